Source: an optimization exercise on an open RTL-to-GDS flow (aim: small area, a short achievable clock period and few clock cycles per item). Production flows keep margins and buffers that such runs may drop. At most, simulation tests tie the RTL to the original design; equivalence was not proved. Runs are listed by start time; runs that overlapped did not see each other's results, and the first one shown may already differ from the original design. Not every run is shown, and edits may drop behaviour that the tests do not exercise. For run 2, only the layout was checked, not whether the RTL still works. No activity file was given, so power comes from the tool's default toggle rates.

==> design/flow/design.v <==
`timescale 1ns/1ps
`default_nettype none
package ooo_pkg;
    localparam int REG_ADDR_LEN = 5;    
    localparam int REG_NUM      = 32;   
    localparam int DATA_WIDTH   = 32;   
    localparam int FUNC_WIDTH = 3;
    localparam logic [FUNC_WIDTH-1:0] ALU_ADD = 3'd0;   
    localparam logic [FUNC_WIDTH-1:0] ALU_SUB = 3'd1;   
    localparam logic [FUNC_WIDTH-1:0] ALU_AND = 3'd2;
    localparam logic [FUNC_WIDTH-1:0] ALU_OR  = 3'd3;
    localparam logic [FUNC_WIDTH-1:0] ALU_XOR = 3'd4;
    localparam logic [FUNC_WIDTH-1:0] ALU_SLL = 3'd5;   
    localparam logic [FUNC_WIDTH-1:0] ALU_SRL = 3'd6;   
    localparam logic [FUNC_WIDTH-1:0] ALU_SLT = 3'd7;
endpackage
`default_nettype wire
`timescale 1ns/1ps
`default_nettype none
import ooo_pkg::*;
module dispatch_buffer #(
    parameter int FIFO_DEPTH = 4
) (
    input  wire                     clk,
    input  wire                     reset,
    input  wire                     disp_valid,
    input  wire  [FUNC_WIDTH-1:0]   func,
    input  wire  [REG_ADDR_LEN-1:0] dst,
    input  wire  [REG_ADDR_LEN-1:0] inp1,
    input  wire  [REG_ADDR_LEN-1:0] inp2,
    input  wire                     is_full,
    output logic                    disp_full,
    output logic                    load,
    output logic [FUNC_WIDTH-1:0]   load_func,
    output logic [REG_ADDR_LEN-1:0] load_dst,
    output logic [REG_ADDR_LEN-1:0] load_inp1,
    output logic [REG_ADDR_LEN-1:0] load_inp2
);
    localparam int PTR_W = (FIFO_DEPTH > 1) ? $clog2(FIFO_DEPTH) : 1;
    localparam int CNT_W = $clog2(FIFO_DEPTH + 1);   
    logic [FUNC_WIDTH-1:0]   func_mem [FIFO_DEPTH];
    logic [REG_ADDR_LEN-1:0] dst_mem  [FIFO_DEPTH];
    logic [REG_ADDR_LEN-1:0] inp1_mem [FIFO_DEPTH];
    logic [REG_ADDR_LEN-1:0] inp2_mem [FIFO_DEPTH];
    logic [PTR_W-1:0]        rd_ptr;
    logic [PTR_W-1:0]        wr_ptr;
    logic [CNT_W-1:0]        count;
    logic                    push;
    logic                    pop;
    function automatic logic [PTR_W-1:0] next_ptr(input logic [PTR_W-1:0] ptr);
        next_ptr = (ptr == PTR_W'(FIFO_DEPTH - 1)) ? '0 : ptr + 1'b1;
    endfunction
    assign disp_full = (count == CNT_W'(FIFO_DEPTH));
    assign push      = disp_valid && !disp_full;   
    assign pop       = (count != '0) && !is_full && !load;
    always_ff @(posedge clk) begin
        if (push) begin
            func_mem[wr_ptr] <= func;
            dst_mem[wr_ptr]  <= dst;
            inp1_mem[wr_ptr] <= inp1;
            inp2_mem[wr_ptr] <= inp2;
        end
        if (pop) begin   
            load_func <= func_mem[rd_ptr];
            load_dst  <= dst_mem[rd_ptr];
            load_inp1 <= inp1_mem[rd_ptr];
            load_inp2 <= inp2_mem[rd_ptr];
        end
    end
    always_ff @(posedge clk) begin
        if (reset) begin
            rd_ptr <= '0;
            wr_ptr <= '0;
            count  <= '0;
            load   <= 1'b0;
        end else begin
            load <= pop;   
            if (push) wr_ptr <= next_ptr(wr_ptr);
            if (pop) rd_ptr <= next_ptr(rd_ptr);
            count <= count + CNT_W'(push) - CNT_W'(pop);
        end
    end
endmodule
`default_nettype wire
`timescale 1ns/1ps
`default_nettype none
module age_select #(
    parameter  int NUM_ENTRIES = 4,
    localparam int AGE_W       = (NUM_ENTRIES > 1) ? $clog2(NUM_ENTRIES) : 1,
    localparam int IDX_W       = AGE_W   
) (
    input  wire  [NUM_ENTRIES-1:0]       ready_flags,   
    input  wire  [NUM_ENTRIES*AGE_W-1:0] ages,          
    output logic                         exist_ready,
    output logic [IDX_W-1:0]             sel_idx,
    output logic [AGE_W-1:0]             sel_age
);
    always_comb begin
        exist_ready = 1'b0;
        sel_idx     = '0;
        sel_age     = '0;
        for (int i = 0; i < NUM_ENTRIES; i++) begin
            if (ready_flags[i] && (!exist_ready || (ages[i*AGE_W +: AGE_W] < sel_age))) begin
                exist_ready = 1'b1;
                sel_idx     = IDX_W'(i);
                sel_age     = ages[i*AGE_W +: AGE_W];   
            end
        end
    end
endmodule
`default_nettype wire
`timescale 1ns/1ps
`default_nettype none
import ooo_pkg::*;
module issue_queue #(
    parameter int NUM_ENTRIES = 4
) (
    input  wire                     clk,
    input  wire                     reset,
    input  wire                     load,       
    input  wire                     issue,      
    input  wire  [FUNC_WIDTH-1:0]   insn,
    input  wire  [REG_ADDR_LEN-1:0] inp1,
    input  wire  [REG_ADDR_LEN-1:0] inp2,
    input  wire  [REG_ADDR_LEN-1:0] dst,
    output logic                    issue_ready,   
    output logic                    is_full,
    output logic [FUNC_WIDTH-1:0]   insn_out,
    output logic [REG_ADDR_LEN-1:0] inp1_out,
    output logic [REG_ADDR_LEN-1:0] inp2_out,
    output logic [REG_ADDR_LEN-1:0] dst_out
);
    localparam int AGE_W = (NUM_ENTRIES > 1) ? $clog2(NUM_ENTRIES) : 1;
    localparam int CNT_W = $clog2(NUM_ENTRIES + 1);
    logic [NUM_ENTRIES-1:0]  valid;
    logic [NUM_ENTRIES-1:0]  ready1;
    logic [NUM_ENTRIES-1:0]  ready2;
    logic [FUNC_WIDTH-1:0]   func_q [NUM_ENTRIES];
    logic [REG_ADDR_LEN-1:0] src1_q [NUM_ENTRIES];
    logic [REG_ADDR_LEN-1:0] src2_q [NUM_ENTRIES];
    logic [REG_ADDR_LEN-1:0] dst_q  [NUM_ENTRIES];
    logic [AGE_W-1:0]        age_q  [NUM_ENTRIES];   
    logic [REG_NUM-1:0]      ready_table;            
    logic [CNT_W-1:0]             occupancy;
    logic [AGE_W-1:0]             free_idx;
    logic [AGE_W-1:0]             new_age;
    logic [NUM_ENTRIES-1:0]       ready_flags;
    logic [NUM_ENTRIES*AGE_W-1:0] ages_flat;
    logic                         exist_ready;
    logic [AGE_W-1:0]             sel_idx;
    logic [AGE_W-1:0]             sel_age;
    logic                         do_issue;
    logic [REG_ADDR_LEN-1:0]      iss_dst;
    logic                         new_ready1;
    logic                         new_ready2;
    always_comb begin
        occupancy = '0;
        free_idx  = '0;
        for (int i = NUM_ENTRIES - 1; i >= 0; i--) begin
            occupancy = occupancy + CNT_W'(valid[i]);
            if (!valid[i]) free_idx = AGE_W'(i);
        end
    end
    assign is_full = (occupancy == CNT_W'(NUM_ENTRIES));
    always_comb begin
        for (int i = 0; i < NUM_ENTRIES; i++) begin
            ready_flags[i]               = valid[i] && ready1[i] && ready2[i];
            ages_flat[i*AGE_W +: AGE_W]  = age_q[i];
        end
    end
    age_select #(
        .NUM_ENTRIES (NUM_ENTRIES)
    ) age_select_i (
        .ready_flags (ready_flags),
        .ages        (ages_flat),
        .exist_ready (exist_ready),
        .sel_idx     (sel_idx),
        .sel_age     (sel_age)
    );
    assign do_issue = issue && exist_ready;
    assign iss_dst  = dst_q[sel_idx];
    assign new_age = do_issue ? AGE_W'(occupancy - 1'b1) : AGE_W'(occupancy);
    assign new_ready1 = ready_table[inp1] || (do_issue && (iss_dst == inp1));
    assign new_ready2 = ready_table[inp2] || (do_issue && (iss_dst == inp2));
    always_ff @(posedge clk) begin
        if (reset) begin
            valid       <= '0;
            ready1      <= '0;
            ready2      <= '0;
            ready_table <= '1;   
            issue_ready <= 1'b0;
            for (int i = 0; i < NUM_ENTRIES; i++) begin
                age_q[i] <= '0;
            end
        end else begin
            issue_ready <= do_issue;
            if (do_issue) begin
                valid[sel_idx]       <= 1'b0;
                ready_table[iss_dst] <= 1'b1;   
                for (int i = 0; i < NUM_ENTRIES; i++) begin
                    if (valid[i] && (age_q[i] > sel_age)) age_q[i] <= age_q[i] - 1'b1;
                    if (valid[i] && (src1_q[i] == iss_dst)) ready1[i] <= 1'b1;
                    if (valid[i] && (src2_q[i] == iss_dst)) ready2[i] <= 1'b1;
                end
            end
            if (load) begin   
                valid[free_idx]  <= 1'b1;
                ready1[free_idx] <= new_ready1;
                ready2[free_idx] <= new_ready2;
                age_q[free_idx]  <= new_age;
                ready_table[dst] <= (dst == '0);   
            end
        end
    end
    always_ff @(posedge clk) begin
        if (load) begin
            func_q[free_idx] <= insn;
            src1_q[free_idx] <= inp1;
            src2_q[free_idx] <= inp2;
            dst_q[free_idx]  <= dst;
        end
        if (do_issue) begin
            insn_out <= func_q[sel_idx];
            inp1_out <= src1_q[sel_idx];
            inp2_out <= src2_q[sel_idx];
            dst_out  <= iss_dst;
        end
    end
endmodule
`default_nettype wire
`timescale 1ns/1ps
`default_nettype none
import ooo_pkg::*;
module reg_file (
    input  wire                     clk,
    input  wire                     reset,
    input  wire  [REG_ADDR_LEN-1:0] rd_addr1,
    input  wire  [REG_ADDR_LEN-1:0] rd_addr2,
    input  wire                     wr_en,
    input  wire  [REG_ADDR_LEN-1:0] wr_addr,
    input  wire  [DATA_WIDTH-1:0]   wr_data,
    output logic [DATA_WIDTH-1:0]   rd_data1,
    output logic [DATA_WIDTH-1:0]   rd_data2
);
    logic [DATA_WIDTH-1:0] regs [REG_NUM];
    always_ff @(posedge clk) begin
        if (reset) begin
            for (int i = 0; i < REG_NUM; i++) begin
                regs[i] <= DATA_WIDTH'(i);
            end
        end else if (wr_en && (wr_addr != '0)) begin
            regs[wr_addr] <= wr_data;   
        end
    end
    assign rd_data1 = regs[rd_addr1];
    assign rd_data2 = regs[rd_addr2];
endmodule
`default_nettype wire
`timescale 1ns/1ps
`default_nettype none
import ooo_pkg::*;
module alu_exec (
    input  wire                     clk,
    input  wire                     reset,
    input  wire                     issue_ready,   
    input  wire  [FUNC_WIDTH-1:0]   func,
    input  wire  [REG_ADDR_LEN-1:0] dst,
    input  wire  [DATA_WIDTH-1:0]   opa,
    input  wire  [DATA_WIDTH-1:0]   opb,
    output logic                    wr_en,
    output logic [REG_ADDR_LEN-1:0] wr_addr,
    output logic [DATA_WIDTH-1:0]   wr_data,
    output logic                    result_valid,
    output logic [REG_ADDR_LEN-1:0] result_dst,
    output logic [DATA_WIDTH-1:0]   result_data
);
    localparam int SHAMT_W = $clog2(DATA_WIDTH);   
    logic [DATA_WIDTH-1:0] alu_out;
    logic [SHAMT_W-1:0]    shamt;
    assign shamt = opb[SHAMT_W-1:0];
    always_comb begin
        case (func)
            ALU_ADD: alu_out = opa + opb;
            ALU_SUB: alu_out = opa - opb;
            ALU_AND: alu_out = opa & opb;
            ALU_OR:  alu_out = opa | opb;
            ALU_XOR: alu_out = opa ^ opb;
            ALU_SLL: alu_out = opa << shamt;
            ALU_SRL: alu_out = opa >> shamt;   
            ALU_SLT: alu_out = ($signed(opa) < $signed(opb)) ? DATA_WIDTH'(1) : '0;
            default: alu_out = '0;
        endcase
    end
    assign wr_en   = issue_ready;
    assign wr_addr = dst;
    assign wr_data = alu_out;
    always_ff @(posedge clk) begin
        if (reset) begin
            result_valid <= 1'b0;
        end else begin
            result_valid <= issue_ready;   
        end
    end
    always_ff @(posedge clk) begin
        if (issue_ready) begin
            result_dst  <= dst;
            result_data <= alu_out;   
        end
    end
endmodule
`default_nettype wire
`timescale 1ns/1ps
`default_nettype none
import ooo_pkg::*;
module ooo_core #(
    parameter int NUM_ENTRIES = 4,   
    parameter int FIFO_DEPTH  = 4    
) (
    input  wire                     clk,
    input  wire                     reset,
    input  wire                     disp_valid,
    input  wire  [FUNC_WIDTH-1:0]   func,
    input  wire  [REG_ADDR_LEN-1:0] dst,
    input  wire  [REG_ADDR_LEN-1:0] inp1,
    input  wire  [REG_ADDR_LEN-1:0] inp2,
    input  wire                     issue,
    output logic                    disp_full,
    output logic                    result_valid,
    output logic [REG_ADDR_LEN-1:0] result_dst,
    output logic [DATA_WIDTH-1:0]   result_data
);
    logic                    load;
    logic                    is_full;
    logic [FUNC_WIDTH-1:0]   load_func;
    logic [REG_ADDR_LEN-1:0] load_dst, load_inp1, load_inp2;
    logic                    issue_ready;
    logic [FUNC_WIDTH-1:0]   insn_out;
    logic [REG_ADDR_LEN-1:0] inp1_out, inp2_out, dst_out;
    logic [DATA_WIDTH-1:0]   rd_data1, rd_data2;
    logic                    wr_en;
    logic [REG_ADDR_LEN-1:0] wr_addr;
    logic [DATA_WIDTH-1:0]   wr_data;
    dispatch_buffer #(.FIFO_DEPTH(FIFO_DEPTH)) dispatch_buffer_i (
        .clk(clk), .reset(reset), .disp_valid(disp_valid), .func(func), .dst(dst),
        .inp1(inp1), .inp2(inp2), .is_full(is_full), .disp_full(disp_full), .load(load),
        .load_func(load_func), .load_dst(load_dst), .load_inp1(load_inp1),
        .load_inp2(load_inp2)
    );
    issue_queue #(.NUM_ENTRIES(NUM_ENTRIES)) issue_queue_i (
        .clk(clk), .reset(reset), .load(load), .issue(issue), .insn(load_func),
        .inp1(load_inp1), .inp2(load_inp2), .dst(load_dst), .issue_ready(issue_ready),
        .is_full(is_full), .insn_out(insn_out), .inp1_out(inp1_out), .inp2_out(inp2_out),
        .dst_out(dst_out)
    );
    reg_file reg_file_i (
        .clk(clk), .reset(reset), .rd_addr1(inp1_out), .rd_addr2(inp2_out), .wr_en(wr_en),
        .wr_addr(wr_addr), .wr_data(wr_data), .rd_data1(rd_data1), .rd_data2(rd_data2)
    );
    alu_exec alu_exec_i (
        .clk(clk), .reset(reset), .issue_ready(issue_ready), .func(insn_out), .dst(dst_out),
        .opa(rd_data1), .opb(rd_data2), .wr_en(wr_en), .wr_addr(wr_addr), .wr_data(wr_data),
        .result_valid(result_valid), .result_dst(result_dst), .result_data(result_data)
    );
endmodule
`default_nettype wire
==> design/flow/run.sh <==
#!/bin/bash
# synth_recipe.tcl (not shown) runs the flow's synth.tcl, then flattens the netlist and writes it again
# the make line also repeats each setting of config.mk as NAME=value (left out here)
make -C /OpenROAD-flow-scripts/flow DESIGN_CONFIG=/design/flow/config.mk WORK_HOME=/design/flow/orfs CLKGATE_MAP_FILE= SYNTH_SCRIPT=/design/flow/synth_recipe.tcl finish
==> design/flow/config.mk <==
export PLATFORM = sky130hd
export DESIGN_NAME = ooo_core
export DESIGN_NICKNAME = ooo_core
export VERILOG_FILES = /design/flow/design.v
export SDC_FILE = /design/flow/constraint.sdc
export NUM_CORES = 4
export LEC_CHECK = 0
export CAP_MARGIN = 20
export CORE_MARGIN = 2
export CORE_UTILIZATION = 40
export SLEW_MARGIN = 20
==> design/flow/constraint.sdc <==
create_clock -name core_clock -period 7.5 [get_ports {clk}]
set_input_delay 1.5000 -clock core_clock [delete_from_list [all_inputs] [get_ports {clk}]]
set_output_delay 1.5000 -clock core_clock [all_outputs]
set_load 0.01 [all_outputs]
==> impl_metrics.sql, run 1 <==
INSERT INTO impl_metrics (metric_group, metric, value, unit) VALUES
('timing', 'worst_slew_margin_rel', '20.81', '%'),
('cts', 'cts_hold_buffers', '0', ''),
('critical_path', 'worst-setup-path-type', 'register to register', ''),
('grt', 'grt-ovfl-total', '0', ''),
('timing', 'fmax', '0.1480', 'GHz'),
('timing', 'setup_repair_after_global_routing_missed_its_margin', 'false', ''),
('critical_path', 'critical_path.max_stage_delay', '0.94', 'ns'),
('critical_path', 'startpoint_type', 'register', ''),
('critical_path', 'critPathMostFrequentCell', 'sky130_fd_sc_hd__a21oi_1', ''),
('timing', 'whs', '0.5016', 'ns'),
('logic_synthesis', 'mapped_avg_cell_area', '12.66', 'µm²'),
('grt', 'antenna_found_initial', '6', ''),
('grt', 'first_global_vias', '52370', ''),
('die', 'initial_core_util', '40.23', '%'),
('logic_synthesis', 'synthDominantCellAreaShare', '51.64', '%'),
('detailed_routing', 'drt-initial-drc-count', '8323', ''),
('run_status', 'run_status', 'finished clean', ''),
('pwr', 'max-vdd-ir-drop', '0.2618', 'mV'),
('die', 'die_y', '430.1', 'µm'),
('cts', 'clk_pin_slew', '0.06', 'ns'),
('timing', 'clock-skew-final', '0.02608', 'ns'),
('logic_synthesis', 'syn_inst', '5735', ''),
('die', 'floorplan.die.width', '430.1', 'µm'),
('logic_synthesis', 'netlist_top_cells_area', 'sky130_fd_sc_hd__edfxtp_1 (52%), sky130_fd_sc_hd__mux4_2 (15%), sky130_fd_sc_hd__mux2i_1 (6.4%), sky130_fd_sc_hd__nor2_1 (5.7%), sky130_fd_sc_hd__ha_1 (2.3%)', ''),
('placed_design', 'routability_cong', '0.9615', ''),
('logic_synthesis', 'yosys-mux-area-fraction', '21.90', '%'),
('logic_synthesis', 'post-synth-top-count-cell', 'sky130_fd_sc_hd__edfxtp_1', ''),
('critical_path', 'path_max_fanout', '32', ''),
('cts', 'tritoncts_clock_tree', 'built', ''),
('pwr', 'leakage_power_summed_over_all_cells', '28.94', 'nW'),
('cts', 'number_of_h_tree_branching_levels', '4', ''),
('grt', 'first_pass_grt_wire_length', '383.8', 'mm'),
('cts', 'cts_num_sinks', '1303', ''),
('logic_synthesis', 'synthAdderAreaFrac', '2.419', '%'),
('critical_path', 'cpLargestDelayFamily', 'compound AO/OA/AOI/OAI gates', ''),
('grt', 'grt.total_usage', '28.94', '%'),
('logic_synthesis', 'synthDominantAreaCellType', 'sky130_fd_sc_hd__edfxtp_1', ''),
('critical_path', 'arrival', '7.26', 'ns'),
('critical_path', 'critical_path.cell_chain', 'buf_4 -> mux4_2 -> a22oi_1 -> nand4_1 -> inv_1 -> ha_1 -> o21bai_1 -> a21o_1 -> a21oi_1 -> o21ai_0 -> a2111o_1 -> nand4b_1 -> o311ai_0 -> a21oi_1 -> or4b_1 -> a32oi_2 -> buf_12 -> nor2_1', ''),
('critical_path', 'critPathSlowestCell', 'sky130_fd_sc_hd__edfxtp_1', ''),
('logic_synthesis', 'synth-main-ff-cell', 'sky130_fd_sc_hd__edfxtp_1', ''),
('timing', 'worstMarginPinSlew', '1.188', 'ns'),
('cts', 'clock_path_buffers', '3', ''),
('logic_synthesis', 'ys_top_cells_by_count', 'sky130_fd_sc_hd__edfxtp_1 (1249), sky130_fd_sc_hd__nor2_1 (1099), sky130_fd_sc_hd__mux4_2 (483), sky130_fd_sc_hd__mux2i_1 (465), sky130_fd_sc_hd__clkbuf_1 (294)', ''),
('cts', 'post_cts_setup_repair_bufs', '0', ''),
('detailed_routing', 'wire_length_reported_by_the_detailed_router', '271.8', 'mm'),
('cts', 'cts_inserted_buffers', '141', ''),
('logic_synthesis', 'postSynth.asyncResetShare', '0', '%'),
('grt', 'grt_start_max_net_pins', '100', ''),
('timing', 'maxSlewViolCount', '0', ''),
('cts', 'clk_root_buffer_cell', 'sky130_fd_sc_hd__clkbuf_16', ''),
('logic_synthesis', 'synth_edf_count', '1249', ''),
('cts', 'cts_resized', '0', ''),
('cts', 'clock_latency', '0.80', 'ns'),
('finish', 'nets', '5871', ''),
('detailed_routing', 'detail_route.drc_violations', '0', ''),
('timing', 'finalWorstPathRequiredPeriod', '6.757', 'ns'),
('logic_synthesis', 'yosys.area_share.xor_xnor', '1.097', '%'),
('critical_path', 'worstPathRequired', '8.00', 'ns'),
('die', 'placementRows', '156', ''),
('logic_synthesis', 'synth_comb_area_leader', 'multiplexers', ''),
('detailed_routing', 'post_dr_wirelength_cell', '33.15', 'µm'),
('timing', 'report.final.hold_viol_count', '0', ''),
('timing', 'tns', '0', 'ns'),
('detailed_routing', 'count_of_nets_left_with_antenna_violations_after_detail_routing', '0', ''),
('logic_synthesis', 'synthesis.area', '72630', 'µm²'),
('die', 'num_io_pins', '61', ''),
('critical_path', 'path_buf_inv', '3', ''),
('logic_synthesis', 'synth_simple_gate_area_share', '10.32', '%'),
('detailed_routing', 'num_vias', '53340', ''),
('logic_synthesis', 'synth_warnings', '5', '');
[placed cells by master (no fill, tap or decap), types with 20 or more instances in the layout]
cell                              instances
sky130_fd_sc_hd__a21oi_1                177
sky130_fd_sc_hd__a221oi_1                22
sky130_fd_sc_hd__a22oi_1                188
sky130_fd_sc_hd__a31oi_1                 47
sky130_fd_sc_hd__and3_1                  22
sky130_fd_sc_hd__buf_12                  26
sky130_fd_sc_hd__buf_4                  217
sky130_fd_sc_hd__clkbuf_1                22
sky130_fd_sc_hd__clkbuf_16              142
sky130_fd_sc_hd__clkdlybuf4s50_1         59
sky130_fd_sc_hd__clkinv_1                30
sky130_fd_sc_hd__clkinv_2                26
sky130_fd_sc_hd__conb_1                  32
sky130_fd_sc_hd__dfxtp_1                 53
sky130_fd_sc_hd__edfxtp_1              1249
sky130_fd_sc_hd__ha_1                   134
sky130_fd_sc_hd__inv_1                  167
sky130_fd_sc_hd__mux2_2                  30
sky130_fd_sc_hd__mux2i_1                459
sky130_fd_sc_hd__mux4_2                 483
sky130_fd_sc_hd__nand2_1                240
sky130_fd_sc_hd__nand2_2                 31
sky130_fd_sc_hd__nand2b_2                27
sky130_fd_sc_hd__nand3_1                136
sky130_fd_sc_hd__nand4_1                 40
sky130_fd_sc_hd__nor2_1                1096
sky130_fd_sc_hd__nor3_1                  35
sky130_fd_sc_hd__nor4_1                  20
sky130_fd_sc_hd__o21ai_0                 80
sky130_fd_sc_hd__o221ai_1                22
sky130_fd_sc_hd__o22ai_1                 36
sky130_fd_sc_hd__xnor2_1                 79
[metal layers]
layer	vias up	wire [µm]	share of wire [%]	track usage, %
met2	3672	125500	46	45.84
met3	812	31720	12	6.763
li1	21690	-	-	-
met4	4	14920	5.5	13.54
met5	-	78	0.029	0.2602
met1	27160	99620	37	37.64
[kinds of logic (layout without fill, tap and decap cells)]
| logic type | Yosys count | after routing |
|---|---|---|
| adder cells (fa/ha/maj) | 138 | 138 |
| flip-flops | 1303 | 1303 |
| AO/OA/AOI/OAI | 771 | 771 |
| AND/OR/NAND/NOR | 1767 | 1767 |
| other | 1 | 34 |
| multiplexers | 980 | 980 |
| XOR/XNOR | 91 | 91 |
| buffers and inverters | 684 | 746 |
[through the flow]
step	utilization, %	std cells	setup slack (ns)	cell area [µm²]	total power [mW]
5_1_grt	45.10	8198	0.4938	81430	18.38
3_5_place_dp	42.53	7938	1.033	76780	10.90
6_report	45.10	8200	0.7435	81440	17.88
4_1_cts	45.09	8198	0.9740	81420	17.89
2_1_floorplan	-	5766	1.220	72750	10.08
3_3_place_gp	42.52	7938	1.071	76770	10.85
[worst register-to-register path, stage by stage (launching register included)]
cell and delay (ns):
sky130_fd_sc_hd__edfxtp_1 0.94, sky130_fd_sc_hd__buf_4 0.33, sky130_fd_sc_hd__mux4_2 0.30, sky130_fd_sc_hd__a22oi_1 0.38, sky130_fd_sc_hd__nand4_1 0.68, sky130_fd_sc_hd__inv_1 0.39, sky130_fd_sc_hd__ha_1 0.31, sky130_fd_sc_hd__o21bai_1 0.16
sky130_fd_sc_hd__a21o_1 0.17, sky130_fd_sc_hd__a21oi_1 0.10, sky130_fd_sc_hd__o21ai_0 0.60, sky130_fd_sc_hd__a2111o_1 0.38, sky130_fd_sc_hd__nand4b_1 0.15, sky130_fd_sc_hd__o311ai_0 0.28, sky130_fd_sc_hd__a21oi_1 0.17, sky130_fd_sc_hd__or4b_1 0.52
sky130_fd_sc_hd__a32oi_2 0.27, sky130_fd_sc_hd__buf_12 0.23, sky130_fd_sc_hd__nor2_1 0.10
[power breakdown]
group	total, mW	switching, mW	internal [mW]
registers	8.81	0.379	8.43
logic	1.98	1.25	0.725
clock network	7.09	3.04	4.05
[registers in the layout, summed over array words and instances (netlist names), 8 cells and up]
name	cells
issue_queue_i.func_q	12
alu_exec_i.result_data	32
reg_file_i.regs	1024
dispatch_buffer_i.inp1_mem	20
issue_queue_i.age_q	8
dispatch_buffer_i.inp2_mem	20
issue_queue_i.src1_q	20
issue_queue_i.dst_q	20
issue_queue_i.src2_q	20
dispatch_buffer_i.func_mem	12
dispatch_buffer_i.dst_mem	20
issue_queue_i.ready_table	32
[path summary, 6_finish.rpt]
check | start | to | slack, ns | depth (start not counted)
worst max-delay path | issue_queue_i.inp1_out[1]$_DFFE_PP_ | reg_file_i.regs[2][27]$_SDFFCE_PN0P_ | 0.74 | 18
worst min-delay path | dispatch_buffer_i.load_func[1]$_DFFE_PP_ | issue_queue_i.func_q[0][1]$_DFFE_PP_ | 0.50 | 0
worst max register to register | issue_queue_i.inp1_out[1]$_DFFE_PP_ | reg_file_i.regs[2][27]$_SDFFCE_PN0P_ | 0.74 | 18
worst min register to register | dispatch_buffer_i.load_func[1]$_DFFE_PP_ | issue_queue_i.func_q[0][1]$_DFFE_PP_ | 0.50 | 0
[cell type report]
type,instances,area [µm²]
Clock inverter,93,957.2
Fill cell,16110,99110
Inverter,183,689.4
Multi-Input combinational cell,3779,31800
Antenna cell,2,5.005
Timing Repair Buffer,303,2751
Clock buffer,167,3677
Tap cell,2370,2965
Sequential cell,1303,38590
Testbench counts, summed over its fixed seeds: cycles 5,314, insns 2,400.
==> run 2: changes to the inputs <==
==> design/flow/design.v (replaced) <==
`timescale 1ns/1ps
`default_nettype none
package ooo_pkg;
    localparam int REG_ADDR_LEN = 5;    
    localparam int REG_NUM      = 32;   
    localparam int DATA_WIDTH   = 32;   
    localparam int FUNC_WIDTH = 3;
    localparam logic [FUNC_WIDTH-1:0] ALU_ADD = 3'd0;   
    localparam logic [FUNC_WIDTH-1:0] ALU_SUB = 3'd1;   
    localparam logic [FUNC_WIDTH-1:0] ALU_AND = 3'd2;
    localparam logic [FUNC_WIDTH-1:0] ALU_OR  = 3'd3;
    localparam logic [FUNC_WIDTH-1:0] ALU_XOR = 3'd4;
    localparam logic [FUNC_WIDTH-1:0] ALU_SLL = 3'd5;   
    localparam logic [FUNC_WIDTH-1:0] ALU_SRL = 3'd6;   
    localparam logic [FUNC_WIDTH-1:0] ALU_SLT = 3'd7;
endpackage
`default_nettype wire
`timescale 1ns/1ps
`default_nettype none
import ooo_pkg::*;
module reg_file (
    input  wire                     clk,
    input  wire                     reset,
    input  wire  [REG_ADDR_LEN-1:0] rd_addr1,
    input  wire  [REG_ADDR_LEN-1:0] rd_addr2,
    input  wire                     wr_en,
    input  wire  [REG_ADDR_LEN-1:0] wr_addr,
    input  wire  [DATA_WIDTH-1:0]   wr_data,
    output logic [DATA_WIDTH-1:0]   rd_data1,
    output logic [DATA_WIDTH-1:0]   rd_data2
);
    logic [DATA_WIDTH-1:0] regs [1:REG_NUM-1];
    logic [DATA_WIDTH-1:0] wd_lo, wd_hi;
    assign wd_lo = wr_data & {DATA_WIDTH{~reset}};
    assign wd_hi = wr_data | {DATA_WIDTH{reset}};
    always_ff @(posedge clk) begin
        for (int r = 1; r < REG_NUM; r++) begin
            if (reset || (wr_en && (wr_addr == REG_ADDR_LEN'(r)))) begin
                for (int j = 0; j < DATA_WIDTH; j++) begin
                    regs[r][j] <= ((r >> j) & 1) ? wd_hi[j] : wd_lo[j];
                end
            end
        end
    end
    always_comb begin
        rd_data1 = '0;
        rd_data2 = '0;
        for (int r = 1; r < REG_NUM; r++) begin
            if (rd_addr1 == REG_ADDR_LEN'(r)) rd_data1 = regs[r];
            if (rd_addr2 == REG_ADDR_LEN'(r)) rd_data2 = regs[r];
        end
    end
endmodule
`default_nettype wire
`timescale 1ns/1ps
`default_nettype none
import ooo_pkg::*;
module alu_exec (
    input  wire  [FUNC_WIDTH-1:0]   func,
    input  wire  [DATA_WIDTH-1:0]   opa,
    input  wire  [DATA_WIDTH-1:0]   opb,
    output logic [DATA_WIDTH-1:0]   alu_out
);
    localparam int SHAMT_W = $clog2(DATA_WIDTH);   
    logic [SHAMT_W-1:0] shamt;
    assign shamt = opb[SHAMT_W-1:0];
    always_comb begin
        case (func)
            ALU_ADD: alu_out = opa + opb;
            ALU_SUB: alu_out = opa - opb;
            ALU_AND: alu_out = opa & opb;
            ALU_OR:  alu_out = opa | opb;
            ALU_XOR: alu_out = opa ^ opb;
            ALU_SLL: alu_out = opa << shamt;
            ALU_SRL: alu_out = opa >> shamt;   
            ALU_SLT: alu_out = ($signed(opa) < $signed(opb)) ? DATA_WIDTH'(1) : '0;
            default: alu_out = '0;
        endcase
    end
endmodule
`default_nettype wire
`timescale 1ns/1ps
`default_nettype none
import ooo_pkg::*;
module ooo_core #(
    parameter int NUM_ENTRIES = 4,   
    parameter int FIFO_DEPTH  = 4    
) (
    input  wire                     clk,
    input  wire                     reset,
    input  wire                     disp_valid,
    input  wire  [FUNC_WIDTH-1:0]   func,
    input  wire  [REG_ADDR_LEN-1:0] dst,
    input  wire  [REG_ADDR_LEN-1:0] inp1,
    input  wire  [REG_ADDR_LEN-1:0] inp2,
    input  wire                     issue,
    output logic                    disp_full,
    output logic                    result_valid,
    output logic [REG_ADDR_LEN-1:0] result_dst,
    output logic [DATA_WIDTH-1:0]   result_data
);
    logic                    issue_q;    
    logic                    accept;
    logic                    ex_valid;
    logic [FUNC_WIDTH-1:0]   ex_func;
    logic [REG_ADDR_LEN-1:0] ex_dst;
    logic [DATA_WIDTH-1:0]   ex_opa_rf, ex_opb_rf;
    logic                    ex_fwd1, ex_fwd2;   
    logic [DATA_WIDTH-1:0]   ex_opa, ex_opb;
    logic [DATA_WIDTH-1:0]   alu_out;
    logic [DATA_WIDTH-1:0]   rd_data1, rd_data2;
    assign disp_full = !issue_q;
    assign accept    = disp_valid && issue_q;
    always_ff @(posedge clk) begin
        if (reset) begin
            issue_q      <= 1'b0;
            ex_valid     <= 1'b0;
            result_valid <= 1'b0;
        end else begin
            issue_q      <= issue;
            ex_valid     <= accept;
            result_valid <= ex_valid;
        end
    end
    always_ff @(posedge clk) begin
        ex_func     <= func;
        ex_dst      <= dst;
        ex_opa_rf   <= rd_data1;
        ex_opb_rf   <= rd_data2;
        ex_fwd1     <= ex_valid && (ex_dst != '0) && (inp1 == ex_dst);
        ex_fwd2     <= ex_valid && (ex_dst != '0) && (inp2 == ex_dst);
        result_dst  <= ex_dst;
        result_data <= alu_out;
    end
    assign ex_opa = ex_fwd1 ? result_data : ex_opa_rf;
    assign ex_opb = ex_fwd2 ? result_data : ex_opb_rf;
    reg_file reg_file_i (
        .clk(clk), .reset(reset), .rd_addr1(inp1), .rd_addr2(inp2), .wr_en(ex_valid),
        .wr_addr(ex_dst), .wr_data(alu_out), .rd_data1(rd_data1), .rd_data2(rd_data2)
    );
    alu_exec alu_exec_i (
        .func(ex_func), .opa(ex_opa), .opb(ex_opb), .alu_out(alu_out)
    );
endmodule
`default_nettype wire
==> run 2 against run 1 <==
  * Total power up 10%
  * Hold slack worse by 0.044 ns
  * Sequential share of layout area grew 2.6 points
  * Combinational power up 140%
  * Cell count fell by 14%
  * Critical path depth decreased by 4
  * Critical endpoint is now reg_file_i.regs[21][0]$_DFFE_PP_
==> impl_metrics.sql, run 2 <==
INSERT INTO impl_metrics (metric_group, metric, value, unit) VALUES
('critical_path', 'worstPathRequired', '7.79', 'ns'),
('timing', 'worstMarginPinSlew', '1.182', 'ns'),
('cts', 'number_of_h_tree_branching_levels', '3', ''),
('cts', 'post_cts_setup_repair_bufs', '0', ''),
('finish', 'area_added_between_synthesis_and_finish', '13.47', '%'),
('timing', 'report.final.hold_viol_count', '0', ''),
('placed_design', 'placed_cell_area', '60120', 'µm²'),
('placed_design', 'dp_hpwl', '166.5', 'mm'),
('logic_synthesis', 'netlist_top_cells_area', 'sky130_fd_sc_hd__edfxtp_1 (53%), sky130_fd_sc_hd__mux2i_1 (4.3%), sky130_fd_sc_hd__dfxtp_1 (4.0%), sky130_fd_sc_hd__o22ai_1 (3.7%), sky130_fd_sc_hd__a21oi_1 (3.0%)', ''),
('min_path', 'hold_path.class', 'register to register', ''),
('detailed_routing', 'num_vias', '48920', ''),
('critical_path', 'worst-setup-path-type', 'register to register', ''),
('cts', 'cts_resized', '0', ''),
('logic_synthesis', 'synth-main-ff-cell', 'sky130_fd_sc_hd__edfxtp_1', ''),
('critical_path', 'cpLargestDelayFamily', 'compound AO/OA/AOI/OAI gates', ''),
('cts', 'tritoncts_clock_tree', 'built', ''),
('logic_synthesis', 'netlist-cell-type-count', '93', ''),
('logic_synthesis', 'synthDominantAreaCellType', 'sky130_fd_sc_hd__edfxtp_1', ''),
('finish', 'most_common_cell_after_layout_fill_and_taps_aside', 'sky130_fd_sc_hd__edfxtp_1', ''),
('detailed_routing', 'routed_via_density', '6.951', ''),
('logic_synthesis', 'synthesis.area', '56560', 'µm²'),
('finish', 'multi_input_gate_area_in_the_final_layout', '23130', 'µm²'),
('cts', 'cts_num_sinks', '1106', ''),
('cts', 'clock_path_buffers', '3', ''),
('placed_design', 'routability_cong', '1.001', ''),
('cts', 'clk_pin_slew', '0.07', 'ns'),
('critical_path', 'crit_cells', '14', ''),
('grt', 'grt.total_usage', '32.41', '%'),
('grt', 'grt-ovfl-total', '0', ''),
('finish', 'sequential_cell_area', '32070', 'µm²'),
('timing', 'tns', '0', 'ns'),
('die', 'floorplan.die.width', '380.0', 'µm'),
('detailed_routing', 'post_dr_wirelength_cell', '34.68', 'µm'),
('detailed_routing', 'wire_length_reported_by_the_detailed_router', '244.1', 'mm'),
('logic_synthesis', 'synthDominantCellAreaShare', '52.67', '%'),
('timing', 'setup_violations', '0', ''),
('die', 'placementRows', '137', ''),
('die', 'fp.dieArea', '144400', 'µm²'),
('grt', 'grt_start_max_net_pins', '59', ''),
('cts', 'clock_latency', '0.77', 'ns'),
('die', 'num_io_pins', '61', ''),
('logic_synthesis', 'syn_inst', '5051', ''),
('critical_path', 'critical_path.cell_chain', 'mux2i_4 -> buf_4 -> inv_2 -> fa_1 -> nor2_1 -> o311a_1 -> o21bai_1 -> buf_4 -> a21oi_1 -> o21ai_1 -> o31a_1 -> o21ai_1 -> a41oi_1 -> or2_1', ''),
('logic_synthesis', 'synth_warnings', '4', ''),
('timing', 'clock-skew-final', '0.08389', 'ns'),
('timing', 'whs', '0.4579', 'ns'),
('finish', 'largest_register_ff_count', '992', ''),
('die', 'die_y', '380.0', 'µm'),
('critical_path', 'critPathSlowestCell', 'sky130_fd_sc_hd__dfxtp_2', ''),
('finish', 'layout.core_utilization', '45.88', '%'),
('placed_design', 'number_of_cells_in_the_design_after_placement', '6817', ''),
('job', 'max_cap_viol_count', '0', ''),
('critical_path', 'path_buf_inv', '3', ''),
('logic_synthesis', 'ys_top_cells_by_count', 'sky130_fd_sc_hd__edfxtp_1 (992), sky130_fd_sc_hd__nor2_1 (426), sky130_fd_sc_hd__a21oi_1 (337), sky130_fd_sc_hd__o22ai_1 (334), sky130_fd_sc_hd__nand2_1 (332)', ''),
('die', 'fp.coreArea', '139900', 'µm²'),
('grt', 'first_pass_grt_wire_length', '342.8', 'mm'),
('cts', 'cts_inserted_buffers', '115', ''),
('finish', 'most_used_cells_in_the_layout_excluding_fill_and_tap_cells', 'sky130_fd_sc_hd__edfxtp_1 (992), sky130_fd_sc_hd__nor2_1 (398), sky130_fd_sc_hd__o22ai_1 (334)', ''),
('pwr', 'sw_frac_of_total', '33.69', '%'),
('cts', 'clk_root_buffer_cell', 'sky130_fd_sc_hd__clkbuf_16', ''),
('detailed_routing', 'count_of_nets_left_with_antenna_violations_after_detail_routing', '0', ''),
('pwr', 'clkPwrFrac', '31.0', '%'),
('pwr', 'max-vdd-ir-drop', '0.1968', 'mV'),
('grt', 'antenna_found_initial', '5', ''),
('critical_path', 'reg2reg_depth', '14', ''),
('timing', 'maxSlewViolCount', '0', ''),
('logic_synthesis', 'post-synth-top-count-cell', 'sky130_fd_sc_hd__edfxtp_1', ''),
('placed_design', 'portBuffers', '60', ''),
('cts', 'cts_hold_buffers', '0', ''),
('pwr', 'share_seq_of_total_power', '44.7', '%'),
('timing', 'postLayoutSetupSlackWorst', '1.737', 'ns'),
('pwr', 'power-per-cell-area', '307.2', 'nW/µm²'),
('min_path', 'min_delay_path_depth', '0', ''),
('pwr', 'total_power', '19.72', 'mW'),
('finish', 'instances_no_fill', '7038', ''),
('placed_design', 'dpl_ws', '1.672', 'ns'),
('timing', 'finalWorstPathRequiredPeriod', '5.763', 'ns'),
('detailed_routing', 'dr.pass1.iters', '12', ''),
('critical_path', 'critical_path.max_stage_delay', '0.78', 'ns'),
('die', 'initial_core_util', '40.43', '%'),
('pwr', 'power.combinational.fraction', '24.3', '%'),
('pwr', 'internal-power', '13.07', 'mW'),
('timing', 'setup_repair_after_global_routing_missed_its_margin', 'false', ''),
('pwr', 'leakage_power_summed_over_all_cells', '22.63', 'nW'),
('timing', 'worst_slew_margin_rel', '21.02', '%'),
('logic_synthesis', 'ys_seq_area_share', '56.70', '%'),
('timing', 'final_min_period_over_clock_period', '76.84', '%'),
('logic_synthesis', 'postSynth.asyncResetShare', '0', '%'),
('critical_path', 'startpoint_type', 'register', ''),
('run_status', 'run_status', 'finished clean', ''),
('finish', 'nets', '5180', ''),
('pwr', 'switching_power', '6.643', 'mW'),
('finish', 'drive_above_1_share', '11.14', '%'),
('critical_path', 'arrival', '6.06', 'ns'),
('finish', 'top_register', 'reg_file_i.regs', ''),
('logic_synthesis', 'ys_seq_elements', '1106', ''),
('logic_synthesis', 'synth_edf_count', '992', ''),
('detailed_routing', 'drt-initial-drc-count', '9090', ''),
('logic_synthesis', 'mapped_avg_cell_area', '11.20', 'µm²'),
('finish', 'n_fill_cell', '12800', ''),
('timing', 'fmax', '0.1735', 'GHz'),
('critical_path', 'path_max_fanout', '24', ''),
('finish', 'fin_area', '64180', 'µm²'),
('detailed_routing', 'detail_route.drc_violations', '0', ''),
('critical_path', 'critical_path.endpoint_type', 'register', ''),
('grt', 'first_global_vias', '45440', '');
-- run 2: power groups by stage --
stage / registers (mW) / clock network, mW / logic [mW]
floorplan: 8.59 / 0 / 2.70
global placement: 8.87 / 0 / 4.60
detailed placement: 8.88 / 0 / 4.60
CTS: 8.76 / 6.15 / 4.62
global route: 8.87 / 6.37 / 5.02
finish: 8.81 / 6.12 / 4.79
-- run 2: worst paths after layout --
check                                       start  slack, ns                                to
worst max-delay path              ex_fwd2$_DFF_P_       1.74  reg_file_i.regs[21][0]$_DFFE_PP_
worst max register to register    ex_fwd2$_DFF_P_       1.74  reg_file_i.regs[21][0]$_DFFE_PP_
worst min-delay path            ex_dst[1]$_DFF_P_       0.46             result_dst[1]$_DFF_P_
worst min register to register  ex_dst[1]$_DFF_P_       0.46             result_dst[1]$_DFF_P_
-- run 2: cells by family after synthesis --
family	synth area share, %
compound gates	22.21
simple gates	9.369
flops	56.70
buf+inv	3.475
mux	5.668
fa+ha+maj	2.234
xor+xnor	0.3407
-- run 2: layer usage --
layer	up-vias	wire (µm)	global-route usage (%)
met5	-	38	0
met2	4060	109600	50.80
met3	750	29640	6.950
met4	6	13290	15.02
li1	20070	-	-
met1	24030	91550	42.97
-- run 2: cell type report --
class	instances	share of cell area [%]
Sequential cell	1106	49.97
Multi-Input combinational cell	3456	36.05
Clock buffer	140	4.757
Tap cell	1876	3.657
Timing Repair Buffer	268	3.379
Clock inverter	78	1.523
Inverter	112	0.6550
Antenna cell	2	0.007798
-- run 2: worst reg2reg max path, delay by kind of cell (launching register included) --
kind	cells	cell delay, ns
compound gates	7	2.05
fa+ha+maj	1	0.52
buf+inv	3	0.85
flops	1	0.78
simple gates	2	0.77
mux	1	0.35
==> run 3: changes to the inputs <==
--- a/design/flow/design.v
+++ b/design/flow/design.v
@@ -44,2 +44,9 @@
     end
+    logic [REG_NUM-1:1] sel1, sel2;
+    always_comb begin
+        for (int r = 1; r < REG_NUM; r++) begin
+            sel1[r] = (rd_addr1 == REG_ADDR_LEN'(r));
+            sel2[r] = (rd_addr2 == REG_ADDR_LEN'(r));
+        end
+    end
     always_comb begin
@@ -48,4 +55,4 @@
         for (int r = 1; r < REG_NUM; r++) begin
-            if (rd_addr1 == REG_ADDR_LEN'(r)) rd_data1 = regs[r];
-            if (rd_addr2 == REG_ADDR_LEN'(r)) rd_data2 = regs[r];
+            rd_data1 = rd_data1 | (regs[r] & {DATA_WIDTH{sel1[r]}});
+            rd_data2 = rd_data2 | (regs[r] & {DATA_WIDTH{sel2[r]}});
         end
@@ -58,5 +65,12 @@
 module alu_exec (
-    input  wire  [FUNC_WIDTH-1:0]   func,
+    input  wire                     sub,
+    input  wire                     left,
+    input  wire                     sel_sum,
+    input  wire                     sel_and,
+    input  wire                     sel_or,
+    input  wire                     sel_xor,
+    input  wire                     sel_sh,
+    input  wire                     sel_slt,
     input  wire  [DATA_WIDTH-1:0]   opa,
-    input  wire  [DATA_WIDTH-1:0]   opb,
+    input  wire  [DATA_WIDTH-1:0]   opb,       
     output logic [DATA_WIDTH-1:0]   alu_out
@@ -66,15 +80,43 @@
     assign shamt = opb[SHAMT_W-1:0];
-    always_comb begin
-        case (func)
-            ALU_ADD: alu_out = opa + opb;
-            ALU_SUB: alu_out = opa - opb;
-            ALU_AND: alu_out = opa & opb;
-            ALU_OR:  alu_out = opa | opb;
-            ALU_XOR: alu_out = opa ^ opb;
-            ALU_SLL: alu_out = opa << shamt;
-            ALU_SRL: alu_out = opa >> shamt;   
-            ALU_SLT: alu_out = ($signed(opa) < $signed(opb)) ? DATA_WIDTH'(1) : '0;
-            default: alu_out = '0;
-        endcase
-    end
+    logic [DATA_WIDTH-1:0] bx;
+    logic [DATA_WIDTH-1:0] p0, g0;
+    logic [DATA_WIDTH-1:0] gp [SHAMT_W+1];
+    logic [DATA_WIDTH-1:0] pp [SHAMT_W+1];
+    logic [DATA_WIDTH-1:0] carry;   
+    logic [DATA_WIDTH-1:0] sum;
+    assign bx = opb;
+    assign p0 = opa ^ bx;
+    assign g0 = opa & bx;
+    always_comb begin
+        gp[0] = g0;
+        pp[0] = p0;
+        gp[0][0] = g0[0] | (p0[0] & sub);
+        for (int l = 0; l < SHAMT_W; l++) begin
+            for (int i = 0; i < DATA_WIDTH; i++) begin
+                if (i >= (1 << l)) begin
+                    gp[l+1][i] = gp[l][i] | (pp[l][i] & gp[l][i - (1 << l)]);
+                    pp[l+1][i] = pp[l][i] & pp[l][i - (1 << l)];
+                end else begin
+                    gp[l+1][i] = gp[l][i];
+                    pp[l+1][i] = pp[l][i];
+                end
+            end
+        end
+        carry = {gp[SHAMT_W][DATA_WIDTH-2:0], sub};
+        sum   = p0 ^ carry;
+    end
+    logic lt;
+    assign lt = (opa[DATA_WIDTH-1] == bx[DATA_WIDTH-1]) ? opa[DATA_WIDTH-1] : sum[DATA_WIDTH-1];
+    logic [DATA_WIDTH-1:0] sh_in, sh_out, sh_res;
+    always_comb begin
+        for (int i = 0; i < DATA_WIDTH; i++) sh_in[i] = left ? opa[DATA_WIDTH-1-i] : opa[i];
+        sh_out = sh_in >> shamt;
+        for (int i = 0; i < DATA_WIDTH; i++) sh_res[i] = left ? sh_out[DATA_WIDTH-1-i] : sh_out[i];
+    end
+    assign alu_out = (sum & {DATA_WIDTH{sel_sum}})
+                   | ((opa & opb) & {DATA_WIDTH{sel_and}})
+                   | ((opa | opb) & {DATA_WIDTH{sel_or}})
+                   | ((opa ^ opb) & {DATA_WIDTH{sel_xor}})
+                   | (sh_res & {DATA_WIDTH{sel_sh}})
+                   | {{(DATA_WIDTH-1){1'b0}}, lt & sel_slt};
 endmodule
@@ -103,10 +145,13 @@
     logic                    accept;
+    logic [DATA_WIDTH-1:0]   rf_data1, rf_data2;
+    logic                    wb_hit1, wb_hit2;
+    logic [DATA_WIDTH-1:0]   rd_data1, rd_data2;
     logic                    ex_valid;
-    logic [FUNC_WIDTH-1:0]   ex_func;
     logic [REG_ADDR_LEN-1:0] ex_dst;
-    logic [DATA_WIDTH-1:0]   ex_opa_rf, ex_opb_rf;
-    logic                    ex_fwd1, ex_fwd2;   
+    logic                    sub;          
+    logic                    fwd1, fwd2;   
+    logic                    ex_sub, ex_left;
+    logic                    ex_sel_sum, ex_sel_and, ex_sel_or, ex_sel_xor, ex_sel_sh, ex_sel_slt;
     logic [DATA_WIDTH-1:0]   ex_opa, ex_opb;
     logic [DATA_WIDTH-1:0]   alu_out;
-    logic [DATA_WIDTH-1:0]   rd_data1, rd_data2;
     assign disp_full = !issue_q;
@@ -124,9 +169,21 @@
     end
+    assign wb_hit1  = result_valid && (result_dst != '0) && (inp1 == result_dst);
+    assign wb_hit2  = result_valid && (result_dst != '0) && (inp2 == result_dst);
+    assign rd_data1 = wb_hit1 ? result_data : rf_data1;
+    assign rd_data2 = wb_hit2 ? result_data : rf_data2;
+    assign sub = (func == ALU_SUB) || (func == ALU_SLT);
+    assign fwd1 = ex_valid && (ex_dst != '0) && (inp1 == ex_dst);
+    assign fwd2 = ex_valid && (ex_dst != '0) && (inp2 == ex_dst);
     always_ff @(posedge clk) begin
-        ex_func     <= func;
         ex_dst      <= dst;
-        ex_opa_rf   <= rd_data1;
-        ex_opb_rf   <= rd_data2;
-        ex_fwd1     <= ex_valid && (ex_dst != '0) && (inp1 == ex_dst);
-        ex_fwd2     <= ex_valid && (ex_dst != '0) && (inp2 == ex_dst);
+        ex_opa      <= fwd1 ? alu_out : rd_data1;
+        ex_opb      <= (fwd2 ? alu_out : rd_data2) ^ {DATA_WIDTH{sub}};
+        ex_sub      <= sub;
+        ex_left     <= (func == ALU_SLL);
+        ex_sel_sum  <= (func == ALU_ADD) || (func == ALU_SUB);
+        ex_sel_and  <= (func == ALU_AND);
+        ex_sel_or   <= (func == ALU_OR);
+        ex_sel_xor  <= (func == ALU_XOR);
+        ex_sel_sh   <= (func == ALU_SLL) || (func == ALU_SRL);
+        ex_sel_slt  <= (func == ALU_SLT);
         result_dst  <= ex_dst;
@@ -134,10 +191,10 @@
     end
-    assign ex_opa = ex_fwd1 ? result_data : ex_opa_rf;
-    assign ex_opb = ex_fwd2 ? result_data : ex_opb_rf;
     reg_file reg_file_i (
-        .clk(clk), .reset(reset), .rd_addr1(inp1), .rd_addr2(inp2), .wr_en(ex_valid),
-        .wr_addr(ex_dst), .wr_data(alu_out), .rd_data1(rd_data1), .rd_data2(rd_data2)
+        .clk(clk), .reset(reset), .rd_addr1(inp1), .rd_addr2(inp2), .wr_en(result_valid),
+        .wr_addr(result_dst), .wr_data(result_data), .rd_data1(rf_data1), .rd_data2(rf_data2)
     );
     alu_exec alu_exec_i (
-        .func(ex_func), .opa(ex_opa), .opb(ex_opb), .alu_out(alu_out)
+        .sub(ex_sub), .left(ex_left), .sel_sum(ex_sel_sum), .sel_and(ex_sel_and),
+        .sel_or(ex_sel_or), .sel_xor(ex_sel_xor), .sel_sh(ex_sel_sh), .sel_slt(ex_sel_slt),
+        .opa(ex_opa), .opb(ex_opb), .alu_out(alu_out)
     );
--- a/design/flow/config.mk
+++ b/design/flow/config.mk
@@ -10,2 +10,3 @@
 export CORE_UTILIZATION = 40
+export SETUP_SLACK_MARGIN = 4.3
 export SLEW_MARGIN = 20
==> run 3 against run 2 <==
  * Still clean
  * Wire length grew 14%
  * Synthesized cell count shrank 21%
  * Final area grew 0.26%
  * Critical endpoint is now ex_opa[9]$_DFF_P_
  * Largest cell class unchanged
==> impl_metrics.sql, run 3 <==
INSERT INTO impl_metrics (metric_group, metric, value, unit) VALUES
('critical_path', 'timing.critical_path.to', 'ex_opa[9]$_DFF_P_', ''),
('die', 'floorplan.die.width', '363.1', 'µm'),
('critical_path', 'path_buf_inv', '2', ''),
('critical_path', 'critical_path.endpoint_type', 'register', ''),
('logic_synthesis', 'synth-main-ff-cell', 'sky130_fd_sc_hd__edfxtp_1', ''),
('detailed_routing', 'dr.pass1.iters', '13', ''),
('finish', 'most_used_cells_in_the_layout_excluding_fill_and_tap_cells', 'sky130_fd_sc_hd__edfxtp_1 (992), sky130_fd_sc_hd__a22oi_1 (645), sky130_fd_sc_hd__buf_4 (366)', ''),
('timing', 'maxSlewViolCount', '0', ''),
('finish', 'area_added_between_synthesis_and_finish', '24.76', '%'),
('die', 'fp.coreArea', '127700', 'µm²'),
('logic_synthesis', 'synthDominantCellAreaShare', '57.76', '%'),
('critical_path', 'timing.rr.end', 'reg_file_i.regs[5][25]$_DFFE_PP_', ''),
('timing', 'worst_slew_margin_rel', '17.99', '%'),
('cts', 'clk_root_buffer_cell', 'sky130_fd_sc_hd__clkbuf_16', ''),
('timing', 'setup_violations', '0', ''),
('cts', 'cts_hold_buffers', '0', ''),
('finish', 'sequential_cell_area', '32300', 'µm²'),
('critical_path', 'worst-setup-path-type', 'input pin to register', ''),
('logic_synthesis', 'synth_edf_count', '992', ''),
('grt', 'first_global_vias', '43550', ''),
('detailed_routing', 'num_vias', '47530', ''),
('finish', 'multi_input_gate_area_in_the_final_layout', '20010', 'µm²'),
('pwr', 'power-per-cell-area', '320.7', 'nW/µm²'),
('cts', 'clk_pin_slew', '0.06', 'ns'),
('finish', 'most_common_cell_after_layout_fill_and_taps_aside', 'sky130_fd_sc_hd__edfxtp_1', ''),
('timing', 'clock-skew-final', '0.04220', 'ns'),
('detailed_routing', 'routed_via_density', '7.734', ''),
('job', 'max_cap_viol_count', '0', ''),
('pwr', 'max-vdd-ir-drop', '0.2012', 'mV'),
('logic_synthesis', 'post-synth-top-count-cell', 'sky130_fd_sc_hd__edfxtp_1', ''),
('grt', 'first_pass_grt_wire_length', '364.0', 'mm'),
('grt', 'antenna_found_initial', '18', ''),
('cts', 'cts_inserted_buffers', '111', ''),
('logic_synthesis', 'syn_inst', '4000', ''),
('die', 'die_y', '363.1', 'µm'),
('placed_design', 'dp_hpwl', '153.8', 'mm'),
('die', 'fp.dieArea', '131800', 'µm²'),
('finish', 'largest_register_ff_count', '992', ''),
('critical_path', 'critPathSlowestCell', 'sky130_fd_sc_hd__or3b_4', ''),
('pwr', 'total_power', '20.64', 'mW'),
('placed_design', 'routability_cong', '0.9937', ''),
('logic_synthesis', 'ys_seq_area_share', '62.30', '%'),
('logic_synthesis', 'synthDominantAreaCellType', 'sky130_fd_sc_hd__edfxtp_1', ''),
('critical_path', 'crit_cells', '11', ''),
('min_path', 'hold_path.class', 'register to register', ''),
('cts', 'clock_path_buffers', '3', ''),
('grt', 'grt_start_max_net_pins', '53', ''),
('logic_synthesis', 'mapped_avg_cell_area', '12.89', 'µm²'),
('detailed_routing', 'detail_route.drc_violations', '0', ''),
('die', 'initial_core_util', '40.39', '%'),
('finish', 'nets', '4453', ''),
('detailed_routing', 'drt-initial-drc-count', '12230', ''),
('timing', 'whs', '0.4126', 'ns'),
('critical_path', 'worstPathRequired', '8.14', 'ns'),
('cts', 'number_of_h_tree_branching_levels', '3', ''),
('logic_synthesis', 'synthesis.area', '51570', 'µm²'),
('logic_synthesis', 'synth_warnings', '6', ''),
('timing', 'final_min_period_over_clock_period', '45.19', '%'),
('placed_design', 'portBuffers', '60', ''),
('logic_synthesis', 'netlist-cell-type-count', '85', ''),
('critical_path', 'startpoint_type', 'input pin', ''),
('critical_path', 'critical_path.max_stage_delay', '0.48', 'ns'),
('critical_path', 'arrival', '4.02', 'ns'),
('timing', 'setup_repair_after_global_routing_missed_its_margin', 'true', ''),
('pwr', 'leakage_power_summed_over_all_cells', '23.06', 'nW'),
('finish', 'top_register', 'reg_file_i.regs', ''),
('finish', 'drive_above_1_share', '26.00', '%'),
('timing', 'postLayoutSetupSlackWorst', '4.111', 'ns'),
('critical_path', 'critical_path.cell_chain', 'buf_4 -> or3b_4 -> nor2_4 -> buf_4 -> a22o_1 -> a221oi_1 -> nand4_1 -> nor3_2 -> nand2_1 -> o211ai_1 -> o21ai_0', ''),
('critical_path', 'reg2reg_depth', '6', ''),
('critical_path', 'cpLargestDelayFamily', 'simple AND/OR/NAND/NOR gates', ''),
('grt', 'grt.total_usage', '40.30', '%'),
('run_status', 'run_status', 'finished clean', ''),
('critical_path', 'worst_setup_path_startpoint', 'inp1[3]', ''),
('grt', 'grt-ovfl-total', '0', ''),
('timing', 'finalWorstPathRequiredPeriod', '3.389', 'ns'),
('logic_synthesis', 'ys_top_cells_by_count', 'sky130_fd_sc_hd__edfxtp_1 (992), sky130_fd_sc_hd__a22oi_1 (645), sky130_fd_sc_hd__nand2_1 (261), sky130_fd_sc_hd__clkbuf_1 (260), sky130_fd_sc_hd__nor2_1 (160)', ''),
('detailed_routing', 'count_of_nets_left_with_antenna_violations_after_detail_routing', '0', ''),
('logic_synthesis', 'netlist_top_cells_area', 'sky130_fd_sc_hd__edfxtp_1 (58%), sky130_fd_sc_hd__a22oi_1 (9.4%), sky130_fd_sc_hd__dfxtp_1 (4.5%), sky130_fd_sc_hd__a221oi_1 (2.3%), sky130_fd_sc_hd__a22o_1 (2.2%)', ''),
('critical_path', 'worst-r2r-setup-slack', '4.26', 'ns'),
('critical_path', 'critPathMostFrequentCell', 'sky130_fd_sc_hd__buf_4', ''),
('placed_design', 'dpl_ws', '2.002', 'ns'),
('cts', 'clock_latency', '0.79', 'ns'),
('detailed_routing', 'post_dr_wirelength_cell', '45.10', 'µm'),
('critical_path', 'timing.rr.start', 'result_dst[1]$_DFF_P_', ''),
('die', 'num_io_pins', '61', ''),
('logic_synthesis', 'ys_seq_elements', '1109', ''),
('critical_path', 'path_max_fanout', '13', ''),
('logic_synthesis', 'postSynth.asyncResetShare', '0', '%'),
('cts', 'cts_num_sinks', '1109', ''),
('timing', 'worstMarginPinSlew', '1.228', 'ns'),
('die', 'placementRows', '131', ''),
('finish', 'n_fill_cell', '10730', ''),
('detailed_routing', 'wire_length_reported_by_the_detailed_router', '277.2', 'mm'),
('timing', 'tns', '0', 'ns'),
('timing', 'report.final.hold_viol_count', '0', ''),
('timing', 'fmax', '0.2951', 'GHz'),
('finish', 'layout.core_utilization', '50.39', '%'),
('cts', 'tritoncts_clock_tree', 'built', '');
==> run 3: changes by cell type after synthesis, moves of 205 or more <==
| cell | change |
|---|---|
| sky130_fd_sc_hd__a22oi_1 | +445 |
| sky130_fd_sc_hd__nor2_1 | -266 |
| sky130_fd_sc_hd__o22ai_1 | -324 |
| sky130_fd_sc_hd__a21oi_1 | -246 |
| sky130_fd_sc_hd__o21ai_0 | -205 |
| sky130_fd_sc_hd__mux2i_1 | -206 |
==> run 3: kinds of logic (layout without fill, tap and decap cells) <==
| logic type | Yosys count | after routing | synth area share, % |
|---|---|---|---|
| AO/OA/AOI/OAI | 1393 | 1393 | 20.62 |
| XOR/XNOR | 73 | 73 | 1.240 |
| multiplexers | 107 | 107 | 3.197 |
| AND/OR/NAND/NOR | 855 | 858 | 7.945 |
| adder cells (fa/ha/maj) | 66 | 66 | 1.630 |
| flip-flops | 1109 | 1109 | 62.30 |
| buffers and inverters | 397 | 855 | 3.071 |
| other | 0 | 23 | 0 |
==> run 3: report_power, final <==
part	switching [mW]	internal, mW	leakage (nW)
Combinational	3.25	1.93	10.1
Clock	2.58	3.44	1.87
Sequential	1.15	8.30	11.1
==> run 3: metal layers <==
layer	part of all wire, %	global-route usage, %	vias to the layer above
met2	39	55.97	5766
li1	-	-	17150
met3	18	20.78	1956
met5	0.17	1.198	-
met1	31	46.42	22630
met4	11	31.90	26
==> run 3: final cells by class <==
class	instances	share of cell area, %
flip-flops and latches	1109	50.20
multi-input cells	2497	31.10
repair buffers	550	8.741
clock buffers	147	4.739
well taps	1662	3.232
clock inverters	62	1.301
inverters	96	0.5950
diodes	23	0.08945
==> run 3: per-stage QoR <==
stage	cell area, µm²	cells
after detailed placement	55470	5614
final	64350	6146
after CTS	62630	6061
after global routing	64300	6127
after global placement	55440	5613
after floorplan	52450	4000
==> run 3: worst min-delay path by stage <==
stage	end	slack, ns	from	cells after the start
after floorplan	result_dst[4]$_DFF_P_	0.38	ex_dst[4]$_DFF_P_	0
after global placement	result_dst[4]$_DFF_P_	0.41	ex_dst[4]$_DFF_P_	0
after detailed placement	result_dst[4]$_DFF_P_	0.40	ex_dst[4]$_DFF_P_	0
after CTS	result_dst[4]$_DFF_P_	0.41	ex_dst[4]$_DFF_P_	0
after global routing	result_dst[4]$_DFF_P_	0.42	ex_dst[4]$_DFF_P_	0
final	result_dst[4]$_DFF_P_	0.41	ex_dst[4]$_DFF_P_	0
==> run 3: what timing repair did <==
item | CTS | global route
gates resized for setup | 356 | 221
setup buffers | 230 | 54
setup endpoints to repair | 324 | 101
gates cloned | 8 | 8
pin swaps | 91 | 75
Testbench counts for the RTL of run 3, summed over its fixed seeds: cycles 2,665, insns 2,400.
==> run 4: changes to the inputs <==
--- a/design/flow/design.v
+++ b/design/flow/design.v
@@ -25,2 +25,3 @@
     input  wire  [REG_ADDR_LEN-1:0] rd_addr2,
+    input  wire  [REG_NUM-1:1]      stale,
     input  wire                     wr_en,
@@ -47,4 +48,4 @@
         for (int r = 1; r < REG_NUM; r++) begin
-            sel1[r] = (rd_addr1 == REG_ADDR_LEN'(r));
-            sel2[r] = (rd_addr2 == REG_ADDR_LEN'(r));
+            sel1[r] = (rd_addr1 == REG_ADDR_LEN'(r)) && !stale[r];
+            sel2[r] = (rd_addr2 == REG_ADDR_LEN'(r)) && !stale[r];
         end
@@ -143,11 +144,10 @@
 );
-    logic                    issue_q;    
     logic                    accept;
+    logic                    sub;          
+    logic [REG_NUM-1:1]      ex_row, wb_row, stale;
     logic [DATA_WIDTH-1:0]   rf_data1, rf_data2;
-    logic                    wb_hit1, wb_hit2;
-    logic [DATA_WIDTH-1:0]   rd_data1, rd_data2;
+    logic                    ex_hit1, ex_hit2, wb_hit1, wb_hit2;
+    logic [DATA_WIDTH-1:0]   op1, op2;
     logic                    ex_valid;
     logic [REG_ADDR_LEN-1:0] ex_dst;
-    logic                    sub;          
-    logic                    fwd1, fwd2;   
     logic                    ex_sub, ex_left;
@@ -156,7 +156,6 @@
     logic [DATA_WIDTH-1:0]   alu_out;
-    assign disp_full = !issue_q;
-    assign accept    = disp_valid && issue_q;
+    assign accept = disp_valid && !disp_full;
     always_ff @(posedge clk) begin
         if (reset) begin
-            issue_q      <= 1'b0;
+            disp_full    <= 1'b1;
             ex_valid     <= 1'b0;
@@ -164,3 +163,3 @@
         end else begin
-            issue_q      <= issue;
+            disp_full    <= !issue;
             ex_valid     <= accept;
@@ -169,13 +168,20 @@
     end
-    assign wb_hit1  = result_valid && (result_dst != '0) && (inp1 == result_dst);
-    assign wb_hit2  = result_valid && (result_dst != '0) && (inp2 == result_dst);
-    assign rd_data1 = wb_hit1 ? result_data : rf_data1;
-    assign rd_data2 = wb_hit2 ? result_data : rf_data2;
+    always_comb begin
+        for (int r = 1; r < REG_NUM; r++) begin
+            ex_row[r] = ex_valid && (ex_dst == REG_ADDR_LEN'(r));
+            wb_row[r] = result_valid && (result_dst == REG_ADDR_LEN'(r));
+        end
+    end
+    assign stale = ex_row | wb_row;
+    assign ex_hit1 = ex_valid && (ex_dst != '0) && (inp1 == ex_dst);
+    assign ex_hit2 = ex_valid && (ex_dst != '0) && (inp2 == ex_dst);
+    assign wb_hit1 = result_valid && (result_dst != '0) && (inp1 == result_dst) && !ex_hit1;
+    assign wb_hit2 = result_valid && (result_dst != '0) && (inp2 == result_dst) && !ex_hit2;
+    assign op1 = rf_data1 | (result_data & {DATA_WIDTH{wb_hit1}}) | (alu_out & {DATA_WIDTH{ex_hit1}});
+    assign op2 = rf_data2 | (result_data & {DATA_WIDTH{wb_hit2}}) | (alu_out & {DATA_WIDTH{ex_hit2}});
     assign sub = (func == ALU_SUB) || (func == ALU_SLT);
-    assign fwd1 = ex_valid && (ex_dst != '0) && (inp1 == ex_dst);
-    assign fwd2 = ex_valid && (ex_dst != '0) && (inp2 == ex_dst);
     always_ff @(posedge clk) begin
         ex_dst      <= dst;
-        ex_opa      <= fwd1 ? alu_out : rd_data1;
-        ex_opb      <= (fwd2 ? alu_out : rd_data2) ^ {DATA_WIDTH{sub}};
+        ex_opa      <= op1;
+        ex_opb      <= op2 ^ {DATA_WIDTH{sub}};
         ex_sub      <= sub;
@@ -192,4 +198,5 @@
     reg_file reg_file_i (
-        .clk(clk), .reset(reset), .rd_addr1(inp1), .rd_addr2(inp2), .wr_en(result_valid),
-        .wr_addr(result_dst), .wr_data(result_data), .rd_data1(rf_data1), .rd_data2(rf_data2)
+        .clk(clk), .reset(reset), .rd_addr1(inp1), .rd_addr2(inp2), .stale(stale),
+        .wr_en(result_valid), .wr_addr(result_dst), .wr_data(result_data),
+        .rd_data1(rf_data1), .rd_data2(rf_data2)
     );
--- a/design/flow/config.mk
+++ b/design/flow/config.mk
@@ -7,2 +7,3 @@
 export LEC_CHECK = 0
+export ABC_AREA = 1
 export CAP_MARGIN = 20
@@ -10,3 +11,3 @@
 export CORE_UTILIZATION = 40
-export SETUP_SLACK_MARGIN = 4.3
+export SETUP_SLACK_MARGIN = 4.6
 export SLEW_MARGIN = 20
==> run 4 against run 3 <==
  * Register-to-register slack improved by 0.29 ns
  * Largest power group unchanged
  * Clock-buffer cell count grew 5
  * Hold slack better by 0.0054 ns
  * Final area up 7.0%
  * Highest routed layer unchanged
==> impl_metrics.sql, run 4 <==
INSERT INTO impl_metrics (metric_group, metric, value, unit) VALUES
('critical_path', 'path_max_fanout', '18', ''),
('grt', 'antenna_found_initial', '32', ''),
('timing', 'tns', '0', 'ns'),
('timing', 'fmax', '0.3250', 'GHz'),
('cts', 'number_of_h_tree_branching_levels', '3', ''),
('cts', 'clock_latency', '0.80', 'ns'),
('finish', 'n_fill_cell', '12940', ''),
('finish', 'top_register', 'reg_file_i.regs', ''),
('logic_synthesis', 'ys_seq_elements', '1109', ''),
('logic_synthesis', 'synth_warnings', '6', ''),
('timing', 'maxSlewViolCount', '0', ''),
('logic_synthesis', 'yosys.area_share.xor_xnor', '0.2348', '%'),
('logic_synthesis', 'synthesis.area', '55950', 'µm²'),
('timing', 'finalWorstPathRequiredPeriod', '3.077', 'ns'),
('grt', 'first_pass_grt_wire_length', '424.3', 'mm'),
('grt', 'first_global_vias', '49820', ''),
('logic_synthesis', 'ys_seq_area_share', '57.43', '%'),
('cts', 'clock_path_buffers', '3', ''),
('timing', 'worstMarginPinSlew', '1.128', 'ns'),
('run_status', 'run_status', 'finished clean', ''),
('pwr', 'leakage_power_summed_over_all_cells', '27.83', 'nW'),
('logic_synthesis', 'synth-main-ff-cell', 'sky130_fd_sc_hd__edfxtp_1', ''),
('logic_synthesis', 'netlist-cell-type-count', '54', ''),
('finish', 'largest_register_ff_count', '992', ''),
('finish', 'nets', '6639', ''),
('logic_synthesis', 'synthDominantCellAreaShare', '53.24', '%'),
('die', 'floorplan.die.width', '378.0', 'µm'),
('logic_synthesis', 'mapped_avg_cell_area', '8.992', 'µm²'),
('detailed_routing', 'num_vias', '57170', ''),
('timing', 'final_min_period_over_clock_period', '41.02', '%'),
('timing', 'setup_violations', '0', ''),
('cts', 'clk_pin_slew', '0.06', 'ns'),
('placed_design', 'placed_cell_area', '58740', 'µm²'),
('logic_synthesis', 'synth_simple_gate_area_share', '23.16', '%'),
('timing', 'worst_slew_margin_rel', '24.55', '%'),
('timing', 'report.final.hold_viol_count', '0', ''),
('die', 'fp.coreArea', '139200', 'µm²'),
('min_path', 'hold_path.class', 'register to register', ''),
('logic_synthesis', 'synth_comb_area_leader', 'simple AND/OR/NAND/NOR gates', ''),
('placed_design', 'number_of_cells_in_the_design_after_placement', '8031', ''),
('logic_synthesis', 'yosys-mux-area-fraction', '0', '%'),
('logic_synthesis', 'synth_compound_area_share', '9.786', '%'),
('critical_path', 'critical_path.endpoint_type', 'register', ''),
('grt', 'grt-ovfl-total', '0', ''),
('pwr', 'max-vdd-ir-drop', '0.2261', 'mV'),
('logic_synthesis', 'postSynth.asyncResetShare', '0', '%'),
('placed_design', 'dp_hpwl', '189.0', 'mm'),
('cts', 'cts_inserted_buffers', '117', ''),
('pwr', 'power-per-cell-area', '283.3', 'nW/µm²'),
('critical_path', 'arrival', '3.56', 'ns'),
('grt', 'grt_start_max_net_pins', '66', ''),
('detailed_routing', 'post_dr_wirelength_cell', '38.27', 'µm'),
('logic_synthesis', 'synthDominantAreaCellType', 'sky130_fd_sc_hd__edfxtp_1', ''),
('cts', 'cts_hold_buffers', '0', ''),
('cts', 'clk_root_buffer_cell', 'sky130_fd_sc_hd__clkbuf_16', ''),
('cts', 'cts_num_sinks', '1109', ''),
('die', 'placementRows', '137', ''),
('critical_path', 'worst-setup-path-type', 'input pin to register', ''),
('detailed_routing', 'count_of_nets_left_with_antenna_violations_after_detail_routing', '0', ''),
('critical_path', 'worstPathRequired', '7.99', 'ns'),
('job', 'max_cap_viol_count', '0', ''),
('timing', 'setup_repair_after_global_routing_missed_its_margin', 'true', ''),
('logic_synthesis', 'netlist_top_cells_area', 'sky130_fd_sc_hd__edfxtp_1 (53%), sky130_fd_sc_hd__nand2_1 (12%), sky130_fd_sc_hd__inv_1 (5.1%), sky130_fd_sc_hd__nor2_1 (4.3%), sky130_fd_sc_hd__dfxtp_1 (4.2%)', ''),
('finish', 'fin_area', '68870', 'µm²'),
('die', 'die_y', '378.0', 'µm'),
('detailed_routing', 'dr.pass1.iters', '11', ''),
('finish', 'area_added_between_synthesis_and_finish', '23.10', '%'),
('logic_synthesis', 'synth_edf_count', '992', ''),
('logic_synthesis', 'post-synth-top-count-cell', 'sky130_fd_sc_hd__nand2_1', ''),
('logic_synthesis', 'ys_top_cells_by_count', 'sky130_fd_sc_hd__nand2_1 (1794), sky130_fd_sc_hd__edfxtp_1 (992), sky130_fd_sc_hd__inv_1 (758), sky130_fd_sc_hd__nor2_1 (641), sky130_fd_sc_hd__nand3_1 (406)', ''),
('placed_design', 'routability_cong', '1.029', ''),
('placed_design', 'portBuffers', '60', ''),
('detailed_routing', 'routed_via_density', '6.662', ''),
('timing', 'whs', '0.4179', 'ns'),
('timing', 'clock-skew-final', '0.06013', 'ns'),
('die', 'initial_core_util', '40.20', '%'),
('detailed_routing', 'drt-initial-drc-count', '13080', ''),
('finish', 'drive_above_1_share', '17.20', '%'),
('logic_synthesis', 'syn_inst', '6222', ''),
('die', 'fp.dieArea', '142900', 'µm²'),
('pwr', 'total_power', '19.51', 'mW'),
('cts', 'tritoncts_clock_tree', 'built', ''),
('die', 'num_io_pins', '61', ''),
('finish', 'most_common_cell_after_layout_fill_and_taps_aside', 'sky130_fd_sc_hd__nand2_1', ''),
('critical_path', 'startpoint_type', 'input pin', ''),
('finish', 'instances_no_fill', '8582', ''),
('finish', 'most_used_cells_in_the_layout_excluding_fill_and_tap_cells', 'sky130_fd_sc_hd__nand2_1 (1701), sky130_fd_sc_hd__edfxtp_1 (992), sky130_fd_sc_hd__inv_1 (729)', ''),
('detailed_routing', 'detail_route.drc_violations', '0', ''),
('grt', 'grt.total_usage', '44.23', '%'),
('logic_synthesis', 'synthAdderAreaFrac', '1.503', '%'),
('detailed_routing', 'wire_length_reported_by_the_detailed_router', '328.4', 'mm');
[run 4: worst max-delay path: stages]
cell and delay, ns:
sky130_fd_sc_hd__buf_2 0.11, sky130_fd_sc_hd__buf_6 0.17, sky130_fd_sc_hd__inv_4 0.42, sky130_fd_sc_hd__bufbuf_16 0.51
sky130_fd_sc_hd__nand2_8 0.28, sky130_fd_sc_hd__buf_8 0.35
[run 4: per-stage QoR]
step	util (%)	setup WS, ns
after global placement	42.19	2.221
after CTS	47.73	4.532
after detailed placement	42.20	2.247
final	49.48	4.423
after global routing	49.40	4.526
after floorplan	-	4.422
[run 4: final cells by class]
type / instances / area [µm²] / share of cell area, %
clock inverter: 69 / 827.0 / 1.201
timing repair buffer: 443 / 5238 / 7.604
timing repair inverter: 5 / 48.80 / 0.07085
clock buffer: 152 / 3202 / 4.649
tap: 1876 / 2347 / 3.408
antenna: 53 / 132.6 / 0.1926
multi-input combinational: 4044 / 21080 / 30.60
inverter: 831 / 3633 / 5.275
sequential: 1109 / 32370 / 47.00
[run 4: what timing repair did]
action / in CTS / in global routing
resized for setup: 766 / 281
setup endpoints to repair: 1108 / 486
pin swaps: 36 / 46
setup buffers: 136 / 120
gates cloned: 11 / 8
[run 4: worst paths after layout]
| check | start | slack, ns | endpoint | cells after the start |
|---|---|---|---|---|
| min reg2reg | disp_full$_SDFF_PP1_ | 0.42 | ex_valid$_SDFF_PP0_ | 1 |
| min | disp_full$_SDFF_PP1_ | 0.42 | ex_valid$_SDFF_PP0_ | 1 |
| max reg2reg | ex_opb[0]$_DFF_P_ | 4.55 | ex_opa[4]$_DFF_P_ | 13 |
| max | reset | 4.42 | reg_file_i.regs[22][31]$_DFFE_PP_ | 6 |
[run 4: cell families after synthesis]
kind of cell             after synthesis
XOR/XNOR                              15
AO/OA/AOI/OAI                        842
AND/OR/NAND/NOR                     3118
flip-flops                          1109
buffers and inverters               1072
adder cells (fa/ha/maj)               66
[run 4: report_power, final]
group          internal, mW  total (mW)  switching, mW
clock                  3.54        6.22           2.69
combinational          1.24        4.41           3.17
sequential             8.06        8.88          0.816
[run 4: routing by layer]
layer  vias to the layer above  track usage (%)  wire length, µm
met1                     26690            51.04           104800
met2                      6464            60.37           127300
met4                        19            36.28            36350
met5                         -           0.4117              354
met3                      2077            23.19            59560
li1                      21920                -                -
Testbench counts for the RTL of run 4, summed over its fixed seeds: cycles 2,665, insns 2,400.

port drivers added, routing unchanged:
How much do the figures lean on ideal ports? The routed layouts below were timed once more, with nothing changed but the port constraints. Step 1 (the two cells are an assumption about what drives the block):
set clk [get_ports {clk}]
set_driving_cell -lib_cell sky130_fd_sc_hd__clkbuf_16 $clk
set_driving_cell -lib_cell sky130_fd_sc_hd__buf_2 [delete_from_list [all_inputs] $clk]
Step 2 times the ports against the registers' clock, not the clock port: input delays grow and output delays shrink by t, the midpoint of the rising clock arrivals with the driver on. Three values: no drivers, after step 1, after step 2; two values: the first two.
| run | t (ns) | slack for setup (ns) | latest minus earliest clock arrival (ns) | worst register clock-pin slew, ns | worst slew at a driven data input, ns |
|---|---|---|---|---|---|
| run 1 | 0.870 | 0.743 / 0.743 / 0.743 | 0.026 / 0.026 | 0.07 / 0.07 | 0.04 |
| run 2 | 0.809 | 1.737 / 1.737 / 1.382 | 0.085 / 0.085 | 0.07 / 0.07 | 0.06 |
| run 3 | 0.843 | 4.111 / 4.119 / 3.275 | 0.053 / 0.053 | 0.07 / 0.07 | 0.14 |
| run 4 | 0.849 | 4.423 / 4.475 / 3.626 | 0.061 / 0.061 | 0.07 / 0.07 | 0.16 |
After both steps every run listed still meets setup and hold. The setup slack of run 3, which loses most, moves by +0.008 ns with the drivers and by -0.836 ns with both steps.
